Background: an optimization exercise with open tools, aiming at small area. Do not read the settings as production practice.
In this exercise RTL edits were held to simulation tests only and were not proved equivalent to the original.
The runs stand in the order in which they began. Some may have run side by side, so a run need not build on the results above it, and the first need not be the original design.
The series may have gaps, and a smaller design here may also do less where the tests do not look.
No activity file was given, so power comes from the tool's default toggle rates.

File: flow/design.v
module fetch_btb #(
  parameter int ENTRIES = 16
) (
  input  logic        clk,
  input  logic        rst_n,
  input  logic [63:0] lookup_pc,
  output logic        taken,
  output logic [63:0] target,
  input  logic        upd,
  input  logic [63:0] upd_pc,
  input  logic [63:0] upd_target,
  input  logic        upd_taken
);
  localparam int IDX = $clog2(ENTRIES);
  localparam logic [1:0] CTR_WEAK_NT = 2'b01;
  localparam logic [1:0] CTR_WEAK_T = 2'b10;
  logic        mem_valid  [ENTRIES];
  logic [63:0] mem_tag    [ENTRIES];
  logic [63:0] mem_target [ENTRIES];
  logic [1:0]  mem_ctr    [ENTRIES];
  logic        rd_valid, ur_valid;
  logic [63:0] rd_tag, rd_target, ur_tag, ur_target;
  logic [1:0]  rd_ctr, ur_ctr, ur_ctr_next;
  logic [IDX-1:0] li, ui;
  logic hit, u_hit;
  always_comb begin
    li = lookup_pc[3 +: IDX];
    ui = upd_pc[3 +: IDX];
    rd_valid = mem_valid[li];
    rd_tag = mem_tag[li];
    rd_target = mem_target[li];
    rd_ctr = mem_ctr[li];
    ur_valid = mem_valid[ui];
    ur_tag = mem_tag[ui];
    ur_target = mem_target[ui];
    ur_ctr = mem_ctr[ui];
    hit = rd_valid && rd_tag == lookup_pc >> (3 + IDX);
    u_hit = ur_valid && ur_tag == upd_pc >> (3 + IDX);
    taken = hit && rd_ctr[1];
    target = rd_target;
    ur_ctr_next = upd_taken ? (ur_ctr == 2'b11 ? ur_ctr : ur_ctr + 2'd1)
                            : (ur_ctr == 2'b00 ? ur_ctr : ur_ctr - 2'd1);
  end
  always_ff @(posedge clk or negedge rst_n) begin
    if (!rst_n) begin
      for (int i = 0; i < ENTRIES; i++) begin
        mem_valid[i] <= 1'b0;
        mem_tag[i] <= '0;
        mem_target[i] <= '0;
        mem_ctr[i] <= CTR_WEAK_NT;
      end
    end else if (upd && u_hit) begin
      mem_valid[ui] <= 1'b1;
      mem_tag[ui] <= ur_tag;
      mem_target[ui] <= upd_taken ? upd_target : ur_target;
      mem_ctr[ui] <= ur_ctr_next;
    end else if (upd && upd_taken) begin
      mem_valid[ui] <= 1'b1;
      mem_tag[ui] <= upd_pc >> (3 + IDX);
      mem_target[ui] <= upd_target;
      mem_ctr[ui] <= CTR_WEAK_T;
    end
  end
endmodule
module fetch
#(
  parameter logic [63:0] RESET_VECTOR = 64'h0,
  parameter int BTB_ENTRIES = 16,
  parameter int FIFO_DEPTH = 2
) (
  input  logic        clk,
  input  logic        rst_n,
  input  logic        stall_in,
  input  logic        flush_in,
  input  logic [63:0] redirect_pc_in,
  input  logic        btb_update_in,
  input  logic [63:0] btb_update_pc_in,
  input  logic [63:0] btb_update_target_in,
  input  logic        btb_update_taken_in,
  output logic        imem_req_valid_out,
  input  logic        imem_req_ready_in,
  output logic [63:0] imem_addr_out,
  input  logic        imem_resp_valid_in,
  input  logic [63:0] imem_resp_data_in,
  output logic        valid_out,
  output logic        bubble_out,
  output logic [63:0] pc_out,
  output logic [63:0] instr_out,
  output logic        branch_predicted_taken_out
);
  localparam int PW = $clog2(FIFO_DEPTH);
  logic [63:0] fetch_pc, pend_pc, btb_target;
  logic pend_pred, outstanding, drop, btb_taken, req_fire, push, pop;
  logic [PW-1:0] rd_ptr, wr_ptr;
  logic [PW:0] count;
  localparam logic [63:0] NOP_INSTR = 64'h0000_0000_0000_0013;
  logic [63:0] fifo_pc    [FIFO_DEPTH];
  logic [63:0] fifo_instr [FIFO_DEPTH];
  logic        fifo_pred  [FIFO_DEPTH];
  logic [63:0] head_pc, head_instr;
  logic        head_pred;
  fetch_btb #(.ENTRIES(BTB_ENTRIES)) u_btb (
    .clk       (clk),
    .rst_n     (rst_n),
    .lookup_pc (fetch_pc),
    .taken     (btb_taken),
    .target    (btb_target),
    .upd       (btb_update_in),
    .upd_pc    (btb_update_pc_in),
    .upd_target(btb_update_target_in),
    .upd_taken (btb_update_taken_in)
  );
  always_comb begin
    pop = !stall_in && count != '0;
    imem_req_valid_out = rst_n && !flush_in && (!outstanding || imem_resp_valid_in) &&
      (count - (PW+1)'(pop) + (PW+1)'(outstanding) < (PW+1)'(FIFO_DEPTH));
    imem_addr_out = fetch_pc;
    req_fire = imem_req_valid_out && imem_req_ready_in;
    push = imem_resp_valid_in && outstanding && !drop && !flush_in;
    head_pc = fifo_pc[rd_ptr];
    head_instr = fifo_instr[rd_ptr];
    head_pred = fifo_pred[rd_ptr];
    bubble_out = !valid_out;
  end
  always_ff @(posedge clk or negedge rst_n) begin
    if (!rst_n) begin
      fetch_pc <= RESET_VECTOR;
      outstanding <= 1'b0;
      drop <= 1'b0;
      pend_pc <= '0;
      pend_pred <= 1'b0;
      rd_ptr <= '0;
      wr_ptr <= '0;
      count <= '0;
      valid_out <= 1'b0;
      pc_out <= '0;
      instr_out <= NOP_INSTR;
      branch_predicted_taken_out <= 1'b0;
    end else if (flush_in) begin
      fetch_pc <= redirect_pc_in & ~64'h7;
      outstanding <= outstanding && !imem_resp_valid_in;
      drop <= outstanding && !imem_resp_valid_in;
      rd_ptr <= '0;
      wr_ptr <= '0;
      count <= '0;
      valid_out <= 1'b0;
      instr_out <= NOP_INSTR;
      branch_predicted_taken_out <= 1'b0;
    end else begin
      if (imem_resp_valid_in && outstanding) begin
        outstanding <= 1'b0;
        drop <= 1'b0;
      end
      if (req_fire) begin
        outstanding <= 1'b1;
        pend_pc <= fetch_pc;
        pend_pred <= btb_taken;
        fetch_pc <= btb_taken ? btb_target & ~64'h7 : fetch_pc + 64'd8;
      end
      if (push) wr_ptr <= wr_ptr + 1'b1;
      if (pop) rd_ptr <= rd_ptr + 1'b1;
      count <= count + (PW+1)'(push) - (PW+1)'(pop);
      if (!stall_in) begin
        valid_out <= pop;
        pc_out <= pop ? head_pc : pc_out;
        instr_out <= pop ? head_instr : NOP_INSTR;
        branch_predicted_taken_out <= pop && head_pred;
      end
    end
  end
  always_ff @(posedge clk) begin
    if (push) begin
      fifo_pc[wr_ptr] <= pend_pc;
      fifo_instr[wr_ptr] <= imem_resp_data_in;
      fifo_pred[wr_ptr] <= pend_pred;
    end
  end
endmodule
File: flow/constraint.sdc
create_clock -name core_clock -period 7.5 [get_ports {clk}]
set_input_delay 1.5000 -clock core_clock [delete_from_list [all_inputs] [get_ports {clk}]]
set_output_delay 1.5000 -clock core_clock [all_outputs]
set_load 0.01 [all_outputs]
File: flow/run.sh
#!/bin/bash
# synth_recipe.tcl (not shown) runs the flow's synth.tcl, then flattens the netlist and writes it again
# the make line also repeats each setting of config.mk as NAME=value (left out here)
make -C /OpenROAD-flow-scripts/flow DESIGN_CONFIG=/design/flow/config.mk WORK_HOME=/design/flow/orfs CLKGATE_MAP_FILE= SYNTH_SCRIPT=/design/flow/synth_recipe.tcl finish
File: flow/config.mk
export PLATFORM = sky130hd
export DESIGN_NAME = fetch
export DESIGN_NICKNAME = fetch
export VERILOG_FILES = /design/flow/design.v
export SDC_FILE = /design/flow/constraint.sdc
export NUM_CORES = 4
export LEC_CHECK = 0
export CAP_MARGIN = 20
export CORE_MARGIN = 2
export CORE_UTILIZATION = 30
export SLEW_MARGIN = 20
==> results of run 1 <==
-- cell usage after synthesis (42+ instances only) --
cell,instances
dfrtp_1,2285
and3_1,43
buf_6,131
mux2_4,136
buf_4,96
and2_1,129
o22ai_1,191
buf_1,125
nor2_1,219
mux2_2,1136
a221oi_1,336
nand4_1,63
o2bb2ai_1,42
a21oi_1,300
nand3b_1,42
xor2_1,49
o221ai_1,67
nand2_1,450
mux2_1,739
a22o_1,329
clkbuf_1,520
a211oi_1,48
mux2i_1,425
a31oi_1,45
nand3_1,323
xnor2_1,87
nor3_1,60
a222oi_1,79
a22oi_1,641
edfxtp_1,252
buf_2,153
nand2b_1,49
o21ai_0,342
inv_1,116
-- metrics by stage --
stage	instances	utilization	power, mW	setup slack (ns)
2_1_floorplan	10560	-	23.90	1.047
3_3_place_gp	16440	0.3376	29.79	0.6353
3_5_place_dp	16440	0.3376	29.98	0.5840
4_1_cts	16940	0.3601	44.52	1.281
5_1_grt	16970	0.3605	46.29	0.9174
6_report	17010	0.3608	45.21	0.8797
-- critical path, cell delays in order (launching register included) --
cell,delay [ns]
dfrtp_1,0.57
inv_1,0.27
ha_4,0.51
or3_2,0.79
buf_4,0.45
nand3_1,0.13
a211oi_1,0.84
a211oi_1,0.20
nor4_1,0.45
nand3_1,0.20
nor4_1,0.30
buf_4,0.18
nand4_1,0.10
nor4_2,0.34
buf_4,0.28
buf_4,0.23
mux2i_1,0.41
o221ai_1,0.16
-- cells by family (layout without fill, tap and decap cells) --
| kind of cell | Yosys count | in the layout | share of synthesized area |
|---|---|---|---|
| AO/OA/AOI/OAI | 2683 | 2683 | 0.1542 |
| XOR/XNOR | 136 | 136 | 0.009306 |
| adder cells (fa/ha/maj) | 7 | 7 | 0.0006647 |
| buffers and inverters | 1158 | 1884 | 0.04727 |
| flip-flops | 2556 | 2556 | 0.5097 |
| multiplexers | 2447 | 2447 | 0.2161 |
| other | 1 | 73 | 0.00002930 |
| AND/OR/NAND/NOR | 1564 | 1564 | 0.06269 |
-- where the power goes --
group / switching (mW) / total [mW] / internal [mW]
clock network: 6.23 / 14.7 / 8.45
registers: 2.51 / 19.1 / 16.6
logic: 7.01 / 11.4 / 4.41
total: 15.7 / 45.2 / 29.5
-- final timing paths --
| kind | start | end | slack, ns | depth (start not counted) |
|---|---|---|---|---|
| worst max-delay path | fetch_pc[4]$_DFFE_PN0P_ | fetch_pc[37]$_DFFE_PN0P_ | 0.88 | 17 |
| worst min-delay path | rst_n | u_btb.mem_tag[8][7]$_DFFE_PN0P_ | 0.41 | 1 |
| worst max register to register | fetch_pc[4]$_DFFE_PN0P_ | fetch_pc[37]$_DFFE_PN0P_ | 0.88 | 17 |
| worst min register to register | pend_pc[54]$_DFFE_PN0P_ | fifo_pc[0][54]$_DFFE_PP_ | 0.44 | 0 |
| max in group asynchronous | rst_n | u_btb.mem_target[3][44]$_DFFE_PN0P_ | 4.34 | 4 |
| min in group core_clock | pend_pc[54]$_DFFE_PN0P_ | fifo_pc[0][54]$_DFFE_PP_ | 0.44 | 0 |
-- metal layers --
metal,GRT usage,vias up
met5,0,-
met4,0.2016,68
met3,0.1169,2566
met2,0.4001,8877
met1,0.3476,54980
li1,-,41310
-- area by class of cell --
class,count,area (µm²)
antenna,67,167.7
clock buffer,423,8398
inverter,118,446.7
clock inverter,82,1146
sequential,2556,65260
multi-input combinational,6843,57340
fill,41250,271200
timing repair buffer,1261,13250
tap,5663,7086
-- placed cells by master (no fill, tap or decap), types with 186 or more instances in the layout --
master,Yosys,layout
dfrtp_1,2285,2282
mux2_2,1136,1136
mux2_1,739,739
a22oi_1,641,641
buf_4,96,605
nand2_1,450,448
clkdlybuf4s50_1,0,438
mux2i_1,425,425
o21ai_0,342,338
a221oi_1,336,336
a22o_1,329,329
nand3_1,323,323
a21oi_1,300,299
clkbuf_16,0,291
edfxtp_1,252,252
buf_12,4,210
nor2_1,219,206
o22ai_1,191,186
-- registers in the layout, summed over array words and instances (netlist names), 32 cells and up --
register          flops
u_btb.mem_target    976
fifo_pc             122
fifo_instr          128
instr_out            64
pc_out               61
u_btb.mem_tag      1024
fetch_pc             61
u_btb.mem_ctr        32
pend_pc              61
==> key figures, run 1 <==
Outcome
  • Status: timing/DRC/antenna clean

Clock network
  • # resized after CTS: 0
  • CTS Hold Buffers Added: 0
  • Root buffer selected by CTS: clkbuf_16
  • Worst skew pair latency: 0.98 ns
  • CTS max path bufs: 4
  • CTS buffer count: roughly 290
  • H-tree level count: 5
  • Clk sinks: 2556
  • Reg clk slew, reported paths: ~0.06 ns
  • CTS tree: done
  • Setup Fix Bufs, Post-CTS: 0

Synthesis
  • Yosys top cell area share: 0.4467
  • EDFF count, synth: 252
  • FF+latch count, synth: approximately 2.6k
  • Yosys top cell by area: dfrtp_1
  • Top_reg_cell synth: dfrtp_1
  • Register area share after synthesis: 0.5097
  • Top post-synthesis cells by area: dfrtp_1, mux2_2, mux2_1
  • Yosys cell types: 98
  • YS warnings: 6
  • Avg Cell Area, Syn: 12.13 µm²
  • Async set-or-reset flop fraction in the synthesized netlist: 0.9014
  • Post-Syn Area: approximately 130000 µm²
  • Syn Inst Count: 10.55k

Placed design
  • Area after DPL: around 140000 µm²
  • Gp weighted congestion: 1.050
  • Final HPWL DP: 416000 µm
  • Count of buffers from port buffering: ~440

Routing
  • Met3 WL: a little under 90000 µm
  • DR vias: 107.8k
  • Routed vias/inst: between 6 and 7
  • 1st-pass router iterations: 13
  • Final Routed Wirelength: 635400 µm
  • Post-route DRC violation count: 0
  • WL met2: 260000 µm
  • DRT met1 WL: about 230000 µm
  • Initial drt markers: 18.76k
  • Max Used Layer: met5
  • Wirelength per Cell: 37.35 µm
  • Post-route ant nets: 0

STA
  • Fin crit share: 0.8827
  • Slew at the pin with the worst max-slew slack: 1.299 ns
  • Fmax: 151.1 MHz
  • TNS Setup: 0 ns
  • Worst Skew: 0.09953 ns
  • RSZ-0062 raised after global routing: false
  • Relative slew margins: 0.1315
  • Worst hold slack: 0.4116 ns
  • Minimum clock period: between 6 and 7 ns
  • Slew Limit Fails: 0
  • Endpoints failing setup: 0
  • Endpoints failing hold: 0

Finish
  • Finished Cell Area: 153100 µm²
  • P&R area growth vs syn: 19.60%
  • Nets@finish: 11.34k
  • Layout cell share with drive strength beyond 1: 0.2401

GRT
  • First-pass GRT wire length: roughly 870000 µm
  • Pin count of the biggest net entering global routing: 158
  • Total grt overflow: 0
  • Tot GR Track Use: 0.2835
  • Via count of the first global-routing pass: between 100k and 150k
  • Number of antenna violations at the first check in global routing: approximately 110

Job
  • Max-capacitance violation count: 0

Floorplan
  • Core area: 424300 µm²
  • DIE HEIGHT: 657.2 µm
  • Overall die width: roughly 660 µm
  • Starting Density: 0.3017
  • Die area: 431900 µm²
  • IO Pins: 460
  • Row count: 239

Worst setup path
  • CP startpoint kind: flop
  • CP Capture Type: flop
  • Crit path max fanout: 21
  • Critical Path RT: 8.30 ns
  • Critical path data arrival time: roughly 7.4 ns
  • Setup CP Type: reg2reg

Power
  • P per Cell Area: between 200 and 300 nW/µm²
  • Leak: 63.36 nW
  • Peak supply drop: 0.1842 mV

Hold path
  • Hold Path Class: in2async
==> inputs of run 2 (changes only) <==
==> flow/design.v (replaced) <==
module fetch_btb #(
  parameter int ENTRIES = 16
) (
  input  logic        clk,
  input  logic        rst_n,
  input  logic [63:0] lookup_pc,
  output logic        taken,
  output logic [63:3] target,
  input  logic        upd,
  input  logic [63:0] upd_pc,
  input  logic [63:0] upd_target,
  input  logic        upd_taken
);
  localparam int IDX = $clog2(ENTRIES);
  localparam int TB = 3 + IDX;   
  logic [ENTRIES-1:0] mem_valid;
  logic [63:TB] mem_tag    [ENTRIES];
  logic [63:3]  mem_target [ENTRIES];
  logic [1:0]   mem_ctr    [ENTRIES];
  logic [IDX-1:0] li, ui;
  logic [63:TB] rd_tag, ur_tag;
  logic [1:0] rd_ctr, ur_ctr, ur_ctr_next;
  logic hit, u_hit;
  logic [ENTRIES-1:0] lsel, usel;
  logic [63:3] target_r;
  always_comb begin
    li = lookup_pc[3 +: IDX];
    ui = upd_pc[3 +: IDX];
    rd_tag = '0; rd_ctr = '0; target_r = '0; ur_tag = '0; ur_ctr = '0;
    for (int i = 0; i < ENTRIES; i++) begin
      lsel[i] = li == IDX'(i);
      usel[i] = ui == IDX'(i);
      rd_tag = rd_tag | ({(64-TB){lsel[i]}} & mem_tag[i]);
      rd_ctr = rd_ctr | ({2{lsel[i]}} & mem_ctr[i]);
      target_r = target_r | ({61{lsel[i]}} & mem_target[i]);
      ur_tag = ur_tag | ({(64-TB){usel[i]}} & mem_tag[i]);
      ur_ctr = ur_ctr | ({2{usel[i]}} & mem_ctr[i]);
    end
    target = target_r;
    hit = mem_valid[li] && rd_tag == lookup_pc[63:TB];
    u_hit = mem_valid[ui] && ur_tag == upd_pc[63:TB];
    taken = hit && rd_ctr[1];
    if (u_hit)
      ur_ctr_next = upd_taken ? (ur_ctr == 2'b11 ? ur_ctr : ur_ctr + 2'd1)
                              : (ur_ctr == 2'b00 ? ur_ctr : ur_ctr - 2'd1);
    else
      ur_ctr_next = 2'b10;
  end
  always_ff @(posedge clk or negedge rst_n) begin
    if (!rst_n) mem_valid <= '0;
    else if (upd && upd_taken) mem_valid[ui] <= 1'b1;
  end
  always_ff @(posedge clk) begin
    if (upd && upd_taken) begin
      mem_tag[ui] <= upd_pc[63:TB];
      mem_target[ui] <= upd_target[63:3];
    end
    if (upd && (u_hit || upd_taken)) mem_ctr[ui] <= ur_ctr_next;
  end
endmodule
module fetch
#(
  parameter logic [63:0] RESET_VECTOR = 64'h0,
  parameter int BTB_ENTRIES = 16,
  parameter int FIFO_DEPTH = 2
) (
  input  logic        clk,
  input  logic        rst_n,
  input  logic        stall_in,
  input  logic        flush_in,
  input  logic [63:0] redirect_pc_in,
  input  logic        btb_update_in,
  input  logic [63:0] btb_update_pc_in,
  input  logic [63:0] btb_update_target_in,
  input  logic        btb_update_taken_in,
  output logic        imem_req_valid_out,
  input  logic        imem_req_ready_in,
  output logic [63:0] imem_addr_out,
  input  logic        imem_resp_valid_in,
  input  logic [63:0] imem_resp_data_in,
  output logic        valid_out,
  output logic        bubble_out,
  output logic [63:0] pc_out,
  output logic [63:0] instr_out,
  output logic        branch_predicted_taken_out
);
  logic [63:3] fetch_pc, btb_target;
  logic outstanding, drop, btb_taken, req_fire, push, pop;
  logic [1:0] head, tail, out_slot, head_inc, tail_inc, tail_nxt;
  logic [1:0] count;
  logic [63:3] slot_pc    [3];
  logic [63:0] slot_instr [3];
  logic [2:0]  slot_pred;
  fetch_btb #(.ENTRIES(BTB_ENTRIES)) u_btb (
    .clk       (clk),
    .rst_n     (rst_n),
    .lookup_pc ({fetch_pc, 3'b000}),
    .taken     (btb_taken),
    .target    (btb_target),
    .upd       (btb_update_in),
    .upd_pc    (btb_update_pc_in),
    .upd_target(btb_update_target_in),
    .upd_taken (btb_update_taken_in)
  );
  always_comb begin
    head_inc = head == 2'd2 ? 2'd0 : head + 2'd1;
    tail_inc = tail == 2'd2 ? 2'd0 : tail + 2'd1;
    out_slot = head == 2'd0 ? 2'd2 : head - 2'd1;
    count = tail == head ? 2'd0 : tail == head_inc ? 2'd1 : 2'd2;
    pop = !stall_in && count != 2'd0;
    imem_req_valid_out = rst_n && !flush_in && (!outstanding || imem_resp_valid_in) &&
      ({1'b0, count} - {2'b0, pop} + {2'b0, outstanding} < 3'd2);
    imem_addr_out = {fetch_pc, 3'b000};
    req_fire = imem_req_valid_out && imem_req_ready_in;
    push = imem_resp_valid_in && outstanding && !drop && !flush_in;
    tail_nxt = push ? tail_inc : tail;
    bubble_out = !valid_out;
    pc_out = {slot_pc[out_slot], 3'b000};
    instr_out = slot_instr[out_slot];
    branch_predicted_taken_out = slot_pred[out_slot];
  end
  always_ff @(posedge clk or negedge rst_n) begin
    if (!rst_n) begin
      fetch_pc <= RESET_VECTOR[63:3];
      outstanding <= 1'b0;
      drop <= 1'b0;
      head <= 2'd0;
      tail <= 2'd0;
      valid_out <= 1'b0;
    end else if (flush_in) begin
      fetch_pc <= redirect_pc_in[63:3];
      outstanding <= outstanding && !imem_resp_valid_in;
      drop <= outstanding && !imem_resp_valid_in;
      head <= 2'd0;
      tail <= 2'd0;
      valid_out <= 1'b0;
    end else begin
      if (imem_resp_valid_in && outstanding) begin
        outstanding <= 1'b0;
        drop <= 1'b0;
      end
      if (req_fire) begin
        outstanding <= 1'b1;
        fetch_pc <= btb_taken ? btb_target : fetch_pc + 61'd1;
      end
      tail <= tail_nxt;
      if (pop) head <= head_inc;
      if (!stall_in) valid_out <= pop;
    end
  end
  always_ff @(posedge clk) begin
    if (req_fire) begin
      slot_pc[tail_nxt] <= fetch_pc;
      slot_pred[tail_nxt] <= btb_taken;
    end
    if (push) slot_instr[tail] <= imem_resp_data_in;
  end
endmodule
==> key figures, run 2 <==
Finish
  • Fill cells: 30.48k (-26%)
  • P&R area growth vs syn: 18.95%
  • Fin util: 0.3593 (-0.001460)
  • Non-Filler Instances: 11.29k (-34%)
  • Layout cell share with drive strength beyond 1: 0.1146 (-0.1255)
  • Biggest regs: u_btb.mem_target: 976 flops, u_btb.mem_tag: 912 flops, slot_instr: 192 flops
  • Largest Register: u_btb.mem_target
  • Most frequent cells in the layout: edfxtp_1, clkdlybuf4s50_1, a221oi_1
  • Nets@finish: 7005 (-38%)
  • Multi-input logic area: 25130 µm² (-56%)
  • Largest register FFs: 976 (-4.7%)
  • Commonest non-fill, non-tap cell in the layout: edfxtp_1
  • Seq. cell area: 71120 µm² (+9.0%)
  • Finished Cell Area: 116700 µm² (-24%)

Outcome
  • Status: timing/DRC/antenna clean

Synthesis
  • Area share of fa/ha/maj cells after synthesis: 0.002168 (+0.001503)
  • Async set-or-reset flop fraction in the synthesized netlist: 0.03526 (-0.8661)
  • Largest family of logic cells by synthesized area: compound AO/OA/AOI/OAI gates
  • Register area share after synthesis: 0.7248 (+0.2150)
  • Post-synthesis simple-gate area fraction: 0.04671 (-0.01597)
  • XOR/XNOR Fraction of Synth Area: 0.01303 (+0.003727)
  • Most instantiated cells after synthesis: edfxtp_1, a221oi_1, a22oi_1
  • EDFF count, synth: 2298 (+810%)
  • Compound-Gate Fraction of Synth Area: 0.1501 (-0.004094)
  • Yosys top cell area share: 0.7033 (+0.2566)
  • YS warnings: 2 (-4)
  • Top post-synthesis cells by area: edfxtp_1, a221oi_1, mux2i_1
  • Syn Inst Count: 6254 (-41%)
  • Post-Syn Area: 98110 µm² (-23%)
  • Mux cell area share after synthesis: 0.03919 (-0.1769)
  • Avg Cell Area, Syn: 15.69 µm² (+29%)
  • FF+latch count, synth: 2382 (-6.8%)
  • Count leader, synth: edfxtp_1
  • Yosys top cell by area: edfxtp_1
  • Top_reg_cell synth: edfxtp_1
  • Yosys cell types: 81 (-17%)

Worst setup path
  • Cell count of the worst reg-to-reg path: 14 (-3)
  • CP startpoint kind: primary input
  • Critical Path RT: 8.08 ns (-0.22 ns)
  • CP startpoint: btb_update_pc_in[4]
  • Worst path slowest cell: or4_1
  • End of the critical path: u_btb.mem_ctr[15][1]$_DFFE_PP_
  • Worst R2R Setup Slack: 1.22 ns (+0.34 ns)
  • CP max stage delay: 0.74 ns (-0.10 ns)
  • Setup CP Type: in2reg
  • Most frequent CP cell: buf_4
  • CP Capture Type: flop
  • Critical path data arrival time: 6.95 ns (-0.47 ns)
  • Reg2reg start: fetch_pc[3]$_DFFE_PN0P_
  • CP cell instances: clkdlybuf4s50_1 > inv_1 > ha_4 > and2_1 > buf_4 > a221o_1 > nor2_1 > o21a_1 > nor4_1 > nand4_1 > or4_1 > or4_4 > a21boi_2 > buf_4 > and3_1
  • R2R Path End: slot_pred[2]$_DFFE_PP_
  • Crit path max fanout: 34 (+62%)

Clock network
  • H-tree level count: 4 (-1)
  • CTS Hold Buffers Added: 0 (unchanged)
  • # resized after CTS: 0 (unchanged)
  • Reg clk slew, reported paths: 0.06 ns (about the same)
  • Root buffer selected by CTS: clkbuf_16
  • Worst skew pair latency: 0.96 ns (-0.02 ns)
  • CTS buffer count: 238 (-16%)
  • Clk sinks: 2382 (-6.8%)
  • Setup Fix Bufs, Post-CTS: 0 (unchanged)
  • CTS max path bufs: 4 (unchanged)
  • CTS tree: done

STA
  • RSZ-0062 raised after global routing: false
  • TNS Setup: 0 ns (unchanged)
  • Endpoints failing hold: 0 (unchanged)
  • Fin crit share: 0.8487 (-0.03403)
  • Slew Limit Fails: 0 (unchanged)
  • Minimum clock period: 6.365 ns (-0.2552 ns)
  • Worst hold slack: 0.4833 ns (+0.07167 ns)
  • Endpoints failing setup: 0 (unchanged)
  • Worst setup margin: 1.135 ns (+0.2552 ns)
  • Slew at the pin with the worst max-slew slack: 1.267 ns (-0.03276 ns)
  • Relative slew margins: 0.1556 (+0.02410)
  • Fmax: 157.1 MHz (+4.0%)
  • Worst Skew: 0.1018 ns (+0.002308 ns)

GRT
  • Grt met1 use: 0.2828 (-0.06482)
  • GRT Max-Usage Layer: met2
  • Total grt overflow: 0 (unchanged)
  • GR met3 Demand/Resource: 0.06885 (-0.04807)
  • Met2 Use GR: 0.3460 (-0.05407)
  • First-pass GRT wire length: 537400 µm (-38%)
  • Number of antenna violations at the first check in global routing: 77 (-28%)
  • Tot GR Track Use: 0.2294 (-0.05401)
  • Via count of the first global-routing pass: 64.50k (-37%)
  • Pin count of the biggest net entering global routing: 103 (-35%)

Routing
  • Routed vias/inst: 6.069 (-4.2%)
  • Post-route DRC violation count: 0 (unchanged)
  • Final Routed Wirelength: 397100 µm (-38%)
  • DR vias: 68.49k (-36%)
  • Wirelength per Cell: 35.19 µm (-5.8%)
  • Initial drt markers: 12.49k (-33%)
  • 1st-pass router iterations: 10 (-3)
  • Post-route ant nets: 0 (unchanged)

Power
  • Leak: 36.88 nW (-42%)
  • Total power: 30.74 mW (-32%)
  • P per Cell Area: 263.4 nW/µm² (-11%)
  • Peak supply drop: 0.1982 mV (+7.6%)

Placed design
  • Area after DPL: 109000 µm² (-24%)
  • Gp weighted congestion: 0.9415 (-10%)
  • Final HPWL DP: 238700 µm (-43%)
  • Setup slack at placement: 0.4476 ns (-0.1363 ns)
  • Count of buffers from port buffering: 444 (unchanged)
  • Placed cell count: 10.81k (-34%)

Floorplan
  • Die area: 331600 µm² (-23%)
  • Starting Density: 0.3021 (+0.0004400)
  • IO Pins: 460 (unchanged)
  • DIE HEIGHT: 575.9 µm (-12%)
  • Row count: 209 (-13%)
  • Overall die width: 575.9 µm (-12%)
  • Core area: 324800 µm² (-23%)

Hold path
  • Hold Path Class: reg2reg

Job
  • Max-capacitance violation count: 0 (unchanged)
run 2: per-layer routing:
layer,up-vias,share of wire
met5,-,0.00065
met4,36,0.075
met1,34690,0.35
met2,5599,0.44
li1,27020,-
met3,1147,0.13
run 2: area by class of cell:
cell class,count,share of cell area
antenna,48,0.001029
tap,4325,0.04637
inverter,34,0.001104
sequential,2382,0.6094
multi-input combinational,3333,0.2154
clock buffer,298,0.05444
timing repair buffer,735,0.06181
clock inverter,130,0.01051
run 2: worst min path at each step:
stage	cells past startpoint	startpoint	end
after floorplan	1	u_btb.mem_valid[10]$_DFFE_PN0P_	u_btb.mem_valid[10]$_DFFE_PN0P_
after global placement	1	u_btb.mem_valid[6]$_DFFE_PN0P_	u_btb.mem_valid[6]$_DFFE_PN0P_
after detailed placement	1	u_btb.mem_valid[5]$_DFFE_PN0P_	u_btb.mem_valid[5]$_DFFE_PN0P_
after CTS	1	u_btb.mem_valid[5]$_DFFE_PN0P_	u_btb.mem_valid[5]$_DFFE_PN0P_
after global routing	1	u_btb.mem_valid[5]$_DFFE_PN0P_	u_btb.mem_valid[5]$_DFFE_PN0P_
final	1	u_btb.mem_valid[12]$_DFFE_PN0P_	u_btb.mem_valid[12]$_DFFE_PN0P_
run 2: cell families (layout without fill, tap and decap cells):
kind of cell | after synthesis | after routing
simple gates | 912 | 912
buf+inv | 544 | 1197
mux | 345 | 345
flops | 2382 | 2382
compound gates | 1907 | 1907
fa+ha+maj | 17 | 17
xor+xnor | 146 | 146
other cells | 1 | 54
run 2: where the power goes:
| part | internal, mW | switching (mW) | total, mW |
|---|---|---|---|
| Clock | 6.68 | 5.11 | 11.8 |
| Sequential | 14.8 | 0.290 | 15.1 |
| Combinational | 1.23 | 2.60 | 3.83 |
| Total | 22.7 | 8.00 | 30.7 |
run 2: critical path: cells and delay by family:
kind | cells | cell delay, ns
AOI/OAI and AO/OA | 3 | 0.62
buffers and inverters | 4 | 1.45
and+or+nand+nor | 7 | 2.66
adders and majority gates | 1 | 0.60
==> inputs of run 3 (changes only) <==
==> flow/flow/run.sh (new file) <==
#!/bin/bash
# The standard layout, with two changes made through ORFS variables:
# - port buffers use the smallest buffer cell (every port still gets one);
# - CTS builds larger sink clusters and inserts no dummy balancing loads.
set -euo pipefail
bash standard.sh \
  "BUFFER_PORTS_ARGS=-buffer_cell sky130_fd_sc_hd__buf_1" \
  "CTS_ARGS=-sink_clustering_enable -repair_clock_nets -dont_use_dummy_load -sink_clustering_size 30 -sink_clustering_max_diameter 80" \
  finish > flow_make.log 2>&1
==> flow/standard.sh (new file) <==
#!/bin/bash
# synth_recipe.tcl (not shown) runs the flow's synth.tcl, then flattens the netlist and writes it again
# the make line also repeats each setting of config.mk as NAME=value (left out here)
make -C /OpenROAD-flow-scripts/flow DESIGN_CONFIG=/design/flow/config.mk WORK_HOME=/design/flow/orfs CLKGATE_MAP_FILE= SYNTH_SCRIPT=/design/flow/synth_recipe.tcl "${@:-finish}"
--- a/flow/config.mk
+++ b/flow/config.mk
@@ -9,3 +9,3 @@
 export CORE_MARGIN = 2
-export CORE_UTILIZATION = 30
+export CORE_UTILIZATION = 50
 export SLEW_MARGIN = 20
removed: flow/run.sh
==> key figures, run 3 <==
Clock network
  • # resized after CTS: 0 (unchanged)
  • Reg clk slew, reported paths: 0.08 ns (+0.02 ns)
  • CTS tree: done
  • CTS Hold Buffers Added: 0 (unchanged)
  • Setup Fix Bufs, Post-CTS: 0 (unchanged)
  • Clk sinks: 2382 (unchanged)
  • CTS buffer count: 118 (-50%)
  • Worst skew pair latency: 0.81 ns (-0.15 ns)
  • H-tree level count: 3 (-1)
  • CTS max path bufs: 3 (-1)
  • Root buffer selected by CTS: clkbuf_16

Worst setup path
  • CP startpoint kind: primary input
  • Critical Path RT: 7.98 ns (-0.10 ns)
  • Setup CP Type: in2reg
  • Worst path slowest cell: nor4_1
  • Most frequent CP cell: buf_4
  • CP Capture Type: flop
  • CP cell instances: clkbuf_4 > buf_4 > buf_4 > mux2_2 > a222oi_1 > a21oi_1 > a211oi_2 > xnor2_1 > nor4_1 > buf_4 > nand4_1 > or4_4 > a21boi_2 > and3_1
  • CP max stage delay: 0.71 ns (-0.03 ns)
  • Crit path max fanout: 35 (+2.9%)
  • Critical path data arrival time: 6.63 ns (-0.32 ns)
  • Crit path buf inv count: 4 (unchanged)
  • Delay-heaviest family, CP: simple AND/OR/NAND/NOR gates

Synthesis
  • Async set-or-reset flop fraction in the synthesized netlist: 0.03526 (unchanged)
  • Top_reg_cell synth: edfxtp_1
  • Yosys top cell by area: edfxtp_1
  • Yosys top cell area share: 0.7033 (unchanged)
  • Post-Syn Area: 98110 µm² (unchanged)
  • EDFF count, synth: 2298 (unchanged)
  • Most instantiated cells after synthesis: edfxtp_1, a221oi_1, a22oi_1
  • Avg Cell Area, Syn: 15.69 µm² (unchanged)
  • Register area share after synthesis: 0.7248 (unchanged)
  • YS warnings: 2 (unchanged)
  • Count leader, synth: edfxtp_1
  • Syn Inst Count: 6254 (unchanged)
  • Top post-synthesis cells by area: edfxtp_1, a221oi_1, mux2i_1
  • FF+latch count, synth: 2382 (unchanged)
  • Yosys cell types: 81 (unchanged)

Placed design
  • Count of buffers from port buffering: 444 (unchanged)
  • Placed cell count: 9083 (-16%)
  • Setup slack at placement: 0.8977 ns (+0.4501 ns)
  • Gp weighted congestion: 0.9598 (+1.9%)
  • Final HPWL DP: 215400 µm (-9.8%)
  • Area after DPL: 103800 µm² (-4.8%)

Power
  • Seq pwr share: 0.590 (+0.098)
  • P_int: 18.64 mW (-18%)
  • Power share of the combinational group: 0.144 (+0.020)
  • P_sw: 6.896 mW (-14%)
  • Leak: 33.24 nW (-9.9%)
  • Clock share of power: 0.266 (-0.118)
  • Sw frac: 0.2701 (+0.009828)
  • P per Cell Area: 238.9 nW/µm² (-9.3%)
  • Peak supply drop: 0.1841 mV (-7.1%)

Routing
  • Wirelength per Cell: 39.01 µm (+11%)
  • 1st-pass router iterations: 13 (+3)
  • Post-route DRC violation count: 0 (unchanged)
  • DR vias: 66.57k (-2.8%)
  • Initial drt markers: 12.07k (-3.3%)
  • Post-route ant nets: 0 (unchanged)
  • Final Routed Wirelength: 360600 µm (-9.2%)
  • Routed vias/inst: 7.200 (+19%)

STA
  • TNS Setup: 0 ns (unchanged)
  • Worst Skew: 0.09054 ns (-0.01129 ns)
  • Fmax: 162.6 MHz (+3.5%)
  • Minimum clock period: 6.152 ns (-0.2136 ns)
  • Slew at the pin with the worst max-slew slack: 1.248 ns (-0.01818 ns)
  • RSZ-0062 raised after global routing: false
  • Endpoints failing hold: 0 (unchanged)
  • Slew Limit Fails: 0 (unchanged)
  • Endpoints failing setup: 0 (unchanged)
  • Fin crit share: 0.8202 (-0.02847)
  • Worst setup margin: 1.348 ns (+0.2136 ns)
  • Relative slew margins: 0.1641 (+0.008456)

GRT
  • First-pass GRT wire length: 491300 µm (-8.6%)
  • Tot GR Track Use: 0.3509 (+0.1214)
  • Number of antenna violations at the first check in global routing: 79 (+2.6%)
  • Pin count of the biggest net entering global routing: 105 (+1.9%)
  • Total grt overflow: 0 (unchanged)
  • Via count of the first global-routing pass: 62.05k (-3.8%)

Finish
  • Layout cell share with drive strength beyond 1: 0.08408 (-0.03050)
  • Commonest non-fill, non-tap cell in the layout: edfxtp_1
  • Most frequent cells in the layout: edfxtp_1, buf_1, a221oi_1
  • Non-Filler Instances: 9245 (-18%)
  • Finished Cell Area: 106900 µm² (-8.4%)
  • Biggest regs: u_btb.mem_target: 976 flops, u_btb.mem_tag: 912 flops, slot_instr: 192 flops
  • Largest Register: u_btb.mem_target
  • Nets@finish: 6860 (-2.1%)
  • Largest register FFs: 976 (unchanged)
  • P&R area growth vs syn: 8.926%

Floorplan
  • Core area: 195000 µm² (-40%)
  • Overall die width: 447.0 µm (-22%)
  • Row count: 162 (-22%)
  • Die area: 199800 µm² (-40%)
  • IO Pins: 460 (unchanged)
  • DIE HEIGHT: 447.0 µm (-22%)
  • Starting Density: 0.5032 (+0.2011)

Job
  • Max-capacitance violation count: 0 (unchanged)

Hold path
  • Hold Path Class: reg2reg

Outcome
  • Status: timing/DRC/antenna clean
run 3: area by class of cell:
| class | instances | area (µm²) |
|---|---|---|
| well taps | 2624 | 3283 |
| diodes | 44 | 110.1 |
| flip-flops and latches | 2382 | 71120 |
| inverters | 34 | 127.6 |
| clock buffers | 118 | 2953 |
| repair buffers | 710 | 4159 |
| fillers | 15680 | 88120 |
| multi-input cells | 3333 | 25120 |
run 3: power groups by stage:
stage	clock [mW]	sequential, mW	combinational (mW)
floorplan	0	15.3	1.71
global placement	0	15.4	3.48
detailed placement	0	15.4	3.51
CTS	6.81	15.1	3.52
global route	7.21	15.1	3.75
finish	6.79	15.1	3.67
run 3: path summary, 6_finish.rpt:
check	endpoint	cells after the start	slack, ns	startpoint
worst max-delay path	u_btb.mem_ctr[11][1]$_DFFE_PP_	14	1.35	btb_update_pc_in[6]
worst min-delay path	u_btb.mem_valid[5]$_DFFE_PN0P_	1	0.47	u_btb.mem_valid[5]$_DFFE_PN0P_
worst max register to register	fetch_pc[40]$_DFFE_PN0P_	16	1.64	fetch_pc[3]$_DFFE_PN0P_
worst min register to register	u_btb.mem_valid[5]$_DFFE_PN0P_	1	0.47	u_btb.mem_valid[5]$_DFFE_PN0P_
max in group asynchronous	fetch_pc[6]$_DFFE_PN0P_	2	5.48	rst_n
min in group asynchronous	valid_out$_DFFE_PN0P_	1	0.69	rst_n
run 3: through the flow:
step	hold slack, ns	total power [mW]	utilization
after CTS	0.4788	25.39	0.5475
after detailed placement	0.4617	18.87	0.5323
final	0.4745	25.53	0.5481
after floorplan	0.4387	16.97	-
after global placement	0.4555	18.83	0.5322
after global routing	0.4967	26.04	0.5479
run 3: layer usage:
| metal | vias to the layer above | part of all wire | GRT usage |
|---|---|---|---|
| li1 | 26500 | - | - |
| met1 | 33940 | 0.37 | 0.4722 |
| met2 | 5100 | 0.43 | 0.5114 |
| met3 | 989 | 0.14 | 0.1031 |
| met4 | 38 | 0.065 | 0.1963 |
| met5 | - | 0.00064 | 0 |
run 3: logic make-up after synthesis:
group           synth area share
xor+xnor                 0.01303
other cells           0.00003822
compound gates            0.1501
fa+ha+maj               0.002168
mux                      0.03919
buf+inv                  0.02397
flops                     0.7248
simple gates             0.04671
==> inputs of run 4 (changes only) <==
--- a/flow/flow/run.sh
+++ b/flow/flow/run.sh
@@ -1,7 +1,13 @@
 #!/bin/bash
-# The standard layout, with two changes made through ORFS variables:
+# The standard layout (standard.sh), with these changes made through ORFS variables:
+# - synthesis maps logic with an area-recovering ABC script (flow/synth_area.tcl);
 # - port buffers use the smallest buffer cell (every port still gets one);
 # - CTS builds larger sink clusters and inserts no dummy balancing loads.
+# make's full output goes to flow_make.log here; ORFS keeps each tool's log under orfs/logs/.
 set -euo pipefail
+here=$(pwd)
+export AREA_ABC_SCRIPT=$here/flow/area.abc
+export FLOW_SYNTH_TCL=$here/synth_recipe.tcl
 bash standard.sh \
+  "SYNTH_SCRIPT=$here/flow/synth_area.tcl" \
   "BUFFER_PORTS_ARGS=-buffer_cell sky130_fd_sc_hd__buf_1" \
==> flow/flow/area.abc (new file) <==
&get -n
&st
&dch
&nf -R 1000
&st
&dch -f
&nf -R 1000
&st
&dch -f
&nf -R 1000
&put
==> flow/flow/synth_area.tcl (new file) <==
# The standard flow's synthesis (synth_recipe.tcl, sourced unchanged), except that its one abc call maps with
# an area-recovering ABC script (flow/area.abc) in place of ORFS's speed script. Flip-flops are
# mapped by dfflibmap before abc runs, so the registers are those of the standard synthesis.
proc abc {args} {
  set i [lsearch -exact $args -script]
  if { $i >= 0 } { lset args [expr { $i + 1 }] $::env(AREA_ABC_SCRIPT) }
  yosys abc {*}$args
}
source $::env(FLOW_SYNTH_TCL)
==> key figures, run 4 <==
Synthesis
  • Async set-or-reset flop fraction in the synthesized netlist: 0.03526 (unchanged)
  • Yosys top cell by area: edfxtp_1
  • Top_reg_cell synth: edfxtp_1
  • Avg Cell Area, Syn: 16.92 µm² (+7.9%)
  • Compound-Gate Fraction of Synth Area: 0.1386 (-0.01149)
  • Largest family of logic cells by synthesized area: compound AO/OA/AOI/OAI gates
  • Post-synthesis simple-gate area fraction: 0.05856 (+0.01185)
  • Syn Inst Count: 5437 (-13%)
  • FF+latch count, synth: 2382 (unchanged)
  • XOR/XNOR Fraction of Synth Area: 0.008471 (-0.004562)
  • Yosys top cell area share: 0.7499 (+0.04657)
  • EDFF count, synth: 2298 (unchanged)
  • Post-Syn Area: 92020 µm² (-6.2%)
  • YS warnings: 2 (unchanged)
  • Top post-synthesis cells by area: edfxtp_1, a22oi_1, a222oi_1
  • Area share of fa/ha/maj cells after synthesis: 0.002311 (+0.0001436)
  • Yosys cell types: 52 (-36%)
  • Mux cell area share after synthesis: 0.01588 (-0.02331)
  • Most instantiated cells after synthesis: edfxtp_1, a22oi_1, a222oi_1
  • Count leader, synth: edfxtp_1
  • Register area share after synthesis: 0.7727 (+0.04799)

Worst setup path
  • Reg2reg start: fetch_pc[4]$_DFFE_PN0P_
  • Worst R2R Setup Slack: 1.06 ns (-0.58 ns)
  • R2R Path End: fetch_pc[25]$_DFFE_PN0P_
  • Critical path data arrival time: 7.72 ns (+1.09 ns)
  • Cell count of the worst reg-to-reg path: 18 (+2)
  • Crit path max fanout: 34 (-2.9%)
  • Setup CP Type: in2reg
  • CP startpoint kind: primary input
  • CP Capture Type: flop
  • Critical Path RT: 7.97 ns (about the same)

Clock network
  • CTS max path bufs: 3 (unchanged)
  • Reg clk slew, reported paths: 0.06 ns (-0.02 ns)
  • Worst skew pair latency: 0.83 ns (+0.02 ns)
  • CTS tree: done
  • Root buffer selected by CTS: clkbuf_16
  • CTS Hold Buffers Added: 0 (unchanged)
  • Clk sinks: 2382 (unchanged)
  • # resized after CTS: 0 (unchanged)
  • Setup Fix Bufs, Post-CTS: 0 (unchanged)
  • CTS buffer count: 114 (-3.4%)
  • H-tree level count: 3 (unchanged)

Placed design
  • Count of buffers from port buffering: 444 (unchanged)
  • Gp weighted congestion: 0.9776 (+1.9%)
  • Final HPWL DP: 193700 µm (-10%)
  • Area after DPL: 99420 µm² (-4.2%)
  • Setup slack at placement: 0.1339 ns (-0.7638 ns)

Power
  • Peak supply drop: 0.1973 mV (+7.2%)
  • Leak: 31.01 nW (-6.7%)
  • Seq pwr share: 0.611 (+0.021)
  • P per Cell Area: 241.3 nW/µm² (+0.99%)
  • P_sw: 6.332 mW (-8.2%)
  • P_int: 18.37 mW (-1.4%)
  • Sw frac: 0.2564 (-0.01371)
  • Clock share of power: 0.268 (+0.002)
  • Power share of the combinational group: 0.120 (-0.024)

STA
  • Minimum clock period: 7.250 ns (+1.098 ns)
  • TNS Setup: 0 ns (unchanged)
  • Relative slew margins: 0.2038 (+0.03979)
  • Slew at the pin with the worst max-slew slack: 1.191 ns (-0.05702 ns)
  • Worst setup margin: 0.2505 ns (-1.098 ns)
  • Endpoints failing hold: 0 (unchanged)
  • Worst hold slack: 0.4827 ns (+0.008294 ns)
  • Worst Skew: 0.08660 ns (-0.003937 ns)
  • RSZ-0062 raised after global routing: false
  • Fin crit share: 0.9666 (+0.1464)
  • Slew Limit Fails: 0 (unchanged)
  • Endpoints failing setup: 0 (unchanged)
  • Fmax: 137.9 MHz (-15%)

Finish
  • Most frequent cells in the layout: edfxtp_1, a22oi_1, buf_1
  • Nets@finish: 6522 (-4.9%)
  • P&R area growth vs syn: 11.25%
  • Layout cell share with drive strength beyond 1: 0.06860 (-0.01548)
  • Commonest non-fill, non-tap cell in the layout: edfxtp_1
  • Biggest regs: u_btb.mem_target: 976 flops, u_btb.mem_tag: 912 flops, slot_instr: 192 flops
  • Largest register FFs: 976 (unchanged)
  • Largest Register: u_btb.mem_target
  • Finished Cell Area: 102400 µm² (-4.2%)

Routing
  • Initial drt markers: 13.73k (+14%)
  • DR vias: 63.26k (-5.0%)
  • Max Used Layer: met5
  • Routed vias/inst: 7.236 (+0.50%)
  • Met3 WL: 45860 µm (-6.1%)
  • 1st-pass router iterations: 14 (+1)
  • Final Routed Wirelength: 339500 µm (-5.9%)
  • Post-route ant nets: 0 (unchanged)
  • WL met2: 150300 µm (-3.3%)
  • Post-route DRC violation count: 0 (unchanged)
  • Wirelength per Cell: 38.83 µm (-0.45%)
  • DRT met1 WL: 121100 µm (-8.7%)

GRT
  • Pin count of the biggest net entering global routing: 149 (+42%)
  • Number of antenna violations at the first check in global routing: 58 (-27%)
  • First-pass GRT wire length: 461400 µm (-6.1%)
  • Tot GR Track Use: 0.3528 (+0.001953)
  • Via count of the first global-routing pass: 59.29k (-4.4%)
  • Total grt overflow: 0 (unchanged)

Floorplan
  • Overall die width: 433 µm (-3.1%)
  • Core area: 182900 µm² (-6.2%)
  • IO Pins: 460 (unchanged)
  • Die area: 187500 µm² (-6.2%)
  • Row count: 157 (-3.1%)
  • Starting Density: 0.5032 (about the same)
  • DIE HEIGHT: 433 µm (-3.1%)

Hold path
  • Worst hold stages: 1 (unchanged)
  • Hold Path Class: reg2reg
  • Hold_sp: u_btb.mem_valid[5]$_DFFE_PN0P_
  • WHS Endpoint: u_btb.mem_valid[5]$_DFFE_PN0P_

Outcome
  • Status: timing/DRC/antenna clean

Job
  • Max-capacitance violation count: 0 (unchanged)
[run 4: changes by cell type in the layout (fill, tap and decap cells not counted), sizes merged, moves of 50 or more]
| cell | delta |
|---|---|
| a222oi | +239 |
| nand2 | +68 |
| a22oi | +300 |
| a22o | -192 |
| clkinv | +68 |
| mux2i | -141 |
| nor2 | +104 |
| a221oi | -263 |
| mux2 | -50 |
| o21ai | -84 |
| nand4 | +112 |
[run 4: layout make-up]
cell class / count / area (µm²)
Timing Repair Buffer: 689 / 4029
Sequential cell: 2382 / 71110
Clock buffer: 114 / 2853
Inverter: 70 / 262.8
Antenna cell: 39 / 97.59
Tap cell: 2464 / 3083
Multi-Input combinational cell: 2984 / 20940
Fill cell: 14370 / 80510
[run 4: routing by layer]
metal / global-route usage / vias to the layer above
met4: 0.1936 / 22
met3: 0.08866 / 1073
met2: 0.5316 / 5462
met5: 0.002602 / -
li1: - / 25040
met1: 0.4721 / 31670
[run 4: metrics by stage]
step                      std cells  total power, mW  utilization
after detailed placement       8589            18.23       0.5436
after CTS                      8703            24.61       0.5592
final                          8742            24.70       0.5598
after global placement         8587            18.20       0.5433
after global routing           8737            25.24       0.5597
after floorplan                5442            16.60            -
[run 4: worst max-delay path by stage]
| stage | startpoint | cells after the start | to | slack, ns |
|---|---|---|---|---|
| floorplan | btb_update_pc_in[4] | 4 | u_btb.mem_tag[13][0]$_DFFE_PP_ | 0.0002 |
| detailed placement | btb_update_pc_in[5] | 17 | u_btb.mem_ctr[15][1]$_DFFE_PP_ | 0.13 |
| finish | btb_update_pc_in[5] | 17 | u_btb.mem_ctr[13][0]$_DFFE_PP_ | 0.25 |
| CTS | btb_update_pc_in[5] | 17 | u_btb.mem_ctr[15][0]$_DFFE_PP_ | 0.94 |
| global route | btb_update_pc_in[5] | 17 | u_btb.mem_ctr[13][0]$_DFFE_PP_ | 0.27 |
| global placement | btb_update_pc_in[5] | 17 | u_btb.mem_ctr[15][0]$_DFFE_PP_ | 0.17 |
[run 4: logic make-up after synthesis]
group / after synthesis
adders and majority gates: 17
muxes: 136
DFF: 2382
AOI/OAI and AO/OA: 1637
buffers and inverters: 76
xor gates and xnor gates: 89
and+or+nand+nor: 1099
other: 1
[run 4: power by group through the flow]
stage | combinational, mW | clock (mW) | sequential, mW
2_1_floorplan | 1.29 | 0 | 15.3
3_3_place_gp | 2.82 | 0 | 15.4
3_5_place_dp | 2.84 | 0 | 15.4
4_1_cts | 2.85 | 6.67 | 15.1
5_1_grt | 3.04 | 7.09 | 15.1
6_report | 2.97 | 6.63 | 15.1
[run 4: critical path: stages]
cell	delay, ns
buf_1	0.52
nor2b_1	0.57
and2_4	0.81
buf_12	0.32
a222oi_1	0.11
nand4_1	0.13
nor2_1	0.06
xor2_1	0.42
buf_4	0.22
o2111ai_1	0.12
nor4_1	0.78
nand4_1	0.48
nor4_1	0.89
buf_4	0.27
o21ai_0	0.11
buf_4	0.19
nor2_1	0.17
==> inputs of run 5 (changes only) <==
--- a/flow/config.mk
+++ b/flow/config.mk
@@ -9,3 +9,3 @@
 export CORE_MARGIN = 2
-export CORE_UTILIZATION = 50
+export CORE_UTILIZATION = 70
 export SLEW_MARGIN = 20
==> key figures, run 5 <==
Worst setup path
  • Critical path data arrival time: 7.11 ns (-0.61 ns)
  • Setup CP Type: in2reg
  • Crit path max fanout: 31 (-8.8%)
  • CP startpoint: btb_update_pc_in[5]
  • CP Capture Type: flop
  • CP startpoint kind: primary input
  • Critical Path RT: 7.90 ns (-0.07 ns)
  • Reg2reg start: fetch_pc[5]$_DFFE_PN0P_

GRT
  • Tot GR Track Use: 0.4645 (+0.1116)
  • Total grt overflow: 0 (unchanged)
  • Pin count of the biggest net entering global routing: 112 (-25%)
  • First-pass GRT wire length: 439500 µm (-4.7%)
  • Via count of the first global-routing pass: 60.81k (+2.6%)
  • Number of antenna violations at the first check in global routing: 49 (-16%)

Outcome
  • Status: timing/DRC/antenna clean

STA
  • Endpoints failing hold: 0 (unchanged)
  • Slew at the pin with the worst max-slew slack: 1.325 ns (+0.1335 ns)
  • Relative slew margins: 0.1168 (-0.08708)
  • Slew Limit Fails: 0 (unchanged)
  • Endpoints failing setup: 0 (unchanged)
  • Minimum clock period: 6.706 ns (-0.5437 ns)
  • Fin crit share: 0.8941 (-0.07250)
  • Fmax: 149.1 MHz (+8.1%)
  • Worst Skew: 0.08085 ns (-0.005754 ns)
  • Worst setup margin: 0.7942 ns (+0.5437 ns)
  • RSZ-0062 raised after global routing: false
  • TNS Setup: 0 ns (unchanged)

Finish
  • Commonest non-fill, non-tap cell in the layout: edfxtp_1
  • Most frequent cells in the layout: edfxtp_1, a22oi_1, buf_1
  • Largest register FFs: 976 (unchanged)
  • Biggest regs: u_btb.mem_target: 976 flops, u_btb.mem_tag: 912 flops, slot_instr: 192 flops
  • Largest Register: u_btb.mem_target
  • Finished Cell Area: 100800 µm² (-1.5%)
  • Layout cell share with drive strength beyond 1: 0.06198 (-0.006625)
  • P&R area growth vs syn: 9.561%
  • Fill cells: 7587 (-47%)
  • Nets@finish: 6479 (-0.66%)

Job
  • Max-capacitance violation count: 0 (unchanged)

Synthesis
  • Syn Inst Count: 5437 (unchanged)
  • Count leader, synth: edfxtp_1
  • Post-Syn Area: 92020 µm² (unchanged)
  • Yosys top cell area share: 0.7499 (unchanged)
  • YS warnings: 2 (unchanged)
  • Most instantiated cells after synthesis: edfxtp_1, a22oi_1, a222oi_1
  • Register area share after synthesis: 0.7727 (unchanged)
  • FF+latch count, synth: 2382 (unchanged)
  • Avg Cell Area, Syn: 16.92 µm² (unchanged)
  • Yosys top cell by area: edfxtp_1
  • Top post-synthesis cells by area: edfxtp_1, a22oi_1, a222oi_1
  • Yosys cell types: 52 (unchanged)
  • Top_reg_cell synth: edfxtp_1
  • EDFF count, synth: 2298 (unchanged)
  • Async set-or-reset flop fraction in the synthesized netlist: 0.03526 (unchanged)

Clock network
  • CTS tree: done
  • Reg clk slew, reported paths: 0.06 ns (about the same)
  • Worst skew pair latency: 0.79 ns (-0.04 ns)
  • Setup Fix Bufs, Post-CTS: 0 (unchanged)
  • H-tree level count: 3 (unchanged)
  • CTS max path bufs: 3 (unchanged)
  • CTS Hold Buffers Added: 0 (unchanged)
  • Clk sinks: 2382 (unchanged)
  • Root buffer selected by CTS: clkbuf_16
  • CTS buffer count: 100 (-12%)
  • # resized after CTS: 0 (unchanged)

Hold path
  • Hold_sp: u_btb.mem_valid[7]$_DFFE_PN0P_
  • Hold Path Class: reg2reg

Routing
  • Wirelength per Cell: 39.71 µm (+2.2%)
  • Routed vias/inst: 8.113 (+12%)
  • Final Routed Wirelength: 317000 µm (-6.6%)
  • Post-route DRC violation count: 0 (unchanged)
  • 1st-pass router iterations: 13 (-1)
  • Initial drt markers: 17.41k (+27%)
  • Post-route ant nets: 0 (unchanged)
  • DR vias: 64.78k (+2.4%)

Placed design
  • Gp weighted congestion: 0.9654 (-1.2%)
  • Count of buffers from port buffering: 444 (unchanged)
  • Final HPWL DP: 178600 µm (-7.8%)
  • Setup slack at placement: 0.5651 ns (+0.4313 ns)
  • Area after DPL: 98230 µm² (-1.2%)

Floorplan
  • Row count: 133 (-15%)
  • DIE HEIGHT: 366.6 µm (-15%)
  • Core area: 131000 µm² (-28%)
  • Starting Density: 0.7026 (+0.1995)
  • Overall die width: 366.6 µm (-15%)
  • IO Pins: 460 (unchanged)
  • Die area: 134400 µm² (-28%)

Power
  • P per Cell Area: 239.7 nW/µm² (-0.64%)
  • Leak: 30.66 nW (-1.1%)
  • Peak supply drop: 0.2880 mV (+46%)
run 5: cell counts after synthesis:
No cell type changed its count.
run 5: layout make-up:
cell class | count | area (µm²) | share of cell area
antenna | 34 | 85.08 | 0.0008439
clock buffer | 100 | 2502 | 0.02482
inverter | 70 | 262.8 | 0.002606
multi-input combinational | 2984 | 20920 | 0.2075
sequential | 2382 | 71110 | 0.7053
tap | 1755 | 2196 | 0.02178
timing repair buffer | 660 | 3746 | 0.03716
run 5: critical path, cell delays in order:
cell and delay (ns):
buf_1 0.48, nor2b_1 0.65, and2_4 0.76, buf_12 0.37
a22oi_1 0.12, nand4_1 0.11, nor2_1 0.06, xor2_1 0.47
o2111ai_1 0.20, nor4_1 0.53, nand4_1 0.36, nor4_1 0.61
buf_4 0.28, o21ai_0 0.11, buf_4 0.20, nor2_1 0.18
run 5: kinds of logic after synthesis:
logic type | Yosys count | share of synthesized area
DFF | 2382 | 0.7727
AOI/OAI and AO/OA | 1637 | 0.1386
and+or+nand+nor | 1099 | 0.05856
muxes | 136 | 0.01588
xor gates and xnor gates | 89 | 0.008471
buffers and inverters | 76 | 0.003345
adders and majority gates | 17 | 0.002311
other | 1 | 0.00004075
run 5: through the flow:
| step | utilization | power (mW) | cells | hold WS, ns |
|---|---|---|---|---|
| 6_report | 0.7698 | 24.17 | 7985 | 0.4814 |
| 5_1_grt | 0.7695 | 24.54 | 7968 | 0.5114 |
| 4_1_cts | 0.7692 | 23.90 | 7951 | 0.4777 |
| 3_5_place_dp | 0.7501 | 18.09 | 7851 | 0.4641 |
| 3_3_place_gp | 0.7501 | 18.04 | 7851 | 0.4552 |
| 2_1_floorplan | - | 16.60 | 5442 | 0.4387 |
run 5: final timing paths:
| path | end | slack (ns) | cells past startpoint |
|---|---|---|---|
| setup / recovery | u_btb.mem_ctr[2][0]$_DFFE_PP_ | 0.79 | 16 |
| hold / removal | u_btb.mem_valid[7]$_DFFE_PN0P_ | 0.48 | 1 |
| setup reg to reg | slot_pred[2]$_DFFE_PP_ | 1.05 | 16 |
| hold reg to reg | u_btb.mem_valid[7]$_DFFE_PN0P_ | 0.48 | 1 |
| max in group asynchronous | fetch_pc[23]$_DFFE_PN0P_ | 5.39 | 2 |
| min in group asynchronous | outstanding$_DFFE_PN0P_ | 0.80 | 1 |
run 5: routing by layer:
metal | share of wire | GRT usage
met2 | 0.42 | 0.6487
met1 | 0.32 | 0.6332
met5 | 0.00067 | 0
met4 | 0.064 | 0.2319
met3 | 0.20 | 0.1973
run 5: report_power, final:
part	total [mW]	internal, mW	switching (mW)
Clock	6.15	2.39	3.76
Combinational	2.92	0.831	2.09
Sequential	15.1	14.8	0.275
==> inputs of run 6 (changes only) <==
--- a/flow/design.v
+++ b/flow/design.v
@@ -46,3 +46,3 @@
     else
-      ur_ctr_next = 2'b10;
+      ur_ctr_next = upd_taken ? 2'b10 : ur_ctr;
   end
@@ -57,3 +57,3 @@
     end
-    if (upd && (u_hit || upd_taken)) mem_ctr[ui] <= ur_ctr_next;
+    if (upd) mem_ctr[ui] <= ur_ctr_next;
   end
==> flow/flow/area.abc (replaced) <==
&get -n
&st
&dc2
&dch -f
&nf -R 1000 -C 32
&st
&dc2
&dch -f
&nf -R 1000 -C 32
&st
&dch -f
&nf -R 1000 -C 32
&put
==> key figures, run 6 <==
Outcome
  • Status: timing/DRC/antenna clean

Synthesis
  • FF+latch count, synth: 2382 (unchanged)
  • Post-Syn Area: 91410 µm² (-0.66%)
  • EDFF count, synth: 2298 (unchanged)
  • YS warnings: 2 (unchanged)
  • Count leader, synth: edfxtp_1
  • Avg Cell Area, Syn: 17.12 µm² (+1.1%)
  • Top_reg_cell synth: edfxtp_1
  • Yosys top cell by area: edfxtp_1
  • Syn Inst Count: 5341 (-1.8%)
  • Async set-or-reset flop fraction in the synthesized netlist: 0.03526 (unchanged)
  • Yosys top cell area share: 0.7549 (+0.004978)
  • Most instantiated cells after synthesis: edfxtp_1, a222oi_1, a22oi_1
  • Register area share after synthesis: 0.7779 (+0.005130)
  • Yosys cell types: 58 (+12%)
  • Top post-synthesis cells by area: edfxtp_1, a222oi_1, a22oi_1

Finish
  • Non-Filler Instances: 7905 (-1.0%)
  • P&R area growth vs syn: 9.824%
  • Layout cell share with drive strength beyond 1: 0.06727 (+0.005290)
  • Nets@finish: 6408 (-1.1%)
  • Largest register FFs: 976 (unchanged)
  • Fin util: 0.7753 (+0.005514)
  • Largest Register: u_btb.mem_target
  • Fill cells: 7504 (-1.1%)
  • Most frequent cells in the layout: edfxtp_1, a222oi_1, a22oi_1
  • Biggest regs: u_btb.mem_target: 976 flops, u_btb.mem_tag: 912 flops, slot_instr: 192 flops
  • Commonest non-fill, non-tap cell in the layout: edfxtp_1

Worst setup path
  • Delay-heaviest family, CP: simple AND/OR/NAND/NOR gates
  • Crit path max fanout: 38 (+23%)
  • CP cell instances: clkinv_1 > ha_1 > and2_4 > buf_4 > a222oi_1 > nand3_1 > nor2_1 > o22ai_1 > nor4_1 > nor4b_1 > nand3_1 > or4_4 > nor3_1 > a311oi_1 > a221o_1
  • CP startpoint kind: flop
  • Most frequent CP cell: nand3_1
  • CP max stage delay: 0.87 ns (+0.11 ns)
  • CP Capture Type: flop
  • Worst path slowest cell: nor3_1
  • Crit path buf inv count: 2 (-2)
  • Critical path data arrival time: 7.49 ns (+0.38 ns)
  • CP startpoint: fetch_pc[3]$_DFFE_PN0P_
  • Critical Path RT: 8.13 ns (+0.23 ns)
  • Reg2reg start: fetch_pc[3]$_DFFE_PN0P_
  • Setup CP Type: reg2reg

Routing
  • Post-route DRC violation count: 0 (unchanged)
  • Wirelength per Cell: 41.17 µm (+3.7%)
  • DR vias: 65.30k (+0.81%)
  • 1st-pass router iterations: 14 (+1)
  • Initial drt markers: 18.05k (+3.6%)
  • Post-route ant nets: 0 (unchanged)
  • Final Routed Wirelength: 325500 µm (+2.7%)
  • Routed vias/inst: 8.261 (+1.8%)

STA
  • Minimum clock period: 6.859 ns (+0.1532 ns)
  • Slew at the pin with the worst max-slew slack: 1.256 ns (-0.06917 ns)
  • Endpoints failing hold: 0 (unchanged)
  • Fin crit share: 0.9145 (+0.02043)
  • Worst setup margin: 0.6410 ns (-0.1532 ns)
  • Relative slew margins: 0.1629 (+0.04611)
  • Endpoints failing setup: 0 (unchanged)
  • RSZ-0062 raised after global routing: false
  • Worst hold slack: 0.4941 ns (+0.01268 ns)
  • Fmax: 145.8 MHz (-2.2%)
  • TNS Setup: 0 ns (unchanged)
  • Slew Limit Fails: 0 (unchanged)
  • Worst Skew: 0.05454 ns (-0.02631 ns)

Hold path
  • Hold_sp: u_btb.mem_valid[6]$_DFFE_PN0P_
  • Hold Path Class: reg2reg

Floorplan
  • Overall die width: 365.4 µm (-0.33%)
  • IO Pins: 460 (unchanged)
  • Die area: 133500 µm² (-0.65%)
  • Row count: 132 (-0.75%)
  • DIE HEIGHT: 365.4 µm (-0.33%)
  • Core area: 129500 µm² (-1.1%)
  • Starting Density: 0.7060 (+0.003346)

GRT
  • First-pass GRT wire length: 446200 µm (+1.5%)
  • Number of antenna violations at the first check in global routing: 58 (+18%)
  • Tot GR Track Use: 0.4815 (+0.01709)
  • Via count of the first global-routing pass: 61.24k (+0.71%)
  • Pin count of the biggest net entering global routing: 209 (+87%)
  • Total grt overflow: 0 (unchanged)

Clock network
  • Clk sinks: 2382 (unchanged)
  • CTS Hold Buffers Added: 0 (unchanged)
  • Root buffer selected by CTS: clkbuf_16
  • Worst skew pair latency: 0.78 ns (about the same)
  • CTS buffer count: 98 (-2.0%)
  • Reg clk slew, reported paths: 0.11 ns (+0.05 ns)
  • CTS max path bufs: 3 (unchanged)
  • CTS tree: done
  • # resized after CTS: 0 (unchanged)
  • Setup Fix Bufs, Post-CTS: 0 (unchanged)
  • H-tree level count: 3 (unchanged)

Placed design
  • Gp weighted congestion: 0.9636 (-0.19%)
  • Setup slack at placement: 0.8366 ns (+0.2714 ns)
  • Placed cell count: 7768 (-1.1%)
  • Count of buffers from port buffering: 444 (unchanged)
  • Final HPWL DP: 186500 µm (+4.4%)

Job
  • Max-capacitance violation count: 0 (unchanged)

Power
  • P per Cell Area: 242.1 nW/µm² (+1.0%)
  • Peak supply drop: 0.2411 mV (-16%)
  • Leak: 30.75 nW (+0.30%)
run 6: changes by cell type in the layout (fill, tap and decap cells not counted), sizes merged, moves of 21 or more:
cell | previous run | this run
a22oi | 638 | 492
a222oi | 363 | 502
nand2 | 268 | 323
a22o | 113 | 61
a221oi | 107 | 57
clkinv | 70 | 22
o21ai | 71 | 118
a21oi | 224 | 190
buf | 658 | 685
xor2 | 42 | 21
run 6: logic make-up after synthesis:
family          Yosys count  share of synthesized area
simple gates           1138                    0.06005
compound gates         1593                     0.1380
fa+ha+maj                17                   0.002327
buf+inv                  29                   0.001437
mux                     133                    0.01566
other cells               1                 0.00004102
xor+xnor                 48                   0.004599
flops                  2382                     0.7779
run 6: report_power, final:
part | internal [mW] | leakage, nW | total, mW | switching (mW)
sequential | 14.8 | 21.7 | 15.1 | 0.261
combinational | 0.840 | 7.83 | 3.08 | 2.24
clock | 2.35 | 1.21 | 6.14 | 3.79
run 6: worst paths after layout:
path,endpoint,slack [ns],depth (start not counted)
worst min-delay path,u_btb.mem_valid[6]$_DFFE_PN0P_,0.49,1
worst max register to register,fetch_pc[31]$_DFFE_PN0P_,0.64,15
max in group asynchronous,fetch_pc[8]$_DFFE_PN0P_,5.26,3
min in group asynchronous,fetch_pc[45]$_DFFE_PN0P_,1.00,2
worst min register to register,u_btb.mem_valid[6]$_DFFE_PN0P_,0.49,1
worst max-delay path,fetch_pc[31]$_DFFE_PN0P_,0.64,15
run 6: layer usage:
layer / part of all wire / wire length [µm] / global-route usage / up-vias
li1: - / - / - / 24870
met1: 0.31 / 100600 / 0.6317 / 31090
met2: 0.41 / 134700 / 0.6703 / 7650
met3: 0.20 / 66560 / 0.2254 / 1637
met4: 0.071 / 23180 / 0.2641 / 52
met5: 0.0013 / 412 / 0.007625 / -
run 6: per-stage QoR:
| stage | cell area, µm² | total power, mW |
|---|---|---|
| finish | 100400 | 24.31 |
| global route | 100400 | 24.66 |
| CTS | 100300 | 23.99 |
| detailed placement | 97820 | 18.21 |
| global placement | 97820 | 18.15 |
| floorplan | 91440 | 16.61 |
run 6: final cells by class:
class / instances / area [µm²] / share of cell area
Multi-Input combinational cell: 2935 / 20400 / 0.2032
Antenna cell: 38 / 95.09 / 0.0009472
Clock buffer: 98 / 2452 / 0.02443
Tap cell: 1742 / 2180 / 0.02171
Inverter: 23 / 86.33 / 0.0008599
Sequential cell: 2382 / 71110 / 0.7083
Timing Repair Buffer: 687 / 4069 / 0.04053
==> inputs of run 7 (changes only) <==
--- a/flow/design.v
+++ b/flow/design.v
@@ -86,9 +86,11 @@
 );
+  localparam int PW = $clog2(FIFO_DEPTH);
   logic [63:3] fetch_pc, btb_target;
   logic outstanding, drop, btb_taken, req_fire, push, pop;
-  logic [1:0] head, tail, out_slot, head_inc, tail_inc, tail_nxt;
-  logic [1:0] count;
-  logic [63:3] slot_pc    [3];
-  logic [63:0] slot_instr [3];
-  logic [2:0]  slot_pred;
+  logic [PW-1:0] rd_ptr, wr_ptr, wr_ptr_nxt;
+  logic [PW:0] count;
+  logic [63:3] fifo_pc    [FIFO_DEPTH];
+  logic [63:0] fifo_instr [FIFO_DEPTH];
+  logic        fifo_pred  [FIFO_DEPTH];
+  logic [63:3] out_pc;
   fetch_btb #(.ENTRIES(BTB_ENTRIES)) u_btb (
@@ -105,9 +107,5 @@
   always_comb begin
-    head_inc = head == 2'd2 ? 2'd0 : head + 2'd1;
-    tail_inc = tail == 2'd2 ? 2'd0 : tail + 2'd1;
-    out_slot = head == 2'd0 ? 2'd2 : head - 2'd1;
-    count = tail == head ? 2'd0 : tail == head_inc ? 2'd1 : 2'd2;
-    pop = !stall_in && count != 2'd0;
+    pop = !stall_in && count != '0;
     imem_req_valid_out = rst_n && !flush_in && (!outstanding || imem_resp_valid_in) &&
-      ({1'b0, count} - {2'b0, pop} + {2'b0, outstanding} < 3'd2);
+      (count - (PW+1)'(pop) + (PW+1)'(outstanding) < (PW+1)'(FIFO_DEPTH));
     imem_addr_out = {fetch_pc, 3'b000};
@@ -115,7 +113,5 @@
     push = imem_resp_valid_in && outstanding && !drop && !flush_in;
-    tail_nxt = push ? tail_inc : tail;
+    wr_ptr_nxt = push ? wr_ptr + 1'b1 : wr_ptr;
     bubble_out = !valid_out;
-    pc_out = {slot_pc[out_slot], 3'b000};
-    instr_out = slot_instr[out_slot];
-    branch_predicted_taken_out = slot_pred[out_slot];
+    pc_out = {out_pc, 3'b000};
   end
@@ -126,4 +122,5 @@
       drop <= 1'b0;
-      head <= 2'd0;
-      tail <= 2'd0;
+      rd_ptr <= '0;
+      wr_ptr <= '0;
+      count <= '0;
       valid_out <= 1'b0;
@@ -133,4 +130,5 @@
       drop <= outstanding && !imem_resp_valid_in;
-      head <= 2'd0;
-      tail <= 2'd0;
+      rd_ptr <= '0;
+      wr_ptr <= '0;
+      count <= '0;
       valid_out <= 1'b0;
@@ -145,4 +143,5 @@
       end
-      tail <= tail_nxt;
-      if (pop) head <= head_inc;
+      wr_ptr <= wr_ptr_nxt;
+      if (pop) rd_ptr <= rd_ptr + 1'b1;
+      count <= count + (PW+1)'(push) - (PW+1)'(pop);
       if (!stall_in) valid_out <= pop;
@@ -152,6 +151,11 @@
     if (req_fire) begin
-      slot_pc[tail_nxt] <= fetch_pc;
-      slot_pred[tail_nxt] <= btb_taken;
+      fifo_pc[wr_ptr_nxt] <= fetch_pc;
+      fifo_pred[wr_ptr_nxt] <= btb_taken;
     end
-    if (push) slot_instr[tail] <= imem_resp_data_in;
+    if (push) fifo_instr[wr_ptr] <= imem_resp_data_in;
+    if (pop) begin
+      out_pc <= fifo_pc[rd_ptr];
+      instr_out <= fifo_instr[rd_ptr];
+      branch_predicted_taken_out <= fifo_pred[rd_ptr];
+    end
   end
--- a/flow/flow/run.sh
+++ b/flow/flow/run.sh
@@ -13,3 +13,3 @@
   "BUFFER_PORTS_ARGS=-buffer_cell sky130_fd_sc_hd__buf_1" \
-  "CTS_ARGS=-sink_clustering_enable -repair_clock_nets -dont_use_dummy_load -sink_clustering_size 30 -sink_clustering_max_diameter 80" \
+  "CTS_ARGS=-sink_clustering_enable -repair_clock_nets -dont_use_dummy_load -sink_clustering_size 24 -sink_clustering_max_diameter 80" \
   finish > flow_make.log 2>&1
==> key figures, run 7 <==
GRT
  • Via count of the first global-routing pass: 60.05k (-1.9%)
  • Tot GR Track Use: 0.4732 (-0.008327)
  • GRT Max-Usage Layer: met2
  • Number of antenna violations at the first check in global routing: 44 (-24%)
  • Pin count of the biggest net entering global routing: 113 (-46%)
  • First-pass GRT wire length: 437700 µm (-1.9%)
  • GR met3 Demand/Resource: 0.1996 (-0.02579)
  • Total grt overflow: 0 (unchanged)
  • Met2 Use GR: 0.6662 (-0.004087)
  • Grt met1 use: 0.6359 (+0.004268)

Synthesis
  • Yosys cell types: 54 (-6.9%)
  • Most instantiated cells after synthesis: edfxtp_1, a222oi_1, a22oi_1
  • Compound-Gate Fraction of Synth Area: 0.1305 (-0.007502)
  • Avg Cell Area, Syn: 17.56 µm² (+2.6%)
  • YS warnings: 2 (unchanged)
  • Post-synthesis simple-gate area fraction: 0.05969 (-0.0003590)
  • Top post-synthesis cells by area: edfxtp_1, a222oi_1, a22oi_1
  • Yosys top cell by area: edfxtp_1
  • Yosys top cell area share: 0.7599 (+0.005013)
  • FF+latch count, synth: 2382 (unchanged)
  • Count leader, synth: edfxtp_1
  • Post-Syn Area: 90810 µm² (-0.66%)
  • Syn Inst Count: 5170 (-3.2%)
  • Top_reg_cell synth: edfxtp_1
  • Register area share after synthesis: 0.7830 (+0.005166)
  • Largest family of logic cells by synthesized area: compound AO/OA/AOI/OAI gates
  • EDFF count, synth: 2298 (unchanged)
  • XOR/XNOR Fraction of Synth Area: 0.004629 (+0.00003054)
  • Async set-or-reset flop fraction in the synthesized netlist: 0.03526 (unchanged)
  • Mux cell area share after synthesis: 0.01761 (+0.001950)
  • Area share of fa/ha/maj cells after synthesis: 0.001791 (-0.0005357)

Worst setup path
  • R2R Path End: fetch_pc[61]$_DFFE_PN0P_
  • Critical path data arrival time: 7.41 ns (-0.08 ns)
  • Reg2reg start: fetch_pc[3]$_DFFE_PN0P_
  • Cell count of the worst reg-to-reg path: 16 (+1)
  • Crit path max fanout: 22 (-42%)
  • Worst R2R Setup Slack: 0.77 ns (+0.12 ns)
  • CP Capture Type: flop
  • CP cell instances: ha_1 > and3_4 > nand3_1 > nor2_1 > and4_1 > and4_1 > nand4_1 > or3_1 > nor2_1 > nand4_1 > or2_0 > nor4_1 > o21ai_0 > a21oi_1 > nor3_1 > o31ai_1
  • CP startpoint kind: flop
  • Setup CP Type: reg2reg
  • CP max stage delay: 0.73 ns (-0.14 ns)
  • Worst path slowest cell: dfrtp_1
  • Critical Path RT: 8.18 ns (+0.05 ns)

Floorplan
  • DIE HEIGHT: 364.2 µm (-0.33%)
  • Core area: 129200 µm² (-0.25%)
  • Die area: 132600 µm² (-0.65%)
  • Row count: 132 (unchanged)
  • Overall die width: 364.2 µm (-0.33%)
  • IO Pins: 460 (unchanged)
  • Starting Density: 0.7031 (-0.002864)

Outcome
  • Status: timing/DRC/antenna clean

Finish
  • Finished Cell Area: 99740 µm² (-0.65%)
  • Most frequent cells in the layout: edfxtp_1, a222oi_1, a22oi_1
  • P&R area growth vs syn: 9.838% (about the same)
  • Layout cell share with drive strength beyond 1: 0.06525 (-0.002015)
  • Largest Register: u_btb.mem_target
  • Largest register FFs: 976 (unchanged)
  • Commonest non-fill, non-tap cell in the layout: edfxtp_1
  • Nets@finish: 6210 (-3.1%)
  • Biggest regs: u_btb.mem_target: 976 flops, u_btb.mem_tag: 912 flops, fifo_instr: 128 flops

Hold path
  • WHS Endpoint: u_btb.mem_valid[2]$_DFFE_PN0P_
  • Hold Path Class: reg2reg
  • Worst hold stages: 1 (unchanged)
  • Hold_sp: u_btb.mem_valid[2]$_DFFE_PN0P_

Clock network
  • Reg clk slew, reported paths: 0.10 ns (about the same)
  • CTS tree: done
  • Clk sinks: 2382 (unchanged)
  • CTS max path bufs: 3 (unchanged)
  • CTS Hold Buffers Added: 0 (unchanged)
  • # resized after CTS: 0 (unchanged)
  • CTS buffer count: 111 (+13%)
  • Setup Fix Bufs, Post-CTS: 0 (unchanged)
  • Worst skew pair latency: 0.78 ns (about the same)
  • H-tree level count: 3 (unchanged)
  • Root buffer selected by CTS: clkbuf_16

Routing
  • Post-route DRC violation count: 0 (unchanged)
  • Final Routed Wirelength: 317700 µm (-2.4%)
  • Wirelength per Cell: 41.24 µm (+0.17%)
  • Post-route ant nets: 0 (unchanged)
  • Initial drt markers: 17.96k (-0.51%)
  • 1st-pass router iterations: 15 (+1)
  • DR vias: 63.71k (-2.4%)
  • Routed vias/inst: 8.270 (+0.12%)

Job
  • Max-capacitance violation count: 0 (unchanged)

STA
  • Relative slew margins: 0.1573 (-0.005527)
  • Worst Skew: 0.04663 ns (-0.007912 ns)
  • Minimum clock period: 6.735 ns (-0.1241 ns)
  • RSZ-0062 raised after global routing: false
  • Slew Limit Fails: 0 (unchanged)
  • TNS Setup: 0 ns (unchanged)
  • Fin crit share: 0.8980 (-0.01654)
  • Slew at the pin with the worst max-slew slack: 1.259 ns (+0.003637 ns)
  • Fmax: 148.5 MHz (+1.8%)
  • Endpoints failing hold: 0 (unchanged)
  • Endpoints failing setup: 0 (unchanged)

Placed design
  • Count of buffers from port buffering: 444 (unchanged)
  • Gp weighted congestion: 0.9787 (+1.6%)
  • Final HPWL DP: 180800 µm (-3.1%)
  • Area after DPL: 96870 µm² (-0.97%)

Power
  • Leak: 30.72 nW (-0.10%)
  • P per Cell Area: 272.7 nW/µm² (+13%)
  • Total power: 27.20 mW (+12%)
  • Peak supply drop: 0.2578 mV (+6.9%)
==> run 7: cell count changes in the layout (fill, tap and decap cells not counted), sizes merged, moves of 47 or more <==
cell   previous run  this run
nor2            320       181
mux2              0       126
mux2i           125         0
a21oi           190        73
nand2           323       397
o21ai           118        71
==> run 7: power by group <==
group	switching [mW]	leakage [nW]	internal [mW]	total, mW
Clock	3.84	1.37	2.63	6.48
Combinational	3.55	7.62	1.46	5.01
Sequential	0.512	21.7	15.2	15.7
==> run 7: routing by layer <==
layer | up-vias | part of all wire
met5 | - | 0.00096
met4 | 32 | 0.067
met3 | 1504 | 0.20
met2 | 7537 | 0.42
met1 | 30480 | 0.31
li1 | 24160 | -
==> run 7: how the worst max path moves through the flow <==
stage	startpoint	endpoint	slack, ns
2_1_floorplan	stall_in	fetch_pc[16]$_DFFE_PN0P_	0.61
3_3_place_gp	btb_update_pc_in[4]	u_btb.mem_ctr[0][1]$_DFFE_PP_	0.82
3_5_place_dp	btb_update_pc_in[4]	u_btb.mem_ctr[5][1]$_DFFE_PP_	0.81
4_1_cts	fetch_pc[3]$_DFFE_PN0P_	fetch_pc[61]$_DFFE_PN0P_	1.17
5_1_grt	fetch_pc[3]$_DFFE_PN0P_	fetch_pc[61]$_DFFE_PN0P_	0.65
6_report	fetch_pc[3]$_DFFE_PN0P_	fetch_pc[61]$_DFFE_PN0P_	0.77
==> run 7: layout make-up <==
cell class / instances / area (µm²)
fillers: 7442 / 29410
multi-input cells: 2734 / 19640
inverters: 53 / 203.9
diodes: 30 / 75.07
clock buffers: 111 / 2778
flip-flops and latches: 2382 / 71110
well taps: 1742 / 2180
repair buffers: 651 / 3754
==> run 7: stage by stage <==
step / cells / utilization / setup WS (ns) / hold WS [ns]
6_report: 7703 / 0.7723 / 0.7651 / 0.4984
5_1_grt: 7687 / 0.7720 / 0.6452 / 0.5203
2_1_floorplan: 5175 / - / 0.6120 / 0.4499
4_1_cts: 7672 / 0.7715 / 1.168 / 0.4890
3_5_place_dp: 7561 / 0.7500 / 0.8127 / 0.4725
3_3_place_gp: 7561 / 0.7500 / 0.8247 / 0.4623
==> run 7: kinds of logic after synthesis <==
logic type,Yosys count
AO/OA/AOI/OAI,1429
AND/OR/NAND/NOR,1104
multiplexers,134
XOR/XNOR,48
flip-flops,2382
other,1
buffers and inverters,59
adder cells (fa/ha/maj),13
==> run 7: critical path: cells and delay by family (launching register included) <==
kind	cells	cell delay, ns
DFF	1	0.73
and+or+nand+nor	12	4.52
AOI/OAI and AO/OA	3	0.93
adders and majority gates	1	0.40
==> inputs of run 8 (changes only) <==
--- a/flow/design.v
+++ b/flow/design.v
@@ -21,4 +21,5 @@
   logic [63:TB] rd_tag, ur_tag;
-  logic [1:0] rd_ctr, ur_ctr, ur_ctr_next;
-  logic hit, u_hit;
+  logic rd_pred;
+  logic [1:0] ur_ctr, ur_ctr_next;
+  logic u_hit;
   logic [ENTRIES-1:0] lsel, usel;
@@ -28,3 +29,3 @@
     ui = upd_pc[3 +: IDX];
-    rd_tag = '0; rd_ctr = '0; target_r = '0; ur_tag = '0; ur_ctr = '0;
+    rd_tag = '0; rd_pred = 1'b0; target_r = '0; ur_tag = '0; ur_ctr = '0;
     for (int i = 0; i < ENTRIES; i++) begin
@@ -33,3 +34,3 @@
       rd_tag = rd_tag | ({(64-TB){lsel[i]}} & mem_tag[i]);
-      rd_ctr = rd_ctr | ({2{lsel[i]}} & mem_ctr[i]);
+      rd_pred = rd_pred | (lsel[i] & mem_valid[i] & mem_ctr[i][1]);
       target_r = target_r | ({61{lsel[i]}} & mem_target[i]);
@@ -39,5 +40,4 @@
     target = target_r;
-    hit = mem_valid[li] && rd_tag == lookup_pc[63:TB];
     u_hit = mem_valid[ui] && ur_tag == upd_pc[63:TB];
-    taken = hit && rd_ctr[1];
+    taken = rd_pred && rd_tag == lookup_pc[63:TB];
     if (u_hit)
--- a/flow/flow/run.sh
+++ b/flow/flow/run.sh
@@ -13,3 +13,3 @@
   "BUFFER_PORTS_ARGS=-buffer_cell sky130_fd_sc_hd__buf_1" \
-  "CTS_ARGS=-sink_clustering_enable -repair_clock_nets -dont_use_dummy_load -sink_clustering_size 24 -sink_clustering_max_diameter 80" \
+  "CTS_ARGS=-sink_clustering_enable -repair_clock_nets -dont_use_dummy_load -sink_clustering_size 26 -sink_clustering_max_diameter 80" \
   finish > flow_make.log 2>&1
==> key figures, run 8 <==
Placed design
  • Final HPWL DP: 181800 µm (+0.55%)
  • Placed cell count: 7518 (-0.57%)
  • Gp weighted congestion: 0.9931 (+1.5%)
  • Count of buffers from port buffering: 444 (unchanged)

Worst setup path
  • CP Capture Type: flop
  • Most frequent CP cell: nor2_1
  • Crit path max fanout: 35 (+59%)
  • Crit path buf inv count: 2 (+2)
  • Worst path slowest cell: or4_2
  • Critical path data arrival time: 7.23 ns (-0.18 ns)
  • Critical Path RT: 8.13 ns (-0.05 ns)
  • CP cell instances: clkinv_1 > ha_1 > and3_4 > a222oi_1 > nand2_1 > nor2_1 > o22ai_1 > or4_1 > nor4_1 > nand4_1 > or4_2 > buf_12 > a2111oi_0 > nor2_1 > o21ai_0 > a21oi_1
  • CP max stage delay: 1.08 ns (+0.35 ns)
  • Setup CP Type: reg2reg
  • Delay-heaviest family, CP: simple AND/OR/NAND/NOR gates
  • CP startpoint kind: flop

Synthesis
  • FF+latch count, synth: 2382 (unchanged)
  • Most instantiated cells after synthesis: edfxtp_1, a222oi_1, a22oi_1
  • Avg Cell Area, Syn: 17.64 µm² (+0.44%)
  • Count leader, synth: edfxtp_1
  • Yosys cell types: 56 (+3.7%)
  • Top_reg_cell synth: edfxtp_1
  • Post-Syn Area: 90560 µm² (-0.28%)
  • EDFF count, synth: 2298 (unchanged)
  • YS warnings: 2 (unchanged)
  • Yosys top cell by area: edfxtp_1
  • Syn Inst Count: 5133 (-0.72%)
  • Register area share after synthesis: 0.7852 (+0.002207)
  • Yosys top cell area share: 0.7620 (+0.002142)
  • Async set-or-reset flop fraction in the synthesized netlist: 0.03526 (unchanged)
  • Top post-synthesis cells by area: edfxtp_1, a222oi_1, a22oi_1

STA
  • Worst Skew: 0.07222 ns (+0.02559 ns)
  • Endpoints failing hold: 0 (unchanged)
  • Slew at the pin with the worst max-slew slack: 1.214 ns (-0.04487 ns)
  • Fin crit share: 0.8808 (-0.01718)
  • Endpoints failing setup: 0 (unchanged)
  • Fmax: 151.4 MHz (+2.0%)
  • TNS Setup: 0 ns (unchanged)
  • Relative slew margins: 0.1884 (+0.03105)
  • RSZ-0062 raised after global routing: false
  • Slew Limit Fails: 0 (unchanged)
  • Minimum clock period: 6.606 ns (-0.1288 ns)

Routing
  • DR vias: 63.36k (-0.54%)
  • Post-route DRC violation count: 0 (unchanged)
  • 1st-pass router iterations: 14 (-1)
  • Post-route ant nets: 0 (unchanged)
  • Routed vias/inst: 8.275 (about the same)
  • Final Routed Wirelength: 314900 µm (-0.89%)
  • Initial drt markers: 17.98k (+0.13%)
  • Wirelength per Cell: 41.12 µm (-0.30%)

Hold path
  • Hold Path Class: reg2reg

Finish
  • Largest Register: u_btb.mem_target
  • P&R area growth vs syn: 9.610%
  • Layout cell share with drive strength beyond 1: 0.06548 (+0.0002288)
  • Most frequent cells in the layout: edfxtp_1, a222oi_1, a22oi_1
  • Non-Filler Instances: 7657 (-0.60%)
  • Largest register FFs: 976 (unchanged)
  • Biggest regs: u_btb.mem_target: 976 flops, u_btb.mem_tag: 912 flops, fifo_instr: 128 flops
  • Nets@finish: 6174 (-0.58%)
  • Commonest non-fill, non-tap cell in the layout: edfxtp_1

GRT
  • Met2 Use GR: 0.6744 (+0.008156)
  • GR met3 Demand/Resource: 0.1884 (-0.01123)
  • GRT Max-Usage Layer: met2
  • Grt met1 use: 0.6313 (-0.004681)
  • Tot GR Track Use: 0.4727 (-0.0005623)
  • Number of antenna violations at the first check in global routing: 47 (+6.8%)
  • First-pass GRT wire length: 435900 µm (-0.40%)
  • Total grt overflow: 0 (unchanged)
  • Pin count of the biggest net entering global routing: 92 (-19%)
  • Via count of the first global-routing pass: 59.79k (-0.42%)

Power
  • Peak supply drop: 0.2835 mV (+10%)
  • P per Cell Area: 274.6 nW/µm² (+0.69%)
  • Leak: 30.54 nW (-0.59%)

Clock network
  • CTS max path bufs: 3 (unchanged)
  • CTS tree: done
  • CTS buffer count: 106 (-4.5%)
  • H-tree level count: 3 (unchanged)
  • CTS Hold Buffers Added: 0 (unchanged)
  • # resized after CTS: 0 (unchanged)
  • Setup Fix Bufs, Post-CTS: 0 (unchanged)
  • Root buffer selected by CTS: clkbuf_16
  • Reg clk slew, reported paths: 0.10 ns (about the same)
  • Clk sinks: 2382 (unchanged)
  • Worst skew pair latency: 0.78 ns (about the same)

Floorplan
  • Overall die width: 363.7 µm (-0.14%)
  • Die area: 132300 µm² (-0.28%)
  • Row count: 131 (-0.76%)
  • Core area: 128000 µm² (-0.88%)
  • IO Pins: 460 (unchanged)
  • Starting Density: 0.7074 (+0.004281)
  • DIE HEIGHT: 363.7 µm (-0.14%)

Outcome
  • Status: timing/DRC/antenna clean

Job
  • Max-capacitance violation count: 0 (unchanged)
==> run 8: cell count changes in the layout (fill, tap and decap cells not counted), moves of 15 or more <==
cell	delta
nand4_1	-22
nand3_1	+57
o21ai_0	+48
clkinv_1	-32
a22o_1	-30
a221oi_1	-15
a222oi_1	+20
buf_4	+20
o31ai_1	-24
and3_1	+19
nand2_1	-53
==> run 8: kinds of logic after synthesis <==
kind of cell / count (synthesis) / synth area share
muxes: 130 / 0.01666
AOI/OAI and AO/OA: 1427 / 0.1290
and+or+nand+nor: 1094 / 0.06015
DFF: 2382 / 0.7852
other: 1 / 0.00004141
xor gates and xnor gates: 59 / 0.005706
adders and majority gates: 13 / 0.001796
buffers and inverters: 27 / 0.001368
==> run 8: worst reg2reg max path, cell delays in order, from the launching register on <==
cell and delay (ns):
dfrtp_1 0.61, clkinv_1 0.24, ha_1 0.31, and3_4 0.50, a222oi_1 0.55, nand2_1 0.11
nor2_1 0.58, o22ai_1 0.25, or4_1 0.59, nor4_1 0.23, nand4_1 0.21, or4_2 1.08
buf_12 0.34, a2111oi_0 0.49, nor2_1 0.16, o21ai_0 0.13, a21oi_1 0.08
==> run 8: power by group <==
part / switching [mW] / internal, mW / total, mW
clock: 3.80 / 2.52 / 6.32
combinational: 3.76 / 1.51 / 5.27
sequential: 0.463 / 15.2 / 15.7
==> run 8: layout make-up <==
type                    instances  area, µm²
diodes                         33      82.58
well taps                    1729       2163
flip-flops and latches       2382      71110
repair buffers                657       3621
multi-input cells            2729      19540
inverters                      21      83.83
fillers                      7322      28750
clock buffers                 106       2653
==> run 8: path summary, 6_finish.rpt <==
check / from / endpoint / slack [ns] / cells after the start
min in group asynchronous: rst_n / u_btb.mem_valid[4]$_DFFE_PN0P_ / 0.70 / 1
max in group asynchronous: rst_n / fetch_pc[12]$_DFFE_PN0P_ / 5.09 / 3
worst min register to register: fifo_pc[1][26]$_DFFE_PP_ / out_pc[29]$_DFFE_PP_ / 0.51 / 1
worst max-delay path: fetch_pc[4]$_DFFE_PN0P_ / fetch_pc[25]$_DFFE_PN0P_ / 0.89 / 16
worst max register to register: fetch_pc[4]$_DFFE_PN0P_ / fetch_pc[25]$_DFFE_PN0P_ / 0.89 / 16
worst min-delay path: fifo_pc[1][26]$_DFFE_PP_ / out_pc[29]$_DFFE_PP_ / 0.51 / 1
==> run 8: per-layer routing <==
| metal | routed length (µm) | part of all wire | vias to the layer above |
|---|---|---|---|
| met5 | 160 | 0.00051 | - |
| met2 | 133900 | 0.43 | 7510 |
| met4 | 21920 | 0.070 | 28 |
| met1 | 97290 | 0.31 | 30260 |
| met3 | 61530 | 0.20 | 1502 |
| li1 | - | - | 24060 |
==> run 8: stage by stage <==
stage	util	hold WS, ns	total power [mW]	setup WS (ns)	area, µm²
final	0.7754	0.5142	27.25	0.8939	99260
after global routing	0.7752	0.5288	27.72	0.9069	99240
after CTS	0.7747	0.5194	26.86	1.277	99170
after detailed placement	0.7540	0.5024	20.88	0.7407	96520
after global placement	0.7540	0.4906	20.80	0.8495	96520
after floorplan	-	0.4441	18.36	0.01633	90580

==> separate check: timing with driven ports <==
The flow's constraints put no driver on any port. The routed layouts listed below were extracted and timed again, unchanged, in two steps. Step 1, drivers: a clkbuf_16 drives clk and a buf_2 each remaining input, both assumed. Step 2 also shifts input and output timing later by t, the mid clock arrival at the registers, as if the neighbouring blocks saw the same clock. a / b / c = ideal ports / drivers / drivers and shift; a / b = the first two.
run | shift t [ns] | slack for setup (ns) | hold WS [ns] | worst setup path after step 2 | slew at the worst register clock pin (ns)
run 1 | 1.057 | 0.880 / 0.880 / 0.135 | 0.412 / 0.375 / 0.443 | input to register | 0.07 / 0.07
run 2 | 0.984 | 1.135 / 1.169 / 0.201 | 0.483 / 0.483 / 0.483 | input to register | 0.07 / 0.07
run 3 | 0.875 | 1.348 / 1.423 / 0.548 | 0.474 / 0.474 / 0.474 | input to register | 0.11 / 0.11
run 4 | 0.881 | 0.250 / 0.263 / -0.617 | 0.483 / 0.483 / 0.483 | input to register | 0.12 / 0.12
run 5 | 0.839 | 0.794 / 0.856 / 0.017 | 0.481 / 0.481 / 0.481 | input to register | 0.12 / 0.12
run 6 | 0.838 | 0.641 / 0.641 / 0.275 | 0.494 / 0.494 / 0.494 | input to register | 0.12 / 0.12
run 7 | 0.850 | 0.765 / 0.765 / 0.487 | 0.498 / 0.498 / 0.498 | input to register | 0.10 / 0.10
run 8 | 0.839 | 0.894 / 0.894 / 0.393 | 0.514 / 0.514 / 0.514 | input to register | 0.11 / 0.11
Met with ideal ports but missed after step 2: setup timing in run 4. The setup slack of run 2, which loses most, moves by +0.034 ns with the drivers and by -0.934 ns with both steps.
